What follows belongs to an exercise in optimizing a design on an open flow for small area, a short achievable clock period and few clock cycles per item; a production flow would make more cautious choices.
At most, simulation tests tie the RTL to the original design; equivalence was not proved.
Runs are listed by start time; runs that overlapped did not see each other's results, and the first one shown may already differ from the original design.
The series may have gaps, and a smaller design here may also do less where the tests do not look.
The RTL of runs 1 to 4 was laid out without a check of its function.
Power and IR drop assume default switching activity.

==> run.sh <==
#!/bin/bash
# synth_recipe.tcl (not shown) runs the flow's synth.tcl, then flattens the netlist and writes it again
# the make line also repeats each setting of config.mk as NAME=value (left out here)
make -C /OpenROAD-flow-scripts/flow DESIGN_CONFIG=/design/flow/config.mk WORK_HOME=/design/flow/orfs CLKGATE_MAP_FILE= SYNTH_SCRIPT=/design/flow/synth_recipe.tcl finish
==> config.mk <==
export PLATFORM = sky130hd
export DESIGN_NAME = core_top
export DESIGN_NICKNAME = core_top
export VERILOG_FILES = /design/flow/design.v
export SDC_FILE = /design/flow/constraint.sdc
export NUM_CORES = 4
export LEC_CHECK = 0
export CAP_MARGIN = 20
export CORE_MARGIN = 2
export CORE_UTILIZATION = 30
export PLACE_DENSITY = 0.45
export SLEW_MARGIN = 20
==> constraint.sdc <==
create_clock -name core_clock -period 10.0 [get_ports {clk}]
set_input_delay 2.0000 -clock core_clock [delete_from_list [all_inputs] [get_ports {clk}]]
set_output_delay 2.0000 -clock core_clock [all_outputs]
set_load 0.01 [all_outputs]
==> design.v <==
package core_pkg;
    localparam int xlen = 32;
    localparam int reg_count = 32;
    typedef logic [xlen-1:0] data_t;
    typedef logic [4:0] reg_addr_t;
    localparam logic [6:0] opcode_op     = 7'b0110011;
    localparam logic [6:0] opcode_op_imm = 7'b0010011;
endpackage
`timescale 1ns/100ps
module alu_unit (
    input  core_pkg::data_t op_a,
    input  core_pkg::data_t op_b,
    input  logic [2:0]      funct3,
    input  logic            sub,      
    input  logic            arith,    
    output core_pkg::data_t result
);
    logic        do_sub;
    logic [32:0] sum;
    logic        lt_s;
    logic        lt_u;
    logic [4:0]  shamt;
    assign do_sub = sub || (funct3 == 3'b010) || (funct3 == 3'b011);
    assign sum = {1'b0, op_a} + {1'b0, op_b ^ {32{do_sub}}} + {32'b0, do_sub};
    assign lt_u = !sum[32];
    assign lt_s = (op_a[31] ^ op_b[31]) ? op_a[31] : sum[31];
    assign shamt = op_b[4:0];
    always_comb begin
        case (funct3)
            3'b000: result = sum[31:0];
            3'b001: result = op_a << shamt;
            3'b010: result = {31'b0, lt_s};
            3'b011: result = {31'b0, lt_u};
            3'b100: result = op_a ^ op_b;
            3'b101: result = $signed({arith & op_a[31], op_a}) >>> shamt;
            3'b110: result = op_a | op_b;
            default: result = op_a & op_b;
        endcase
    end
endmodule
`timescale 1ns/100ps
module register_file (
    input  logic                clk,
    input  logic                rst_n,
    input  core_pkg::reg_addr_t rs1_addr,
    input  core_pkg::reg_addr_t rs2_addr,
    output core_pkg::data_t     rs1_data,
    output core_pkg::data_t     rs2_data,
    input  logic                wr_en,
    input  core_pkg::reg_addr_t wr_addr,
    input  core_pkg::data_t     wr_data
);
    core_pkg::data_t regs [1:31];
    logic [31:1] written;
    always_ff @(posedge clk or negedge rst_n) begin
        if (!rst_n)
            written <= '0;
        else if (wr_en && wr_addr != '0)
            written[wr_addr] <= 1'b1;
    end
    always_ff @(posedge clk) begin
        if (wr_en && wr_addr != '0)
            regs[wr_addr] <= wr_data;
    end
    always_comb begin
        rs1_data = '0;
        rs2_data = '0;
        for (int i = 1; i < core_pkg::reg_count; i++) begin
            rs1_data = rs1_data | ({32{rs1_addr == i && written[i]}} & regs[i]);
            rs2_data = rs2_data | ({32{rs2_addr == i && written[i]}} & regs[i]);
        end
    end
endmodule
`timescale 1ns/100ps
module fetch_unit (
    input  logic        clk,
    input  logic        rst_n,
    input  logic        in_valid,
    input  logic [31:0] in_instr,
    output logic        in_ready,
    input  logic        stall,
    output logic        f_valid,
    output logic [31:0] f_instr
);
    logic        s_valid;
    logic [31:0] s_instr;
    logic        accept;
    logic        f_take;
    assign in_ready = !s_valid;
    assign accept = in_valid && !s_valid;
    assign f_take = !f_valid || !stall;
    always_ff @(posedge clk or negedge rst_n) begin
        if (!rst_n) begin
            s_valid <= 1'b0;
            f_valid <= 1'b0;
        end else if (f_take) begin
            s_valid <= 1'b0;
            f_valid <= s_valid || accept;
        end else if (accept) begin
            s_valid <= 1'b1;
        end
    end
    always_ff @(posedge clk) begin
        if (f_take)
            f_instr <= s_valid ? s_instr : in_instr;
        if (!f_take && accept)
            s_instr <= in_instr;
    end
endmodule
`timescale 1ns/100ps
module decode_issue (
    input  logic        clk,
    input  logic        rst_n,
    input  logic        f_valid,
    input  logic [31:0] f_instr,
    output logic        stall,
    output logic        retire_valid,
    output logic [73:0] retire,
    input  logic        retire_ready
);
    logic [6:0]  opcode;
    logic        is_reg;
    logic        legal;
    core_pkg::reg_addr_t rs1, rs2, rd;
    core_pkg::data_t rs1_data, rs2_data;
    logic        e_valid;
    core_pkg::data_t e_a, e_b;
    logic        e_fwd_a, e_fwd_b;
    logic [2:0]  e_f3;
    logic        e_sub, e_arith;
    logic        e_legal, e_wr;
    core_pkg::reg_addr_t e_rd;
    logic        o_valid;
    core_pkg::reg_addr_t o_rd;
    core_pkg::data_t o_result;
    logic        o_wr, o_illegal;
    logic [29:0] o_count;
    core_pkg::data_t alu_a, alu_b, alu_result;
    assign opcode = f_instr[6:0];
    assign rd  = f_instr[11:7];
    assign rs1 = f_instr[19:15];
    assign rs2 = f_instr[24:20];
    assign is_reg = (opcode == core_pkg::opcode_op);
    assign legal = is_reg || (opcode == core_pkg::opcode_op_imm);
    assign stall = o_valid && !retire_ready;
    register_file regfile_block (
        .clk      (clk),
        .rst_n    (rst_n),
        .rs1_addr (rs1),
        .rs2_addr (rs2),
        .rs1_data (rs1_data),
        .rs2_data (rs2_data),
        .wr_en    (e_valid && e_wr),
        .wr_addr  (e_rd),
        .wr_data  (alu_result)
    );
    always_ff @(posedge clk or negedge rst_n) begin
        if (!rst_n)
            e_valid <= 1'b0;
        else if (!stall)
            e_valid <= f_valid;
    end
    always_ff @(posedge clk) begin
        if (!stall) begin
            e_a <= rs1_data;
            e_b <= is_reg ? rs2_data : {{20{f_instr[31]}}, f_instr[31:20]};
            e_fwd_a <= e_valid && e_wr && (rs1 == e_rd);
            e_fwd_b <= is_reg && e_valid && e_wr && (rs2 == e_rd);
            e_f3 <= f_instr[14:12];
            e_sub <= is_reg && f_instr[30];
            e_arith <= f_instr[30];
            e_legal <= legal;
            e_wr <= legal && (rd != '0);
            e_rd <= rd;
        end
    end
    assign alu_a = e_fwd_a ? o_result : e_a;
    assign alu_b = e_fwd_b ? o_result : e_b;
    alu_unit alu_block (
        .op_a   (alu_a),
        .op_b   (alu_b),
        .funct3 (e_f3),
        .sub    (e_sub),
        .arith  (e_arith),
        .result (alu_result)
    );
    always_ff @(posedge clk or negedge rst_n) begin
        if (!rst_n) begin
            o_valid <= 1'b0;
            o_count <= '0;
        end else begin
            if (!stall)
                o_valid <= e_valid;
            if (o_valid && retire_ready)
                o_count <= o_count + 1'b1;
        end
    end
    always_ff @(posedge clk) begin
        if (!stall) begin
            o_rd <= e_rd;
            o_result <= e_legal ? alu_result : '0;
            o_wr <= e_wr;
            o_illegal <= !e_legal;
        end
    end
    assign retire_valid = o_valid;
    assign retire = {o_count, 2'b00, o_count[2:0], o_rd, o_result, o_wr, o_illegal};
endmodule
`timescale 1ns/100ps
module core_top (
    input  logic                     clk,
    input  logic                     rst_n,
    input  logic                     in_valid,
    input  logic [31:0]              in_instr,
    output logic                     in_ready,
    output logic                     retire_valid,
    output logic [73:0]              retire,
    input  logic                     retire_ready
);
    logic        stall;
    logic        f_valid;
    logic [31:0] f_instr;
    fetch_unit fetch_block (
        .clk      (clk),
        .rst_n    (rst_n),
        .in_valid (in_valid),
        .in_instr (in_instr),
        .in_ready (in_ready),
        .stall    (stall),
        .f_valid  (f_valid),
        .f_instr  (f_instr)
    );
    decode_issue decode_block (
        .clk          (clk),
        .rst_n        (rst_n),
        .f_valid      (f_valid),
        .f_instr      (f_instr),
        .stall        (stall),
        .retire_valid (retire_valid),
        .retire       (retire),
        .retire_ready (retire_ready)
    );
endmodule
==> results of run 1 <==
## power by group
part,total [W],internal (W),switching (W)
clock,0.00505,0.00281,0.00224
combinational,0.00362,0.00104,0.00257
sequential,0.00668,0.00644,0.000239
total,0.0153,0.0103,0.00505
## synthesized netlist by cell type (18+ instances only)
cell type and count:
nor2_1 196, a21oi_1 117, a222oi_1 32, a211oi_1 28, mux2i_1 194, ha_1 109, clkbuf_1 280, o21ai_0 63
mux2_2 54, and3_1 78, nand2_1 166, edfxtp_1 1173, inv_1 76, a22oi_1 505, and2_1 32, nand3_1 154
xor2_1 22, nor3_1 61, nand4_1 114, buf_1 42, buf_2 22, a41o_1 18, dfrtp_1 65, or4_1 36
a22o_1 238, xnor2_1 70, a221oi_1 221
## worst paths after layout
path                                        startpoint                                      to  slack [ps]  cells after the start
worst max-delay path              decode_block.e_fwd_b  decode_block.regfile_block.regs[6][22]        3800                     14
worst min-delay path            fetch_block.f_instr[7]                    decode_block.e_rd[0]         450                      0
worst max register to register    decode_block.e_fwd_b  decode_block.regfile_block.regs[6][22]        3800                     14
worst min register to register  fetch_block.f_instr[7]                    decode_block.e_rd[0]         450                      0
max in group asynchronous                        rst_n                     fetch_block.s_valid        7980                      2
min in group asynchronous                        rst_n                decode_block.o_count[23]        1370                      2
## worst max-delay path, delay by kind of cell (launching register included)
kind	cells	cell delay, ps
buffers and inverters	3	1030
AOI/OAI and AO/OA	6	2530
DFF	1	840
and+or+nand+nor	2	380
adders and majority gates	1	390
xor gates and xnor gates	1	220
muxes	1	330
## layer usage
metal  GRT usage [%]  vias to the layer above
met4            17.1                       13
li1                -                    18600
met5           0.734                        -
met2            44.9                     4400
met3            10.6                     1215
met1            39.4                    25200
## metrics by stage
step                      util, %  cells  hold WS (ps)  cell area, sq um
after CTS                    34.8   7300           449             68600
after global placement       32.5   7057           434             64300
after global routing         34.8   7301           454             68600
after floorplan                 -   4502           400             59600
final                        34.8   7311           448             68700
after detailed placement     32.6   7058           433             64300
## cell families (layout without fill, tap and decap cells)
logic type / Yosys count / in the layout / share of synthesized area [%]
AOI/OAI and AO/OA: 1428 / 1428 / 18.7
xor gates and xnor gates: 92 / 92 / 1.35
adders and majority gates: 110 / 110 / 2.32
buffers and inverters: 456 / 615 / 3.21
DFF: 1238 / 1238 / 61.8
muxes: 263 / 263 / 4.82
other: 1 / 12 / 0.00629
and+or+nand+nor: 913 / 913 / 7.80
## area by class of cell
class	instances	area, sq um
antenna	10	25.0
clock buffer	164	3500
clock inverter	78	832
fill	19400	129000
inverter	84	318
multi-input combinational	2808	21400
sequential	1238	36900
tap	2640	3300
timing repair buffer	289	2450
==> results.json, run 1 <==
{
  "outcome": "complete, no violations",
  "fmax_ghz": 0.161,
  "drv_slew": 0,
  "drive_above_1_share_pct": 13.0,
  "setup_violations": 0,
  "routed-wl-met3_um": 42700,
  "drt_iter0_drc": 9274,
  "grt_pass1_vias": 46800,
  "wl_met1_um": 121000,
  "ios": 112,
  "post-cts-setup-buffers": 0,
  "netlist_area_sq_um": 59600,
  "skew_ps": 34.8,
  "antenna_found_initial": 12,
  "async_flop_share_pct": 5.25,
  "overflow": 0,
  "synthFlopType": "edfxtp_1",
  "final_cell_mix": "edfxtp_1 (1173), a22oi_1 (505), a22o_1 (238)",
  "netlist_top_cells_area": "edfxtp_1 (59%), a22oi_1 (6.4%), a22o_1 (3.5%), mux2i_1 (3.3%), a221oi_1 (3.2%)",
  "ant_nets": 0,
  "cap_viol_max_count": 0,
  "synth.top_cell.area_share_pct": 59.1,
  "drt_pre_antenna_iters": 8,
  "final_nets": 4700,
  "viasPerCell": 6.76,
  "drt-total-wl_um": 321000,
  "slew_headroom_pct": 19.7,
  "cts_buffer_depth": 3,
  "highest_layer": "met5",
  "synthesis.instances": 4501,
  "syn_to_final_growth_pct": 15.2,
  "ir_worst_vdd_v": 0.000173,
  "ctsResizeCount": 0,
  "cp.arrival_ps": 6650,
  "crit_type": "reg -> reg",
  "p_leak_nw": 23.4,
  "initial_core_util_pct": 30.2,
  "finalSetupTns_ps": 0,
  "cellPowerDensity_nw_per_um2": 223,
  "yosys_warnings": 4,
  "tightest_slew_ps": 1200,
  "fin_crit_ps": 6200,
  "core_sq_um": 197000,
  "cts_num_sinks": 1238,
  "dr_wl_met2_um": 134000,
  "cts_max_level": 4,
  "fin_crit_sh_pct": 62.0,
  "cts_tree": "done",
  "die_width_um": 450,
  "start_kind": "flop",
  "rsz0062_at_grt": "no",
  "grt_start_max_net_pins": 66,
  "hpwl_um": 191000,
  "post_synth.cell_area_avg_sq_um": 13.2,
  "cpPeakStageDelay_ps": 900,
  "die_y_um": 450,
  "yosysUniqueCellTypes": 91,
  "cts_buffers": 133,
  "cts_hold_buf": 0,
  "crit_slowest_cell": "o21a_1",
  "die-area_sq_um": 202000,
  "synth_top_cell_by_area": "edfxtp_1",
  "hold_class": "reg -> reg",
  "synth_edf_count": 1173,
  "ys_seq_area_share_pct": 61.8,
  "registers.top_by_ff_count": "decode_block.regfile_block.regs",
  "endpoint_kind": "flop",
  "vias": 49400,
  "worstPathCellList": "mux2i_4 > buf_4 > inv_2 > buf_4 > xnor2_1 > ha_1 > a21oi_1 > o211ai_1 > nand4_1 > a21o_1 > a21boi_0 > nor3_1 > o31ai_1 > o21a_1",
  "wl_per_cell_um": 43.9,
  "grt_first_pass_wirelength_um": 425000,
  "fin_ws_ps": 3800,
  "clk_latency_ps": 820,
  "layout_commonest_cell": "edfxtp_1",
  "place_ws_ps": 3810,
  "rows": 163,
  "hold_viol": 0,
  "place_congestion": 0.974,
  "power_w": 0.0153,
  "worstPathMaxFanout": 57,
  "crit_path_frequent_cell": "buf_4",
  "io_buffer_count": 109,
  "drc_errors": 0,
  "grtUsageTotal_pct": 30.7,
  "synth_seq_cells": 1238,
  "clk_pin_slew_ps": 60,
  "cts_root_buf": "clkbuf_16",
  "critical_path_required_ps": 10450,
  "largest_register_ffs": 992
}
==> run 2, diff against run 1 <==
--- a/design.v
+++ b/design.v
@@ -10,33 +10,36 @@
 module alu_unit (
     input  core_pkg::data_t op_a,
     input  core_pkg::data_t op_b,
-    input  logic [2:0]      funct3,
-    input  logic            sub,      
-    input  logic            arith,    
+    input  logic            sel_add,    
+    input  logic            sub,        
+    input  logic            sel_sll,
+    input  logic            sel_slt,
+    input  logic            sel_sltu,
+    input  logic            sel_xor,
+    input  logic            sel_sr,
+    input  logic            arith,      
+    input  logic            sel_or,
+    input  logic            sel_and,
     output core_pkg::data_t result
 );
-    logic        do_sub;
     logic [32:0] sum;
     logic        lt_s;
     logic        lt_u;
     logic [4:0]  shamt;
-    assign do_sub = sub || (funct3 == 3'b010) || (funct3 == 3'b011);
-    assign sum = {1'b0, op_a} + {1'b0, op_b ^ {32{do_sub}}} + {32'b0, do_sub};
+    core_pkg::data_t sll, sr;
+    assign sum = {1'b0, op_a} + {1'b0, op_b ^ {32{sub}}} + {32'b0, sub};
     assign lt_u = !sum[32];
     assign lt_s = (op_a[31] ^ op_b[31]) ? op_a[31] : sum[31];
     assign shamt = op_b[4:0];
-    always_comb begin
-        case (funct3)
-            3'b000: result = sum[31:0];
-            3'b001: result = op_a << shamt;
-            3'b010: result = {31'b0, lt_s};
-            3'b011: result = {31'b0, lt_u};
-            3'b100: result = op_a ^ op_b;
-            3'b101: result = $signed({arith & op_a[31], op_a}) >>> shamt;
-            3'b110: result = op_a | op_b;
-            default: result = op_a & op_b;
-        endcase
-    end
+    assign sll = op_a << shamt;
+    assign sr = $signed({arith & op_a[31], op_a}) >>> shamt;
+    assign result = ({32{sel_add}} & sum[31:0])
+                  | ({32{sel_sll}} & sll)
+                  | {31'b0, (sel_slt & lt_s) | (sel_sltu & lt_u)}
+                  | ({32{sel_xor}} & (op_a ^ op_b))
+                  | ({32{sel_sr}} & sr)
+                  | ({32{sel_or}} & (op_a | op_b))
+                  | ({32{sel_and}} & (op_a & op_b));
 endmodule
 `timescale 1ns/100ps
 module register_file (
@@ -119,15 +122,18 @@
     input  logic        retire_ready
 );
     logic [6:0]  opcode;
+    logic [2:0]  funct3;
     logic        is_reg;
+    logic        is_imm;
     logic        legal;
     core_pkg::reg_addr_t rs1, rs2, rd;
     core_pkg::data_t rs1_data, rs2_data;
+    logic        o_fwd;
     logic        e_valid;
     core_pkg::data_t e_a, e_b;
     logic        e_fwd_a, e_fwd_b;
-    logic [2:0]  e_f3;
-    logic        e_sub, e_arith;
+    logic        e_sel_add, e_sub, e_sel_sll, e_sel_slt, e_sel_sltu;
+    logic        e_sel_xor, e_sel_sr, e_arith, e_sel_or, e_sel_and;
     logic        e_legal, e_wr;
     core_pkg::reg_addr_t e_rd;
     logic        o_valid;
@@ -138,10 +144,12 @@
     core_pkg::data_t alu_a, alu_b, alu_result;
     assign opcode = f_instr[6:0];
     assign rd  = f_instr[11:7];
+    assign funct3 = f_instr[14:12];
     assign rs1 = f_instr[19:15];
     assign rs2 = f_instr[24:20];
     assign is_reg = (opcode == core_pkg::opcode_op);
-    assign legal = is_reg || (opcode == core_pkg::opcode_op_imm);
+    assign is_imm = (opcode == core_pkg::opcode_op_imm);
+    assign legal = is_reg || is_imm;
     assign stall = o_valid && !retire_ready;
     register_file regfile_block (
         .clk      (clk),
@@ -150,10 +158,11 @@
         .rs2_addr (rs2),
         .rs1_data (rs1_data),
         .rs2_data (rs2_data),
-        .wr_en    (e_valid && e_wr),
-        .wr_addr  (e_rd),
-        .wr_data  (alu_result)
-    );
+        .wr_en    (o_valid && o_wr),
+        .wr_addr  (o_rd),
+        .wr_data  (o_result)
+    );
+    assign o_fwd = o_valid && o_wr;
     always_ff @(posedge clk or negedge rst_n) begin
         if (!rst_n)
             e_valid <= 1'b0;
@@ -162,13 +171,22 @@
     end
     always_ff @(posedge clk) begin
         if (!stall) begin
-            e_a <= rs1_data;
-            e_b <= is_reg ? rs2_data : {{20{f_instr[31]}}, f_instr[31:20]};
+            e_a <= (o_fwd && rs1 == o_rd) ? o_result : rs1_data;
+            e_b <= !is_reg ? {{20{f_instr[31]}}, f_instr[31:20]}
+                 : (o_fwd && rs2 == o_rd) ? o_result : rs2_data;
             e_fwd_a <= e_valid && e_wr && (rs1 == e_rd);
             e_fwd_b <= is_reg && e_valid && e_wr && (rs2 == e_rd);
-            e_f3 <= f_instr[14:12];
-            e_sub <= is_reg && f_instr[30];
+            e_sel_add <= legal && funct3 == 3'b000;
+            e_sub <= (is_reg && funct3 == 3'b000 && f_instr[30])
+                  || funct3 == 3'b010 || funct3 == 3'b011;
+            e_sel_sll <= legal && funct3 == 3'b001;
+            e_sel_slt <= legal && funct3 == 3'b010;
+            e_sel_sltu <= legal && funct3 == 3'b011;
+            e_sel_xor <= legal && funct3 == 3'b100;
+            e_sel_sr <= legal && funct3 == 3'b101;
             e_arith <= f_instr[30];
+            e_sel_or <= legal && funct3 == 3'b110;
+            e_sel_and <= legal && funct3 == 3'b111;
             e_legal <= legal;
             e_wr <= legal && (rd != '0);
             e_rd <= rd;
@@ -177,12 +195,19 @@
     assign alu_a = e_fwd_a ? o_result : e_a;
     assign alu_b = e_fwd_b ? o_result : e_b;
     alu_unit alu_block (
-        .op_a   (alu_a),
-        .op_b   (alu_b),
-        .funct3 (e_f3),
-        .sub    (e_sub),
-        .arith  (e_arith),
-        .result (alu_result)
+        .op_a     (alu_a),
+        .op_b     (alu_b),
+        .sel_add  (e_sel_add),
+        .sub      (e_sub),
+        .sel_sll  (e_sel_sll),
+        .sel_slt  (e_sel_slt),
+        .sel_sltu (e_sel_sltu),
+        .sel_xor  (e_sel_xor),
+        .sel_sr   (e_sel_sr),
+        .arith    (e_arith),
+        .sel_or   (e_sel_or),
+        .sel_and  (e_sel_and),
+        .result   (alu_result)
     );
     always_ff @(posedge clk or negedge rst_n) begin
         if (!rst_n) begin
@@ -198,7 +223,7 @@
     always_ff @(posedge clk) begin
         if (!stall) begin
             o_rd <= e_rd;
-            o_result <= e_legal ? alu_result : '0;
+            o_result <= alu_result;
             o_wr <= e_wr;
             o_illegal <= !e_legal;
         end
--- a/config.mk
+++ b/config.mk
@@ -5,8 +5,10 @@
 export SDC_FILE = /design/flow/constraint.sdc
 export NUM_CORES = 4
 export LEC_CHECK = 0
+export ABC_CLOCK_PERIOD_IN_PS = 4000
 export CAP_MARGIN = 20
 export CORE_MARGIN = 2
-export CORE_UTILIZATION = 30
-export PLACE_DENSITY = 0.45
+export CORE_UTILIZATION = 45
+export PLACE_DENSITY = 0.6
+export SETUP_SLACK_MARGIN = 5
 export SLEW_MARGIN = 20
==> run 2 against run 1 <==
Against the previous run: critical path depth is the same; clock skew grew 15 ps; via count down 1.7%; final cell count is 13% lower; total power up 14%; highest routed layer unchanged.
==> results.json, run 2 <==
{
  "tightest_slew_ps": 1320,
  "fmax_ghz": 0.215,
  "cts_root_buf": "clkbuf_16",
  "setup_violations": 0,
  "overflow": 0,
  "critical_path_required_ps": 10630,
  "hold_viol": 0,
  "hold_class": "reg -> reg",
  "cts_tree": "done",
  "yosys_warnings": 3,
  "cp.arrival_ps": 5280,
  "synthesis.instances": 4464,
  "registers.top_by_ff_count": "decode_block.regfile_block.regs",
  "clk_pin_slew_ps": 60,
  "r2r-end": "decode_block.o_result[20]",
  "hpwl_um": 151000,
  "syn_to_final_growth_pct": 13.6,
  "die_y_um": 367,
  "r2r_cells": 14,
  "comb_power_share_pct": 29.9,
  "synth_seq_cells": 1243,
  "largest_register_ffs": 992,
  "initial_core_util_pct": 45.3,
  "crit_type": "reg -> reg",
  "startpoint": "decode_block.e_fwd_b",
  "final_cell_mix": "edfxtp_1 (1178), a22oi_1 (305), a221oi_1 (303)",
  "ant_nets": 0,
  "post_synth.cell_area_avg_sq_um": 13.3,
  "finalSetupTns_ps": 0,
  "worstPathMaxFanout": 46,
  "synth_edf_count": 1178,
  "rsz0062_at_grt": "no",
  "vias": 48600,
  "r2r_start": "decode_block.e_fwd_b",
  "start_kind": "flop",
  "synth_top_cell_by_area": "edfxtp_1",
  "grt_pass1_vias": 45100,
  "core_sq_um": 131000,
  "fin_crit_sh_pct": 46.5,
  "cts_num_sinks": 1243,
  "drt_iter0_drc": 10300,
  "cts_buffers": 135,
  "io_buffer_count": 109,
  "netlist_area_sq_um": 59400,
  "layout_commonest_cell": "edfxtp_1",
  "fin_crit_ps": 4650,
  "cts_hold_buf": 0,
  "p_clk_share_pct": 30.0,
  "antenna_found_initial": 13,
  "ctsResizeCount": 0,
  "post-cts-setup-buffers": 0,
  "drv_slew": 0,
  "seq_power_share_pct": 40.0,
  "worstSetupEndpoint": "decode_block.o_result[20]",
  "grt_first_pass_wirelength_um": 366000,
  "swShare_pct": 34.9,
  "endpoint_kind": "flop",
  "ios": 112,
  "r2r_setup_slack_ps": 5350,
  "p_sw_w": 0.00611,
  "grtUsageTotal_pct": 38.9,
  "viasPerCell": 7.62,
  "synth.top_cell.area_share_pct": 59.6,
  "fin_ws_ps": 5350,
  "p_int_w": 0.0114,
  "dp.cells": 6118,
  "drc_errors": 0,
  "slew_headroom_pct": 12.0,
  "clk_latency_ps": 800,
  "p_leak_nw": 23.0,
  "ys_seq_area_share_pct": 62.3,
  "outcome": "complete, no violations",
  "wl_per_cell_um": 42.4,
  "final_nets": 4652,
  "die_width_um": 367,
  "synth_most_common_cell": "edfxtp_1",
  "cap_viol_max_count": 0,
  "netlist_top_cells_area": "edfxtp_1 (60%), a221oi_1 (4.5%), a22o_1 (4.4%), a22oi_1 (3.9%), mux2i_1 (2.9%)",
  "drive_above_1_share_pct": 12.4,
  "die-area_sq_um": 135000,
  "place_ws_ps": 5040,
  "cts_buffer_depth": 3,
  "cellPowerDensity_nw_per_um2": 260,
  "yosys-top-cells-count": "edfxtp_1 (1178), a22oi_1 (305), a221oi_1 (303), a22o_1 (301), clkbuf_1 (234)",
  "cts_max_level": 4,
  "ir_worst_vdd_v": 0.000175,
  "drt_pre_antenna_iters": 19,
  "skew_ps": 49.5,
  "synthFlopType": "edfxtp_1",
  "yosysUniqueCellTypes": 83,
  "async_flop_share_pct": 5.23,
  "fin_cells": 6375,
  "grt_start_max_net_pins": 69,
  "place_congestion": 0.954,
  "rows": 133,
  "drt-total-wl_um": 270000
}
run 2: logic make-up (layout without fill, tap and decap cells):
group,after synthesis,in the layout,share of synthesized area [%]
flops,1243,1243,62.3
mux,241,241,4.41
buf+inv,463,611,3.31
other cells,1,9,0.00632
fa+ha+maj,110,110,2.33
compound gates,1433,1433,18.8
simple gates,869,869,7.28
xor+xnor,104,104,1.53
run 2: power by group through the flow:
| stage | registers (W) | logic (W) | clock network (W) |
|---|---|---|---|
| 2_1_floorplan | 0.00738 | 0.00268 | 0 |
| 3_3_place_gp | 0.00720 | 0.00484 | 0 |
| 3_5_place_dp | 0.00717 | 0.00490 | 0 |
| 4_1_cts | 0.00707 | 0.00492 | 0.00526 |
| 5_1_grt | 0.00704 | 0.00549 | 0.00548 |
| 6_report | 0.00702 | 0.00524 | 0.00527 |
run 2: layout make-up:
cell class / instances / area [sq um]
tap: 1755 / 2200
sequential: 1243 / 37000
clock buffer: 155 / 3540
multi-input combinational: 2759 / 20800
clock inverter: 89 / 1050
timing repair buffer: 279 / 2430
fill: 11100 / 63700
antenna: 7 / 17.5
inverter: 88 / 340
run 2: worst max-delay path, stage by stage (launching register included):
cell	delay, ps
edfxtp_1	340
buf_6	420
mux2i_4	320
buf_6	460
xnor2_1	220
inv_1	100
fa_1	440
nor2b_1	170
o31ai_1	120
a21oi_1	510
a31oi_1	280
o21ai_0	340
a21oi_1	170
or4_1	480
nand4_1	100
run 2: per-layer routing:
metal	vias up	GRT usage, %	share of wire [%]
li1	18400	-	-
met1	23700	48.3	34
met2	5052	55.6	41
met3	1443	17.5	17
met4	20	23.3	7.8
met5	-	0.249	0.099
run 2: metrics by stage:
| step | area, sq um | hold WS [ps] | power, W | util [%] |
|---|---|---|---|---|
| after floorplan | 59400 | 417 | 0.0101 | - |
| after global placement | 62600 | 429 | 0.0120 | 47.7 |
| after detailed placement | 62600 | 435 | 0.0121 | 47.8 |
| after CTS | 67200 | 443 | 0.0172 | 51.3 |
| after global routing | 67400 | 459 | 0.0180 | 51.4 |
| final | 67400 | 442 | 0.0175 | 51.4 |
run 2: worst min-delay path by stage:
stage / startpoint / endpoint / slack, ps / depth (start not counted)
2_1_floorplan: fetch_block.f_instr[11] / decode_block.e_rd[4] / 420 / 0
3_3_place_gp: fetch_block.f_instr[11] / decode_block.e_rd[4] / 430 / 0
3_5_place_dp: fetch_block.f_instr[11] / decode_block.e_rd[4] / 440 / 0
4_1_cts: fetch_block.f_instr[11] / decode_block.e_rd[4] / 440 / 0
5_1_grt: fetch_block.f_instr[11] / decode_block.e_rd[4] / 460 / 0
6_report: fetch_block.f_instr[11] / decode_block.e_rd[4] / 440 / 0
==> run 3, diff against run 2 <==
==> config.mk (replaced) <==
export PLATFORM = sky130hd
export DESIGN_NAME = core_top
export DESIGN_NICKNAME = core_top
export VERILOG_FILES = /design/flow/design.v
export SDC_FILE = /design/flow/constraint.sdc
export NUM_CORES = 4
export LEC_CHECK = 0
export CAP_MARGIN = 20
export CORE_MARGIN = 2
export CORE_UTILIZATION = 30
export PLACE_DENSITY = 0.45
export SETUP_SLACK_MARGIN = 5
export SLEW_MARGIN = 20
==> run 3 against run 2 <==
Against the previous run: global-route usage down 11 points; critical path depth unchanged; hold slack better by 15 ps; largest cell class unchanged.
==> results.json, run 3 <==
{
  "holdWs_ps": 457,
  "cap_viol_max_count": 0,
  "synth_edf_count": 1178,
  "startpoint": "decode_block.e_fwd_b",
  "slew_headroom_pct": 13.1,
  "synth_most_common_cell": "edfxtp_1",
  "synth_seq_cells": 1243,
  "worstPathMaxFanout": 51,
  "crit_slowest_cell": "a21oi_1",
  "synthesis.instances": 4464,
  "skew_ps": 37.1,
  "cts_root_buf": "clkbuf_16",
  "registers.top_by_ff_count": "decode_block.regfile_block.regs",
  "drt_iter0_drc": 8594,
  "p_clk_share_pct": 29.4,
  "p_leak_nw": 23.0,
  "drt-total-wl_um": 297000,
  "r2r-end": "decode_block.o_result[20]",
  "regArea_sq_um": 37000,
  "core_sq_um": 197000,
  "fin_crit_ps": 4740,
  "netlist_area_sq_um": 59400,
  "gr-max-usage-layer": "met2",
  "cp.arrival_ps": 5380,
  "grt_first_pass_wirelength_um": 396000,
  "die_y_um": 449,
  "place_congestion": 0.909,
  "cts_buffer_depth": 3,
  "gr-usage-met3_pct": 9.05,
  "grt_start_max_net_pins": 69,
  "grtUsageTotal_pct": 28.4,
  "endpoint_kind": "flop",
  "die-area_sq_um": 201000,
  "cp_num_cells": 14,
  "viasPerCell": 6.57,
  "start_kind": "flop",
  "r2r_setup_slack_ps": 5260,
  "cpPeakStageDelay_ps": 530,
  "comb_power_share_pct": 30.8,
  "cts_tree": "done",
  "post_synth.cell_area_avg_sq_um": 13.3,
  "antenna_found_initial": 13,
  "final_nets": 4669,
  "rsz0062_at_grt": "no",
  "placed_area_sq_um": 63900,
  "yosys-top-cells-count": "edfxtp_1 (1178), a22oi_1 (305), a221oi_1 (303), a22o_1 (301), clkbuf_1 (234)",
  "r2r_start": "decode_block.e_fwd_b",
  "synth_top_cell_by_area": "edfxtp_1",
  "synth.top_cell.area_share_pct": 59.6,
  "wl_per_cell_um": 40.8,
  "overflow": 0,
  "fmax_ghz": 0.211,
  "drive_above_1_share_pct": 12.4,
  "cts_max_level": 4,
  "finalSetupTns_ps": 0,
  "drc_errors": 0,
  "rows": 163,
  "outcome": "complete, no violations",
  "crit_buf_inv": 2,
  "grt_pass1_vias": 44900,
  "hold_viol": 0,
  "initial_core_util_pct": 30.1,
  "swShare_pct": 35.9,
  "final_core_util_pct": 34.8,
  "clk_pin_slew_ps": 60,
  "post-cts-setup-buffers": 0,
  "largest_register_ffs": 992,
  "seq_power_share_pct": 39.8,
  "drv_slew": 0,
  "ios": 112,
  "worstSetupEndpoint": "decode_block.o_result[20]",
  "grtUsageMet2_pct": 43.1,
  "vias": 47800,
  "netlist_top_cells_area": "edfxtp_1 (60%), a221oi_1 (4.5%), a22o_1 (4.4%), a22oi_1 (3.9%), mux2i_1 (2.9%)",
  "hold_class": "reg -> reg",
  "drt_pre_antenna_iters": 10,
  "nFillCells": 19200,
  "multi_input_area_sq_um": 20800,
  "ir_worst_vdd_v": 0.000156,
  "ant_nets": 0,
  "cts_num_sinks": 1243,
  "cts_buffers": 140,
  "setup_violations": 0,
  "fin_crit_sh_pct": 47.4,
  "ys_seq_area_share_pct": 62.3,
  "cellPowerDensity_nw_per_um2": 256,
  "worstPathCellList": "buf_6 > mux2i_4 > buf_6 > a32o_1 > nor2_1 > fa_1 > nor2b_1 > o31ai_1 > a21oi_1 > a31oi_1 > o21ai_0 > a21oi_1 > or4_1 > nand4_1",
  "die_width_um": 449,
  "power_w": 0.0176,
  "critical_path_required_ps": 10640,
  "r2r_cells": 14,
  "layout_commonest_cell": "edfxtp_1",
  "yosysUniqueCellTypes": 83,
  "synthFlopType": "edfxtp_1",
  "critPathTopFamily": "compound AO/OA/AOI/OAI gates",
  "syn_to_final_growth_pct": 15.4,
  "p_sw_w": 0.00630,
  "p_int_w": 0.0113,
  "grtUsageMet1_pct": 36.3,
  "clk_latency_ps": 800,
  "tightest_slew_ps": 1290,
  "min-delay-start": "fetch_block.f_instr[7]",
  "final_cell_area_sq_um": 68500,
  "final_cell_mix": "edfxtp_1 (1178), a22oi_1 (305), a221oi_1 (303)",
  "io_buffer_count": 109,
  "yosys_warnings": 3,
  "crit_type": "reg -> reg",
  "hpwl_um": 168000,
  "async_flop_share_pct": 5.23
}
-- run 3: worst min path at each step --
stage          depth (start not counted)                   end  slack (ps)
2_1_floorplan                          0  decode_block.e_rd[4]         420
3_3_place_gp                           0  decode_block.e_rd[0]         430
3_5_place_dp                           0  decode_block.e_rd[0]         430
4_1_cts                                0  decode_block.e_rd[0]         440
5_1_grt                                0  decode_block.e_rd[0]         460
6_report                               0  decode_block.e_rd[0]         460
-- run 3: stage by stage --
step / setup WS (ps) / cells
floorplan: 5070 / 4465
global placement: 4860 / 7019
detailed placement: 4860 / 7019
CTS: 5120 / 7269
global route: 5010 / 7272
finish: 5260 / 7279
-- run 3: final cells by class --
class	instances	area share, %
antenna	8	0.0292
clock buffer	174	5.48
clock inverter	76	1.12
inverter	88	0.497
multi-input combinational	2759	30.4
sequential	1243	54.0
tap	2640	4.82
timing repair buffer	291	3.62
-- run 3: cell families after synthesis --
logic type      after synthesis  synth area share, %
compound gates             1433                 18.8
xor+xnor                    104                 1.53
fa+ha+maj                   110                 2.33
buf+inv                     463                 3.31
flops                      1243                 62.3
mux                         241                 4.41
other cells                   1              0.00632
simple gates                869                 7.28
-- run 3: repair_timing --
action | 4_1_cts | 5_1_grt
resized for setup | 1 | 1
endpoints found under the setup margin | 2 | 2
hold buffers | 0 | 0
-- run 3: worst register-to-register path, cell delays in order, from the launching register on --
cell      delay, ps
edfxtp_1        340
buf_6           420
mux2i_4         330
buf_6           440
a32o_1          270
nor2_1           80
fa_1            460
nor2b_1         200
o31ai_1         130
a21oi_1         530
a31oi_1         290
o21ai_0         330
a21oi_1         190
or4_1           490
nand4_1         110
-- run 3: power by group through the flow --
stage	clock network [W]	logic, W	registers [W]
CTS	0.00520	0.00524	0.00700
floorplan	0	0.00268	0.00738
global route	0.00541	0.00572	0.00702
global placement	0	0.00522	0.00711
finish	0.00516	0.00540	0.00699
detailed placement	0	0.00522	0.00710
-- run 3: routing by layer --
layer	share of wire (%)	vias up
met4	5.9	6
met2	44	3996
met3	13	986
met5	0.017	-
li1	-	18400
met1	38	24400
==> run 4, diff against run 3 <==
--- a/design.v
+++ b/design.v
@@ -27,9 +27,9 @@
     logic        lt_u;
     logic [4:0]  shamt;
     core_pkg::data_t sll, sr;
-    assign sum = {1'b0, op_a} + {1'b0, op_b ^ {32{sub}}} + {32'b0, sub};
+    assign sum = {1'b0, op_a} + {1'b0, op_b} + {32'b0, sub};
     assign lt_u = !sum[32];
-    assign lt_s = (op_a[31] ^ op_b[31]) ? op_a[31] : sum[31];
+    assign lt_s = (op_a[31] == op_b[31]) ? op_a[31] : sum[31];
     assign shamt = op_b[4:0];
     assign sll = op_a << shamt;
     assign sr = $signed({arith & op_a[31], op_a}) >>> shamt;
@@ -83,12 +83,18 @@
     output logic        in_ready,
     input  logic        stall,
     output logic        f_valid,
-    output logic [31:0] f_instr
+    output logic        f_is_reg,    
+    output logic        f_legal,     
+    output logic [31:7] f_instr
 );
     logic        s_valid;
-    logic [31:0] s_instr;
+    logic        s_is_reg, s_legal;
+    logic [31:7] s_instr;
+    logic        in_is_reg, in_legal;
     logic        accept;
     logic        f_take;
+    assign in_is_reg = (in_instr[6:0] == core_pkg::opcode_op);
+    assign in_legal = in_is_reg || (in_instr[6:0] == core_pkg::opcode_op_imm);
     assign in_ready = !s_valid;
     assign accept = in_valid && !s_valid;
     assign f_take = !f_valid || !stall;
@@ -104,10 +110,16 @@
         end
     end
     always_ff @(posedge clk) begin
-        if (f_take)
-            f_instr <= s_valid ? s_instr : in_instr;
-        if (!f_take && accept)
-            s_instr <= in_instr;
+        if (f_take) begin
+            f_instr <= s_valid ? s_instr : in_instr[31:7];
+            f_is_reg <= s_valid ? s_is_reg : in_is_reg;
+            f_legal <= s_valid ? s_legal : in_legal;
+        end
+        if (!f_take && accept) begin
+            s_instr <= in_instr[31:7];
+            s_is_reg <= in_is_reg;
+            s_legal <= in_legal;
+        end
     end
 endmodule
 `timescale 1ns/100ps
@@ -115,23 +127,22 @@
     input  logic        clk,
     input  logic        rst_n,
     input  logic        f_valid,
-    input  logic [31:0] f_instr,
+    input  logic        f_is_reg,
+    input  logic        f_legal,
+    input  logic [31:7] f_instr,
     output logic        stall,
     output logic        retire_valid,
     output logic [73:0] retire,
     input  logic        retire_ready
 );
-    logic [6:0]  opcode;
     logic [2:0]  funct3;
-    logic        is_reg;
-    logic        is_imm;
-    logic        legal;
     core_pkg::reg_addr_t rs1, rs2, rd;
     core_pkg::data_t rs1_data, rs2_data;
-    logic        o_fwd;
+    core_pkg::data_t rd_a, rd_b;
+    logic        ex_a, ex_b;
+    logic        sub;
     logic        e_valid;
     core_pkg::data_t e_a, e_b;
-    logic        e_fwd_a, e_fwd_b;
     logic        e_sel_add, e_sub, e_sel_sll, e_sel_slt, e_sel_sltu;
     logic        e_sel_xor, e_sel_sr, e_arith, e_sel_or, e_sel_and;
     logic        e_legal, e_wr;
@@ -141,15 +152,11 @@
     core_pkg::data_t o_result;
     logic        o_wr, o_illegal;
     logic [29:0] o_count;
-    core_pkg::data_t alu_a, alu_b, alu_result;
-    assign opcode = f_instr[6:0];
+    core_pkg::data_t alu_result;
     assign rd  = f_instr[11:7];
     assign funct3 = f_instr[14:12];
     assign rs1 = f_instr[19:15];
     assign rs2 = f_instr[24:20];
-    assign is_reg = (opcode == core_pkg::opcode_op);
-    assign is_imm = (opcode == core_pkg::opcode_op_imm);
-    assign legal = is_reg || is_imm;
     assign stall = o_valid && !retire_ready;
     register_file regfile_block (
         .clk      (clk),
@@ -158,11 +165,16 @@
         .rs2_addr (rs2),
         .rs1_data (rs1_data),
         .rs2_data (rs2_data),
-        .wr_en    (o_valid && o_wr),
-        .wr_addr  (o_rd),
-        .wr_data  (o_result)
-    );
-    assign o_fwd = o_valid && o_wr;
+        .wr_en    (e_valid && e_wr),
+        .wr_addr  (e_rd),
+        .wr_data  (alu_result)
+    );
+    assign rd_a = rs1_data;
+    assign rd_b = !f_is_reg ? {{20{f_instr[31]}}, f_instr[31:20]} : rs2_data;
+    assign ex_a = e_valid && e_wr && rs1 == e_rd;
+    assign ex_b = f_is_reg && e_valid && e_wr && rs2 == e_rd;
+    assign sub = (f_is_reg && funct3 == 3'b000 && f_instr[30])
+              || funct3 == 3'b010 || funct3 == 3'b011;
     always_ff @(posedge clk or negedge rst_n) begin
         if (!rst_n)
             e_valid <= 1'b0;
@@ -171,32 +183,26 @@
     end
     always_ff @(posedge clk) begin
         if (!stall) begin
-            e_a <= (o_fwd && rs1 == o_rd) ? o_result : rs1_data;
-            e_b <= !is_reg ? {{20{f_instr[31]}}, f_instr[31:20]}
-                 : (o_fwd && rs2 == o_rd) ? o_result : rs2_data;
-            e_fwd_a <= e_valid && e_wr && (rs1 == e_rd);
-            e_fwd_b <= is_reg && e_valid && e_wr && (rs2 == e_rd);
-            e_sel_add <= legal && funct3 == 3'b000;
-            e_sub <= (is_reg && funct3 == 3'b000 && f_instr[30])
-                  || funct3 == 3'b010 || funct3 == 3'b011;
-            e_sel_sll <= legal && funct3 == 3'b001;
-            e_sel_slt <= legal && funct3 == 3'b010;
-            e_sel_sltu <= legal && funct3 == 3'b011;
-            e_sel_xor <= legal && funct3 == 3'b100;
-            e_sel_sr <= legal && funct3 == 3'b101;
+            e_a <= ex_a ? alu_result : rd_a;
+            e_b <= (ex_b ? alu_result : rd_b) ^ {32{sub}};
+            e_sel_add <= f_legal && funct3 == 3'b000;
+            e_sub <= sub;
+            e_sel_sll <= f_legal && funct3 == 3'b001;
+            e_sel_slt <= f_legal && funct3 == 3'b010;
+            e_sel_sltu <= f_legal && funct3 == 3'b011;
+            e_sel_xor <= f_legal && funct3 == 3'b100;
+            e_sel_sr <= f_legal && funct3 == 3'b101;
             e_arith <= f_instr[30];
-            e_sel_or <= legal && funct3 == 3'b110;
-            e_sel_and <= legal && funct3 == 3'b111;
-            e_legal <= legal;
-            e_wr <= legal && (rd != '0);
+            e_sel_or <= f_legal && funct3 == 3'b110;
+            e_sel_and <= f_legal && funct3 == 3'b111;
+            e_legal <= f_legal;
+            e_wr <= f_legal && (rd != '0);
             e_rd <= rd;
         end
     end
-    assign alu_a = e_fwd_a ? o_result : e_a;
-    assign alu_b = e_fwd_b ? o_result : e_b;
     alu_unit alu_block (
-        .op_a     (alu_a),
-        .op_b     (alu_b),
+        .op_a     (e_a),
+        .op_b     (e_b),
         .sel_add  (e_sel_add),
         .sub      (e_sub),
         .sel_sll  (e_sel_sll),
@@ -244,7 +250,9 @@
 );
     logic        stall;
     logic        f_valid;
-    logic [31:0] f_instr;
+    logic        f_is_reg;
+    logic        f_legal;
+    logic [31:7] f_instr;
     fetch_unit fetch_block (
         .clk      (clk),
         .rst_n    (rst_n),
@@ -253,12 +261,16 @@
         .in_ready (in_ready),
         .stall    (stall),
         .f_valid  (f_valid),
+        .f_is_reg (f_is_reg),
+        .f_legal  (f_legal),
         .f_instr  (f_instr)
     );
     decode_issue decode_block (
         .clk          (clk),
         .rst_n        (rst_n),
         .f_valid      (f_valid),
+        .f_is_reg     (f_is_reg),
+        .f_legal      (f_legal),
         .f_instr      (f_instr),
         .stall        (stall),
         .retire_valid (retire_valid),
==> flow/run.sh (new file) <==
#!/bin/bash
set -euo pipefail
export SETUP_SLACK_MARGIN=6.5
bash standard.sh > flow_make.log 2>&1
==> standard.sh (new file) <==
#!/bin/bash
# synth_recipe.tcl (not shown) runs the flow's synth.tcl, then flattens the netlist and writes it again
# the make line also repeats each setting of config.mk as NAME=value (left out here)
make -C /OpenROAD-flow-scripts/flow DESIGN_CONFIG=/design/flow/config.mk WORK_HOME=/design/flow/orfs CLKGATE_MAP_FILE= SYNTH_SCRIPT=/design/flow/synth_recipe.tcl "${@:-finish}"
--- a/config.mk
+++ b/config.mk
@@ -7,7 +7,8 @@
 export LEC_CHECK = 0
 export CAP_MARGIN = 20
 export CORE_MARGIN = 2
-export CORE_UTILIZATION = 30
-export PLACE_DENSITY = 0.45
-export SETUP_SLACK_MARGIN = 5
+export CORE_UTILIZATION = 45
+export CTS_CLUSTER_DIAMETER = 100
+export CTS_CLUSTER_SIZE = 20
+export PLACE_DENSITY = 0.6
 export SLEW_MARGIN = 20
removed: run.sh
==> run 4 against run 3 <==
Against the previous run: clock-buffer cell count shrank 89; register-to-register slack gained 1000 ps; sequential power is essentially flat; final cell count shrank 15%; utilization grew 18 points; critical endpoint is now decode_block.e_a[13]; largest cell class unchanged; largest power group unchanged.
==> results.json, run 4 <==
{
  "outcome": "complete, no violations",
  "netlist_top_cells_area": "edfxtp_1 (61%), a221oi_1 (5.1%), a22o_1 (5.0%), a22oi_1 (3.6%), dfrtp_1 (2.8%)",
  "min-delay-start": "decode_block.e_wr",
  "synth_top_cell_by_area": "edfxtp_1",
  "cellPowerDensity_nw_per_um2": 231,
  "io_buffer_count": 109,
  "fmax_ghz": 0.269,
  "power_w": 0.0155,
  "synth_edf_count": 1166,
  "fin_ws_ps": 6290,
  "critical_path_required_ps": 10430,
  "grtUsageTotal_pct": 41.2,
  "die-area_sq_um": 131000,
  "r2r_setup_slack_ps": 6290,
  "die_width_um": 363,
  "initial_core_util_pct": 45.4,
  "cts_buffers": 72,
  "synth_most_common_cell": "edfxtp_1",
  "hold_class": "reg -> reg",
  "syn_to_final_growth_pct": 15.6,
  "ios": 112,
  "hold_viol": 0,
  "wl_per_cell_um": 45.4,
  "synth.top_cell.area_share_pct": 60.5,
  "placed_area_sq_um": 61400,
  "final_nets": 4571,
  "slew_headroom_pct": 20.6,
  "p_leak_nw": 22.6,
  "worstPathMaxFanout": 22,
  "rows": 131,
  "skew_ps": 31.7,
  "ys_seq_area_share_pct": 63.3,
  "cts_buffer_depth": 3,
  "crit_type": "reg -> reg",
  "nFillCells": 10500,
  "cts_tree": "done",
  "yosys-top-cells-count": "edfxtp_1 (1166), a221oi_1 (334), a22o_1 (331), clkbuf_1 (297), a22oi_1 (276)",
  "core_sq_um": 128000,
  "overflow": 0,
  "ir_worst_vdd_v": 0.000127,
  "die_y_um": 363,
  "drt-total-wl_um": 279000,
  "tightest_slew_ps": 1180,
  "clk_pin_slew_ps": 90,
  "final_core_util_pct": 52.5,
  "endpoint_kind": "flop",
  "drt_iter0_drc": 10400,
  "antenna_found_initial": 17,
  "ant_nets": 0,
  "grt_first_pass_wirelength_um": 373000,
  "drive_above_1_share_pct": 18.4,
  "place_ws_ps": 4900,
  "vias": 49000,
  "cap_viol_max_count": 0,
  "netlist_area_sq_um": 57900,
  "drc_errors": 0,
  "final_cell_area_sq_um": 66900,
  "synthFlopType": "edfxtp_1",
  "cp.arrival_ps": 4150,
  "synthesis.instances": 4277,
  "registers.top_by_ff_count": "decode_block.regfile_block.regs",
  "fin_crit_sh_pct": 37.1,
  "cts_num_sinks": 1231,
  "rsz0062_at_grt": "yes",
  "largest_register_ffs": 992,
  "clk_latency_ps": 700,
  "drv_slew": 0,
  "viasPerCell": 7.96,
  "yosys_warnings": 3,
  "r2r_start": "fetch_block.f_instr[15]",
  "fin_crit_ps": 3710,
  "layout_commonest_cell": "edfxtp_1",
  "r2r-end": "decode_block.e_a[13]",
  "place_congestion": 0.980,
  "finalSetupTns_ps": 0,
  "r2r_cells": 7,
  "start_kind": "flop",
  "async_flop_share_pct": 5.28,
  "holdPathStages": 0,
  "final_cell_mix": "edfxtp_1 (1166), a22o_1 (331), a221oi_1 (331)",
  "cts_root_buf": "clkbuf_16",
  "grt_pass1_vias": 45100,
  "cts_max_level": 3,
  "min_to": "decode_block.o_wr",
  "hpwl_um": 152000,
  "grt_start_max_net_pins": 66,
  "synth_seq_cells": 1231,
  "setup_violations": 0,
  "post_synth.cell_area_avg_sq_um": 13.5,
  "yosysUniqueCellTypes": 91,
  "drt_pre_antenna_iters": 10
}
==> run 4: cell types whose count changed after synthesis, moves of 19 or more <==
cell,change
a22o_1,+30
a222oi_1,-32
mux2i_1,-100
ha_1,-31
a22oi_1,-29
o21ai_0,-40
buf_2,-65
a221oi_1,+31
mux4_2,+40
clkbuf_1,+63
inv_1,+19
==> run 4: routing by layer <==
layer	part of all wire [%]	wire (um)	track usage, %
met3	19	52500	19.5
met1	33	92500	51.5
met5	0.23	634	1.44
met2	39	110000	57.2
met4	8.5	23600	25.5
==> run 4: cell families after synthesis <==
logic type / after synthesis / share of synthesized area (%)
AOI/OAI and AO/OA: 1377 / 18.8
xor gates and xnor gates: 90 / 1.36
DFF: 1231 / 63.3
muxes: 181 / 4.20
buffers and inverters: 467 / 3.18
adders and majority gates: 80 / 1.76
other: 1 / 0.00648
and+or+nand+nor: 850 / 7.37
==> run 4: critical path, cell delays in order (launching register included) <==
cell	delay (ps)
edfxtp_1	480
nor2b_1	600
and3_2	730
buf_4	650
a221oi_1	240
nand4_1	180
nor3_4	100
mux2i_1	420
==> run 4: stage by stage <==
step,hold slack (ps),cells
after global placement,430,5850
after detailed placement,430,5853
after floorplan,417,4278
final,456,6151
after CTS,457,6085
after global routing,471,6140
==> run 4: worst max path at each step <==
stage | from | end | slack (ps)
global placement | decode_block.e_b[0] | decode_block.regfile_block.regs[23][0] | 4990
finish | fetch_block.f_instr[15] | decode_block.e_a[13] | 6290
CTS | decode_block.e_b[0] | decode_block.regfile_block.regs[22][0] | 6420
detailed placement | decode_block.e_b[0] | decode_block.regfile_block.regs[9][0] | 4900
floorplan | retire_ready | fetch_block.s_instr[10] | 5770
global route | decode_block.e_b[0] | decode_block.regfile_block.regs[11][0] | 6310
==> run 4: final cells by class <==
type                    instances  area [sq um]  share of cell area (%)
repair inverters                9          67.6                   0.101
clock inverters                 9           111                   0.166
flip-flops and latches       1231         36600                    54.8
repair buffers                451          4590                    6.86
diodes                         14          35.0                  0.0524
well taps                    1662          2080                    3.11
clock buffers                  85          1870                    2.80
multi-input cells            2588         21100                    31.5
inverters                     102           429                   0.641
==> run 4: timing repair <==
item                                   in CTS  in global routing
setup endpoints to repair                2039                848
endpoints found under the hold margin       0                  0
hold buffers                                0                  0
setup buffers                             112                 43
gates resized for setup                   314                152
gates cloned                               26                  9
pin swaps                                  27                 47
==> run 4: power breakdown <==
| group | internal [W] | leakage, nW | switching [W] | total [W] |
|---|---|---|---|---|
| combinational | 0.00188 | 10.1 | 0.00348 | 0.00537 |
| sequential | 0.00674 | 11.5 | 0.000273 | 0.00702 |
| clock | 0.00135 | 0.967 | 0.00175 | 0.00310 |
==> run 5, diff against run 4 <==
--- a/design.v
+++ b/design.v
@@ -12,6 +12,7 @@
     input  core_pkg::data_t op_b,
     input  logic            sel_add,    
     input  logic            sub,        
+    input  logic [4:0]      shamt,      
     input  logic            sel_sll,
     input  logic            sel_slt,
     input  logic            sel_sltu,
@@ -22,15 +23,15 @@
     input  logic            sel_and,
     output core_pkg::data_t result
 );
+    logic [33:0] sum_c;
     logic [32:0] sum;
     logic        lt_s;
     logic        lt_u;
-    logic [4:0]  shamt;
     core_pkg::data_t sll, sr;
-    assign sum = {1'b0, op_a} + {1'b0, op_b} + {32'b0, sub};
+    assign sum_c = {1'b0, op_a, 1'b1} + {1'b0, op_b, sub};
+    assign sum = sum_c[33:1];
     assign lt_u = !sum[32];
     assign lt_s = (op_a[31] == op_b[31]) ? op_a[31] : sum[31];
-    assign shamt = op_b[4:0];
     assign sll = op_a << shamt;
     assign sr = $signed({arith & op_a[31], op_a}) >>> shamt;
     assign result = ({32{sel_add}} & sum[31:0])
@@ -93,9 +94,10 @@
     logic        in_is_reg, in_legal;
     logic        accept;
     logic        f_take;
+    logic        ready_out;
     assign in_is_reg = (in_instr[6:0] == core_pkg::opcode_op);
     assign in_legal = in_is_reg || (in_instr[6:0] == core_pkg::opcode_op_imm);
-    assign in_ready = !s_valid;
+    assign in_ready = ready_out;
     assign accept = in_valid && !s_valid;
     assign f_take = !f_valid || !stall;
     always_ff @(posedge clk or negedge rst_n) begin
@@ -108,6 +110,12 @@
         end else if (accept) begin
             s_valid <= 1'b1;
         end
+    end
+    always_ff @(posedge clk or negedge rst_n) begin
+        if (!rst_n)
+            ready_out <= 1'b1;
+        else
+            ready_out <= f_take || (ready_out && !in_valid);
     end
     always_ff @(posedge clk) begin
         if (f_take) begin
@@ -141,8 +149,11 @@
     core_pkg::data_t rd_a, rd_b;
     logic        ex_a, ex_b;
     logic        sub;
+    logic        shift;
+    core_pkg::data_t b_next;
     logic        e_valid;
     core_pkg::data_t e_a, e_b;
+    logic [4:0]  e_shamt;
     logic        e_sel_add, e_sub, e_sel_sll, e_sel_slt, e_sel_sltu;
     logic        e_sel_xor, e_sel_sr, e_arith, e_sel_or, e_sel_and;
     logic        e_legal, e_wr;
@@ -152,6 +163,7 @@
     core_pkg::data_t o_result;
     logic        o_wr, o_illegal;
     logic [29:0] o_count;
+    logic        o_valid_out;
     core_pkg::data_t alu_result;
     assign rd  = f_instr[11:7];
     assign funct3 = f_instr[14:12];
@@ -175,6 +187,8 @@
     assign ex_b = f_is_reg && e_valid && e_wr && rs2 == e_rd;
     assign sub = (f_is_reg && funct3 == 3'b000 && f_instr[30])
               || funct3 == 3'b010 || funct3 == 3'b011;
+    assign shift = f_legal && funct3[1:0] == 2'b01;
+    assign b_next = ex_b ? alu_result : rd_b;
     always_ff @(posedge clk or negedge rst_n) begin
         if (!rst_n)
             e_valid <= 1'b0;
@@ -184,7 +198,8 @@
     always_ff @(posedge clk) begin
         if (!stall) begin
             e_a <= ex_a ? alu_result : rd_a;
-            e_b <= (ex_b ? alu_result : rd_b) ^ {32{sub}};
+            e_b <= b_next ^ {32{sub}};
+            e_shamt <= shift ? b_next[4:0] : 5'b0;
             e_sel_add <= f_legal && funct3 == 3'b000;
             e_sub <= sub;
             e_sel_sll <= f_legal && funct3 == 3'b001;
@@ -203,6 +218,7 @@
     alu_unit alu_block (
         .op_a     (e_a),
         .op_b     (e_b),
+        .shamt    (e_shamt),
         .sel_add  (e_sel_add),
         .sub      (e_sub),
         .sel_sll  (e_sel_sll),
@@ -234,7 +250,13 @@
             o_illegal <= !e_legal;
         end
     end
-    assign retire_valid = o_valid;
+    always_ff @(posedge clk or negedge rst_n) begin
+        if (!rst_n)
+            o_valid_out <= 1'b0;
+        else
+            o_valid_out <= (o_valid_out && !retire_ready) || e_valid;
+    end
+    assign retire_valid = o_valid_out;
     assign retire = {o_count, 2'b00, o_count[2:0], o_rd, o_result, o_wr, o_illegal};
 endmodule
 `timescale 1ns/100ps
==> flow/run.sh (replaced) <==
#!/bin/bash
set -euo pipefail
export SETUP_SLACK_MARGIN=6.5
export BUFFER_PORTS_ARGS="-buffer_cell sky130_fd_sc_hd__buf_4"
bash standard.sh > flow_make.log 2>&1
==> run 5 against run 4 <==
Against the previous run: still clean; die area rose by 0.97%; critical path depth rose by 1; sequential cell count rose by 7; sequential power fell by 1%; maximum frequency fell by 0.10%; combinational power fell by 15%; utilization fell by 0.81 points; via count rose by 1.3%; clock skew rose by 9.0 ps; clock power rose by 4%; clock-buffer cell count rose by 1; synthesized area rose by 0.98%; critical path type unchanged; largest power group unchanged.
==> results.json, run 5 <==
{
  "start_kind": "flop",
  "crit_type": "reg -> reg",
  "nFillCells": 11000,
  "yosysUniqueCellTypes": 94,
  "wl_per_cell_um": 45.5,
  "cts_root_buf": "clkbuf_16",
  "ant_nets": 0,
  "io_buffer_count": 109,
  "tightest_slew_ps": 1190,
  "yosys_warnings": 3,
  "synth.top_cell.area_share_pct": 60.2,
  "yosys-top-cells-count": "edfxtp_1 (1171), a221oi_1 (345), a22o_1 (334), a22oi_1 (271), clkbuf_1 (246)",
  "post_synth.cell_area_avg_sq_um": 13.5,
  "ys_seq_area_share_pct": 63.0,
  "die-area_sq_um": 133000,
  "skew_ps": 40.6,
  "cts_tree": "done",
  "cts_num_sinks": 1238,
  "synthesis.instances": 4322,
  "r2r_setup_slack_ps": 6280,
  "synth_most_common_cell": "edfxtp_1",
  "p_leak_nw": 22.3,
  "clk_pin_slew_ps": 90,
  "layout_commonest_cell": "edfxtp_1",
  "drv_slew": 0,
  "final_nets": 4575,
  "min-delay-start": "fetch_block.f_instr[8]",
  "setup_violations": 0,
  "cellPowerDensity_nw_per_um2": 220,
  "cap_viol_max_count": 0,
  "vias": 49600,
  "fmax_ghz": 0.269,
  "grt_first_pass_wirelength_um": 378000,
  "dp.cells": 5959,
  "fin_cells": 6236,
  "drt-total-wl_um": 284000,
  "rows": 132,
  "hpwl_um": 155000,
  "initial_core_util_pct": 45.2,
  "holdPathStages": 0,
  "syn_to_final_growth_pct": 14.2,
  "synth_edf_count": 1171,
  "cts_buffers": 74,
  "critical_path_required_ps": 10460,
  "slew_headroom_pct": 20.7,
  "final_cell_area_sq_um": 66700,
  "netlist_area_sq_um": 58400,
  "synthFlopType": "edfxtp_1",
  "multi_input_area_sq_um": 21200,
  "r2r_cells": 8,
  "async_flop_share_pct": 5.41,
  "synth_top_cell_by_area": "edfxtp_1",
  "die_width_um": 364,
  "cts_max_level": 3,
  "grt_pass1_vias": 44900,
  "ir_worst_vdd_v": 0.000156,
  "rsz0062_at_grt": "yes",
  "clk_latency_ps": 740,
  "cts_hold_buf": 0,
  "hold_class": "reg -> reg",
  "cts_buffer_depth": 3,
  "viasPerCell": 7.96,
  "registers.top_by_ff_count": "decode_block.regfile_block.regs",
  "drt_iter0_drc": 10800,
  "hold_viol": 0,
  "final_cell_mix": "edfxtp_1 (1171), buf_4 (341), a221oi_1 (336)",
  "finalSetupTns_ps": 0,
  "grtUsageTotal_pct": 41.6,
  "synth_seq_cells": 1238,
  "regArea_sq_um": 36800,
  "outcome": "complete, no violations",
  "r2r_start": "fetch_block.f_instr[19]",
  "die_y_um": 364,
  "antenna_found_initial": 19,
  "endpoint_kind": "flop",
  "drt_pre_antenna_iters": 14,
  "place_congestion": 0.974,
  "netlist_top_cells_area": "edfxtp_1 (60%), a221oi_1 (5.2%), a22o_1 (5.0%), a22oi_1 (3.5%), dfrtp_1 (2.8%)",
  "drc_errors": 0,
  "r2r-end": "decode_block.e_a[28]",
  "drive_above_1_share_pct": 20.2,
  "overflow": 0,
  "ios": 112,
  "fin_crit_ps": 3720,
  "cp.arrival_ps": 4180,
  "core_sq_um": 129000,
  "power_w": 0.0147,
  "startpoint": "fetch_block.f_instr[19]",
  "fin_crit_sh_pct": 37.2,
  "grt_start_max_net_pins": 74,
  "min_to": "decode_block.e_rd[1]",
  "worstPathMaxFanout": 18,
  "placed_area_sq_um": 61500,
  "largest_register_ffs": 992
}
-- run 5: worst max-delay path by stage --
stage                                                    to
global route                           decode_block.e_b[18]
finish                                 decode_block.e_a[28]
global placement    decode_block.regfile_block.regs[13][14]
detailed placement  decode_block.regfile_block.regs[13][14]
CTS                                    decode_block.e_b[10]
floorplan                           fetch_block.s_instr[10]
-- run 5: worst max-delay path: stages, from the launching register on --
cell	delay [ps]
edfxtp_1	540
nor2b_1	360
nor2b_1	340
and3_4	690
buf_4	570
a22oi_1	180
nand4_1	170
nor3_1	80
mux2i_1	460
-- run 5: metrics by stage --
step                      setup slack, ps  util, %  hold WS (ps)
final                                6280     51.7           456
after global routing                 6410     51.7           464
after CTS                            6380     50.5           458
after detailed placement             5370     47.6           436
after global placement               5370     47.6           421
after floorplan                      6360        -           417
-- run 5: cell families (layout without fill, tap and decap cells) --
family	count (synthesis)	after routing	share of synthesized area, %
flops	1238	1238	63.0
buf+inv	471	628	3.40
compound gates	1410	1414	19.1
mux	155	155	4.01
fa+ha+maj	78	78	1.68
simple gates	874	874	7.37
other cells	1	12	0.00642
xor+xnor	95	95	1.42
-- run 5: layout make-up --
cell class	instances	share of cell area, %
timing repair inverter	7	0.0787
clock inverter	13	0.276
inverter	99	0.613
tap	1742	3.27
sequential	1238	55.2
multi-input combinational	2618	31.8
clock buffer	86	2.91
antenna	10	0.0375
timing repair buffer	423	5.78
-- run 5: metal layers --
metal / part of all wire (%) / GRT usage, %
met3: 19 / 21.4
met1: 33 / 51.8
met4: 8.7 / 26.5
met5: 0.22 / 0.871
met2: 39 / 56.4
-- run 5: timing repair --
| item | in CTS | in global routing |
|---|---|---|
| gates cloned | 10 | 9 |
| gates resized for setup | 162 | 176 |
| setup buffers | 82 | 67 |
| pin swaps | 18 | 41 |
| setup endpoints to repair | 1934 | 432 |
-- run 5: power breakdown --
| part | total [W] | switching [W] | internal, W |
|---|---|---|---|
| combinational | 0.00454 | 0.00307 | 0.00146 |
| clock | 0.00322 | 0.00181 | 0.00141 |
| sequential | 0.00695 | 0.000269 | 0.00668 |
Testbench counts for the RTL of run 5, summed over its fixed seeds: cycles 12,024, items 12,000.
==> run 6, diff against run 5 <==
--- a/design.v
+++ b/design.v
@@ -46,8 +46,10 @@
 module register_file (
     input  logic                clk,
     input  logic                rst_n,
-    input  core_pkg::reg_addr_t rs1_addr,
-    input  core_pkg::reg_addr_t rs2_addr,
+    input  logic [3:0]          rs1_lo,
+    input  logic [7:0]          rs1_hi,
+    input  logic [3:0]          rs2_lo,
+    input  logic [7:0]          rs2_hi,
     output core_pkg::data_t     rs1_data,
     output core_pkg::data_t     rs2_data,
     input  logic                wr_en,
@@ -70,8 +72,8 @@
         rs1_data = '0;
         rs2_data = '0;
         for (int i = 1; i < core_pkg::reg_count; i++) begin
-            rs1_data = rs1_data | ({32{rs1_addr == i && written[i]}} & regs[i]);
-            rs2_data = rs2_data | ({32{rs2_addr == i && written[i]}} & regs[i]);
+            rs1_data = rs1_data | ({32{rs1_hi[i/4] && rs1_lo[i%4] && written[i]}} & regs[i]);
+            rs2_data = rs2_data | ({32{rs2_hi[i/4] && rs2_lo[i%4] && written[i]}} & regs[i]);
         end
     end
 endmodule
@@ -86,7 +88,11 @@
     output logic        f_valid,
     output logic        f_is_reg,    
     output logic        f_legal,     
-    output logic [31:7] f_instr
+    output logic [31:7] f_instr,
+    output logic [3:0]  f_rs1_lo,
+    output logic [7:0]  f_rs1_hi,
+    output logic [3:0]  f_rs2_lo,
+    output logic [7:0]  f_rs2_hi
 );
     logic        s_valid;
     logic        s_is_reg, s_legal;
@@ -95,6 +101,7 @@
     logic        accept;
     logic        f_take;
     logic        ready_out;
+    logic [31:7] next_instr;
     assign in_is_reg = (in_instr[6:0] == core_pkg::opcode_op);
     assign in_legal = in_is_reg || (in_instr[6:0] == core_pkg::opcode_op_imm);
     assign in_ready = ready_out;
@@ -111,6 +118,7 @@
             s_valid <= 1'b1;
         end
     end
+    assign next_instr = s_valid ? s_instr : in_instr[31:7];
     always_ff @(posedge clk or negedge rst_n) begin
         if (!rst_n)
             ready_out <= 1'b1;
@@ -119,7 +127,15 @@
     end
     always_ff @(posedge clk) begin
         if (f_take) begin
-            f_instr <= s_valid ? s_instr : in_instr[31:7];
+            f_instr <= next_instr;
+            for (int i = 0; i < 4; i++) begin
+                f_rs1_lo[i] <= next_instr[16:15] == i;
+                f_rs2_lo[i] <= next_instr[21:20] == i;
+            end
+            for (int i = 0; i < 8; i++) begin
+                f_rs1_hi[i] <= next_instr[19:17] == i;
+                f_rs2_hi[i] <= next_instr[24:22] == i;
+            end
             f_is_reg <= s_valid ? s_is_reg : in_is_reg;
             f_legal <= s_valid ? s_legal : in_legal;
         end
@@ -138,6 +154,10 @@
     input  logic        f_is_reg,
     input  logic        f_legal,
     input  logic [31:7] f_instr,
+    input  logic [3:0]  f_rs1_lo,
+    input  logic [7:0]  f_rs1_hi,
+    input  logic [3:0]  f_rs2_lo,
+    input  logic [7:0]  f_rs2_hi,
     output logic        stall,
     output logic        retire_valid,
     output logic [73:0] retire,
@@ -173,8 +193,10 @@
     register_file regfile_block (
         .clk      (clk),
         .rst_n    (rst_n),
-        .rs1_addr (rs1),
-        .rs2_addr (rs2),
+        .rs1_lo   (f_rs1_lo),
+        .rs1_hi   (f_rs1_hi),
+        .rs2_lo   (f_rs2_lo),
+        .rs2_hi   (f_rs2_hi),
         .rs1_data (rs1_data),
         .rs2_data (rs2_data),
         .wr_en    (e_valid && e_wr),
@@ -275,6 +297,8 @@
     logic        f_is_reg;
     logic        f_legal;
     logic [31:7] f_instr;
+    logic [3:0]  f_rs1_lo, f_rs2_lo;
+    logic [7:0]  f_rs1_hi, f_rs2_hi;
     fetch_unit fetch_block (
         .clk      (clk),
         .rst_n    (rst_n),
@@ -285,7 +309,11 @@
         .f_valid  (f_valid),
         .f_is_reg (f_is_reg),
         .f_legal  (f_legal),
-        .f_instr  (f_instr)
+        .f_instr  (f_instr),
+        .f_rs1_lo (f_rs1_lo),
+        .f_rs1_hi (f_rs1_hi),
+        .f_rs2_lo (f_rs2_lo),
+        .f_rs2_hi (f_rs2_hi)
     );
     decode_issue decode_block (
         .clk          (clk),
@@ -294,6 +322,10 @@
         .f_is_reg     (f_is_reg),
         .f_legal      (f_legal),
         .f_instr      (f_instr),
+        .f_rs1_lo     (f_rs1_lo),
+        .f_rs1_hi     (f_rs1_hi),
+        .f_rs2_lo     (f_rs2_lo),
+        .f_rs2_hi     (f_rs2_hi),
         .stall        (stall),
         .retire_valid (retire_valid),
         .retire       (retire),
==> run 6 against run 5 <==
Against the previous run: non-clock buffer count fell by 61; still clean on timing, DRC and antenna; maximum frequency decreased by 0.71%; wire length is 3.3% lower; synthesized area rose by 1.4%.
==> results.json, run 6 <==
{
  "post_synth.cell_area_avg_sq_um": 13.7,
  "drive_above_1_share_pct": 17.8,
  "ios": 112,
  "fin_ws_ps": 6260,
  "hold_viol": 0,
  "ir_worst_vdd_v": 0.000156,
  "synth_compound_area_share_pct": 18.4,
  "wl_per_cell_um": 44.3,
  "async_flop_share_pct": 5.31,
  "synthAdderAreaFrac_pct": 1.66,
  "core_sq_um": 131000,
  "cp.arrival_ps": 4130,
  "cts_root_buf": "clkbuf_16",
  "cts_buffer_depth": 3,
  "synth_edf_count": 1195,
  "place_congestion": 0.983,
  "p_leak_nw": 22.0,
  "cellPowerDensity_nw_per_um2": 256,
  "overflow": 0,
  "viasPerCell": 7.88,
  "fin_crit_ps": 3740,
  "die_width_um": 367,
  "crit_type": "reg -> reg",
  "setup_violations": 0,
  "synth_most_common_cell": "edfxtp_1",
  "ys_seq_area_share_pct": 63.4,
  "layout_commonest_cell": "edfxtp_1",
  "synth_seq_cells": 1262,
  "rows": 133,
  "syn_to_final_growth_pct": 11.8,
  "final_cell_mix": "edfxtp_1 (1195), a22oi_1 (375), buf_4 (326)",
  "muxShareOfSynthArea_pct": 4.64,
  "slew_headroom_pct": 14.2,
  "synthesis.instances": 4331,
  "final_nets": 4529,
  "cap_viol_max_count": 0,
  "yosysUniqueCellTypes": 92,
  "grt_first_pass_wirelength_um": 369000,
  "io_buffer_count": 109,
  "fin_crit_sh_pct": 37.4,
  "yosys-top-cells-count": "edfxtp_1 (1195), a22oi_1 (375), a221oi_1 (288), a22o_1 (281), clkbuf_1 (281)",
  "registers.top_by_ff_count": "decode_block.regfile_block.regs",
  "vias": 48800,
  "outcome": "complete, no violations",
  "synthFlopType": "edfxtp_1",
  "grtUsageMet1_pct": 49.8,
  "antenna_found_initial": 13,
  "clk_latency_ps": 720,
  "cts_hold_buf": 0,
  "netlist_area_sq_um": 59300,
  "drc_errors": 0,
  "start_kind": "flop",
  "netlist_top_cells_area": "edfxtp_1 (61%), a22oi_1 (4.7%), a221oi_1 (4.3%), a22o_1 (4.2%), dfrtp_1 (2.8%)",
  "hold_class": "reg -> reg",
  "place_ws_ps": 4930,
  "synth_top_cell_by_area": "edfxtp_1",
  "hpwl_um": 151000,
  "drt_pre_antenna_iters": 13,
  "largest_register_ffs": 992,
  "worstPathMaxFanout": 21,
  "synth_xor_area_share_pct": 1.36,
  "drv_slew": 0,
  "ant_nets": 0,
  "skew_ps": 28.8,
  "gr-max-usage-layer": "met2",
  "cts_max_level": 3,
  "synth.top_cell.area_share_pct": 60.5,
  "endpoint_kind": "flop",
  "synthSimpleGateAreaFrac_pct": 7.18,
  "clk_pin_slew_ps": 90,
  "rsz0062_at_grt": "yes",
  "die_y_um": 367,
  "drt_iter0_drc": 10600,
  "tightest_slew_ps": 1290,
  "drt-total-wl_um": 275000,
  "gr-usage-met3_pct": 19.5,
  "yosys_warnings": 3,
  "cts_num_sinks": 1262,
  "cts_tree": "done",
  "synth_comb_area_leader": "compound AO/OA/AOI/OAI gates",
  "grtUsageMet2_pct": 54.5,
  "fmax_ghz": 0.267,
  "cts_buffers": 74,
  "critical_path_required_ps": 10390,
  "initial_core_util_pct": 45.2,
  "grt_start_max_net_pins": 75,
  "grtUsageTotal_pct": 39.5,
  "grt_pass1_vias": 44800,
  "die-area_sq_um": 135000,
  "finalSetupTns_ps": 0
}
[run 6: cell families after synthesis]
kind of cell             after synthesis
multiplexers                         167
flip-flops                          1262
other                                  1
buffers and inverters                488
AND/OR/NAND/NOR                      857
AO/OA/AOI/OAI                       1386
adder cells (fa/ha/maj)               78
XOR/XNOR                              92
[run 6: what timing repair did]
action / 4_1_cts / 5_1_grt
pin swaps: 18 / 18
endpoints found under the setup margin: 1205 / 518
gates cloned: 11 / 3
setup buffers: 69 / 26
resized for setup: 108 / 92
[run 6: final timing paths]
check	slack (ps)	depth (start not counted)	startpoint	endpoint
max reg2reg	6260	7	fetch_block.f_rs1_lo[3]	decode_block.e_a[5]
min	460	0	fetch_block.f_instr[7]	decode_block.e_rd[0]
max in group asynchronous	7970	1	rst_n	decode_block.o_count[24]
min reg2reg	460	0	fetch_block.f_instr[7]	decode_block.e_rd[0]
min in group asynchronous	1390	1	rst_n	decode_block.regfile_block.written[6]
max	6260	7	fetch_block.f_rs1_lo[3]	decode_block.e_a[5]
[run 6: report_power, final]
group,switching (W),internal [W],leakage [nW]
Combinational,0.00429,0.00199,9.16
Clock,0.00180,0.00140,1.01
Sequential,0.000307,0.00717,11.8
[run 6: per-stage QoR]
| stage | hold WS (ps) | power, W | utilization, % | instances | instance area, sq um |
|---|---|---|---|---|---|
| final | 460 | 0.0170 | 50.5 | 6200 | 66200 |
| after global routing | 474 | 0.0173 | 50.5 | 6192 | 66200 |
| after CTS | 465 | 0.0164 | 50.0 | 6163 | 65600 |
| after detailed placement | 442 | 0.0127 | 47.5 | 5985 | 62300 |
| after global placement | 436 | 0.0127 | 47.5 | 5983 | 62300 |
| after floorplan | 417 | 0.0105 | - | 4332 | 59300 |
[run 6: per-layer routing]
layer | routed length, um | vias to the layer above
li1 | - | 17900
met1 | 91600 | 24000
met2 | 109000 | 5326
met3 | 51000 | 1569
met4 | 23400 | 22
met5 | 208 | -
[run 6: final cells by class]
type                    instances  area (sq um)
fillers                     11200         64900
flip-flops and latches       1262         37600
multi-input cells            2583         20800
repair buffers                362          3050
well taps                    1755          2200
clock buffers                  88          1960
inverters                     121           499
clock inverters                10           109
repair inverters               11          80.1
diodes                          8          20.0
[run 6: critical path, cell delays in order, from the launching register on]
cell,delay (ps)
edfxtp_1,570
and3_2,530
buf_4,470
a22o_1,310
a221oi_1,270
nand4_1,140
nor3_1,810
mux2i_1,300
Testbench counts for the RTL of run 6, summed over its fixed seeds: cycles 12,024, items 12,000.
==> run 7, diff against run 6 <==
==> design.v: back to that of run 5 <==
--- a/config.mk
+++ b/config.mk
@@ -7,8 +7,8 @@
 export LEC_CHECK = 0
 export CAP_MARGIN = 20
 export CORE_MARGIN = 2
-export CORE_UTILIZATION = 45
+export CORE_UTILIZATION = 60
 export CTS_CLUSTER_DIAMETER = 100
 export CTS_CLUSTER_SIZE = 20
-export PLACE_DENSITY = 0.6
+export PLACE_DENSITY = 0.72
 export SLEW_MARGIN = 20
==> run 7 against run 6 <==
Against the previous run: sequential cell count decreased by 24; synthesized cell count is 0.21% lower; critical path depth is 2 higher; global-route usage grew 13 points; clock-buffer cell count increased by 7; register-to-register slack about the same; wire length decreased by 1.4%; sequential power fell by 7.2%; hold slack worse by 8.4 ps; die area fell by 26%; worst setup slack got worse by 14 ps; total power fell by 14%.
==> results.json, run 7 <==
{
  "outcome": "complete, no violations",
  "fmax_ghz": 0.266,
  "viasPerCell": 8.83,
  "critPathTopFamily": "simple AND/OR/NAND/NOR gates",
  "cpPeakStageDelay_ps": 850,
  "synth_top_cell_by_area": "edfxtp_1",
  "cts_buffer_depth": 3,
  "synthesis.instances": 4322,
  "drv_slew": 0,
  "tightest_slew_ps": 1160,
  "cts_num_sinks": 1238,
  "wl_per_cell_um": 47.2,
  "synth_most_common_cell": "edfxtp_1",
  "final_nets": 4526,
  "r2r_setup_slack_ps": 6240,
  "die_width_um": 316,
  "io_buffer_count": 109,
  "crit_type": "reg -> reg",
  "ir_worst_vdd_v": 0.000152,
  "crit_path_frequent_cell": "nor2b_1",
  "clk_pin_slew_ps": 90,
  "yosysUniqueCellTypes": 94,
  "start_kind": "flop",
  "cellPowerDensity_nw_per_um2": 222,
  "hold_viol": 0,
  "fin_crit_sh_pct": 37.6,
  "ant_nets": 0,
  "vias": 50700,
  "synth.top_cell.area_share_pct": 60.2,
  "yosys_warnings": 3,
  "netlist_area_sq_um": 58400,
  "hpwl_um": 146000,
  "grt_start_max_net_pins": 73,
  "initial_core_util_pct": 60.5,
  "crit_slowest_cell": "nor3_1",
  "rows": 114,
  "drt_iter0_drc": 12900,
  "layout_commonest_cell": "edfxtp_1",
  "worstPathCellList": "nor2b_1 > nor2b_1 > and3_2 > buf_6 > a22o_1 > a221oi_1 > nand3_1 > nor3_1 > mux2i_1",
  "grtUsageTotal_pct": 53.0,
  "finalSetupTns_ps": 0,
  "antenna_found_initial": 29,
  "crit_buf_inv": 1,
  "cp.arrival_ps": 4170,
  "cts_root_buf": "clkbuf_16",
  "cts_tree": "done",
  "post_synth.cell_area_avg_sq_um": 13.5,
  "ios": 112,
  "slew_headroom_pct": 22.8,
  "yosys-top-cells-count": "edfxtp_1 (1171), a221oi_1 (345), a22o_1 (334), a22oi_1 (271), clkbuf_1 (246)",
  "synth_edf_count": 1171,
  "core_sq_um": 96600,
  "largest_register_ffs": 992,
  "drive_above_1_share_pct": 19.0,
  "power_w": 0.0145,
  "registers.top_by_ff_count": "decode_block.regfile_block.regs",
  "place_congestion": 1.02,
  "synthFlopType": "edfxtp_1",
  "async_flop_share_pct": 5.41,
  "grt_pass1_vias": 46000,
  "syn_to_final_growth_pct": 11.9,
  "drt_pre_antenna_iters": 17,
  "grt_first_pass_wirelength_um": 361000,
  "cts_max_level": 3,
  "drt-total-wl_um": 271000,
  "endpoint_kind": "flop",
  "die_y_um": 316,
  "hold_class": "reg -> reg",
  "drc_errors": 0,
  "clk_latency_ps": 720,
  "synth_seq_cells": 1238,
  "final_cell_mix": "edfxtp_1 (1171), a221oi_1 (338), a22o_1 (334)",
  "cap_viol_max_count": 0,
  "fin_crit_ps": 3760,
  "rsz0062_at_grt": "yes",
  "skew_ps": 32.9,
  "overflow": 0,
  "cts_buffers": 72,
  "die-area_sq_um": 99900,
  "cts_hold_buf": 0,
  "nFillCells": 6703,
  "worstPathMaxFanout": 23,
  "setup_violations": 0,
  "netlist_top_cells_area": "edfxtp_1 (60%), a221oi_1 (5.2%), a22o_1 (5.0%), a22oi_1 (3.5%), dfrtp_1 (2.8%)",
  "critical_path_required_ps": 10420,
  "ys_seq_area_share_pct": 63.0,
  "p_leak_nw": 22.0
}
run 7: cell types whose count changed after synthesis, sizes merged, moves of 30 or more:
cell / before / now
o21ai: 76 / 106
nand3: 88 / 124
nand4: 163 / 122
clkbuf: 282 / 246
buf: 84 / 126
a22oi: 375 / 271
a22o: 281 / 334
a221oi: 291 / 350
run 7: power breakdown:
group	leakage [nW]	internal [W]	switching, W	total [W]
clock	0.991	0.00140	0.00172	0.00313
combinational	9.44	0.00140	0.00306	0.00447
sequential	11.6	0.00668	0.000260	0.00694
run 7: metal layers:
layer | routed length (um) | vias up | part of all wire (%) | track usage [%]
met1 | 81300 | 24100 | 30 | 62.1
met2 | 103000 | 6339 | 38 | 70.1
li1 | - | 17900 | - | -
met4 | 30600 | 57 | 11 | 38.9
met5 | 1960 | - | 0.72 | 8.19
met3 | 54600 | 2314 | 20 | 32.2
run 7: worst paths after layout:
kind                                         startpoint                  endpoint  depth (start not counted)
max in group asynchronous                         rst_n       fetch_block.s_valid                          1
min in group asynchronous                         rst_n  decode_block.o_count[23]                          1
worst min register to register   fetch_block.f_instr[7]      decode_block.e_rd[0]                          0
worst max register to register  fetch_block.f_instr[19]      decode_block.e_a[12]                          9
worst min-delay path             fetch_block.f_instr[7]      decode_block.e_rd[0]                          0
worst max-delay path            fetch_block.f_instr[19]      decode_block.e_a[12]                          9
run 7: cell families after synthesis:
family	Yosys count	share of synthesized area [%]
other cells	1	0.00642
mux	155	4.01
fa+ha+maj	78	1.68
buf+inv	471	3.40
flops	1238	63.0
compound gates	1410	19.1
simple gates	874	7.37
xor+xnor	95	1.42
run 7: cell type report:
type	count	area (sq um)	share of cell area (%)
Inverter	99	399	0.610
Timing Repair Buffer	377	3290	5.03
Multi-Input combinational cell	2620	21100	32.3
Clock buffer	95	1990	3.05
Clock inverter	4	42.5	0.0650
Tap cell	1276	1600	2.44
Sequential cell	1238	36800	56.3
Antenna cell	34	85.1	0.130
Timing Repair inverter	4	30.0	0.0459
run 7: per-stage QoR:
stage | cells | area, sq um | setup WS [ps] | hold WS (ps) | utilization [%]
2_1_floorplan | 4323 | 58600 | 6360 | 417 | -
3_3_place_gp | 5486 | 60900 | 5050 | 424 | 63.0
3_5_place_dp | 5486 | 60900 | 4980 | 440 | 63.0
4_1_cts | 5668 | 64200 | 6500 | 446 | 66.5
5_1_grt | 5720 | 65300 | 6450 | 486 | 67.7
6_report | 5747 | 65400 | 6240 | 452 | 67.7
run 7: timing repair:
item                                    in CTS  in global routing
resized for setup                          125                156
cloned                                       8                  7
setup buffers                               75                 38
pin swaps                                   21                 31
endpoints found under the setup margin    1580                392
Testbench counts for the RTL of run 7, summed over its fixed seeds: cycles 12,024, items 12,000.
==> run 8, diff against run 7 <==
--- a/config.mk
+++ b/config.mk
@@ -7,8 +7,8 @@
 export LEC_CHECK = 0
 export CAP_MARGIN = 20
 export CORE_MARGIN = 2
-export CORE_UTILIZATION = 60
+export CORE_UTILIZATION = 45
 export CTS_CLUSTER_DIAMETER = 100
 export CTS_CLUSTER_SIZE = 20
-export PLACE_DENSITY = 0.72
+export PLACE_DENSITY = 0.7
 export SLEW_MARGIN = 20
==> run 8 against run 7 <==
Against the previous run: sequential power is essentially flat; critical endpoint is now decode_block.e_b[3]; largest power group unchanged; total power shrank 1.0%; hold slack lost 1.7 ps.
==> results.json, run 8 <==
{
  "outcome": "complete, no violations",
  "yosys-top-cells-count": "edfxtp_1 (1171), a221oi_1 (345), a22o_1 (334), a22oi_1 (271), clkbuf_1 (246)",
  "io_buffer_count": 109,
  "die_y_um": 364,
  "hold_class": "reg -> reg",
  "setup_violations": 0,
  "die_width_um": 364,
  "rows": 132,
  "core_sq_um": 129000,
  "hold_viol": 0,
  "fin_crit_sh_pct": 36.4,
  "holdPathStages": 0,
  "wl_per_cell_um": 43.6,
  "synth_top_cell_by_area": "edfxtp_1",
  "ir_worst_vdd_v": 0.000125,
  "rsz0062_at_grt": "yes",
  "final_cell_mix": "edfxtp_1 (1171), a221oi_1 (339), a22o_1 (334)",
  "netlist_area_sq_um": 58400,
  "crit_type": "reg -> reg",
  "layout_commonest_cell": "edfxtp_1",
  "finalSetupTns_ps": 0,
  "ys_seq_area_share_pct": 63.0,
  "final_nets": 4522,
  "skew_ps": 31.9,
  "p_leak_nw": 21.9,
  "hpwl_um": 146000,
  "power_w": 0.0144,
  "drv_slew": 0,
  "grt_start_max_net_pins": 70,
  "placed_area_sq_um": 61400,
  "ant_nets": 0,
  "grt_first_pass_wirelength_um": 359000,
  "drt_iter0_drc": 11200,
  "drc_errors": 0,
  "cts_root_buf": "clkbuf_16",
  "r2r_cells": 11,
  "cellPowerDensity_nw_per_um2": 219,
  "registers.top_by_ff_count": "decode_block.regfile_block.regs",
  "fmax_ghz": 0.275,
  "cap_viol_max_count": 0,
  "grtUsageTotal_pct": 39.0,
  "syn_to_final_growth_pct": 12.6,
  "cts_buffers": 72,
  "clk_latency_ps": 730,
  "async_flop_share_pct": 5.41,
  "initial_core_util_pct": 45.2,
  "cp.arrival_ps": 4090,
  "netlist_top_cells_area": "edfxtp_1 (60%), a221oi_1 (5.2%), a22o_1 (5.0%), a22oi_1 (3.5%), dfrtp_1 (2.8%)",
  "cts_num_sinks": 1238,
  "overflow": 0,
  "synth_seq_cells": 1238,
  "drive_above_1_share_pct": 19.0,
  "vias": 49700,
  "worstPathMaxFanout": 19,
  "cts_buffer_depth": 3,
  "drt_pre_antenna_iters": 14,
  "start_kind": "flop",
  "viasPerCell": 8.04,
  "fin_crit_ps": 3640,
  "yosys_warnings": 3,
  "synth_most_common_cell": "edfxtp_1",
  "synth_edf_count": 1171,
  "slew_headroom_pct": 21.8,
  "synthesis.instances": 4322,
  "final_cell_area_sq_um": 65800,
  "endpoint_kind": "flop",
  "cts_tree": "done",
  "clk_pin_slew_ps": 90,
  "critical_path_required_ps": 10450,
  "yosysUniqueCellTypes": 94,
  "synth.top_cell.area_share_pct": 60.2,
  "die-area_sq_um": 133000,
  "largest_register_ffs": 992,
  "grt_pass1_vias": 45100,
  "drt-total-wl_um": 270000,
  "final_core_util_pct": 50.9,
  "post_synth.cell_area_avg_sq_um": 13.5,
  "ios": 112,
  "synthFlopType": "edfxtp_1",
  "place_congestion": 0.992,
  "antenna_found_initial": 25,
  "cts_hold_buf": 0,
  "cts_max_level": 3,
  "tightest_slew_ps": 1170
}
run 8: cell types whose count changed in the layout (fill, tap and decap cells not counted), sizes merged:
cell,previous run,this run
a21o,44,42
a221o,6,5
and3,78,79
buf,372,368
bufinv,0,1
clkbuf,100,89
clkinv,3,5
clkinvlp,9,13
diode,34,18
inv,95,94
nand3,124,125
run 8: path summary, 6_finish.rpt:
path | start | slack [ps] | end
min in group asynchronous | rst_n | 1390 | decode_block.regfile_block.written[11]
setup reg to reg | fetch_block.f_instr[20] | 6360 | decode_block.e_b[3]
setup / recovery | fetch_block.f_instr[20] | 6360 | decode_block.e_b[3]
max in group asynchronous | rst_n | 7960 | fetch_block.s_valid
hold reg to reg | fetch_block.f_instr[7] | 450 | decode_block.e_rd[0]
hold / removal | fetch_block.f_instr[7] | 450 | decode_block.e_rd[0]
run 8: stage by stage:
stage               instances  hold slack (ps)  setup WS, ps
finish                   6187              450          6360
global route             6170              467          6460
CTS                      6128              448          6430
detailed placement       5951              435          4970
global placement         5951              434          4990
floorplan                4323              417          6360
run 8: layout make-up:
class                      instances  area, sq um
clock inverter                     8          125
fill                           10900        63400
clock buffer                      85         1880
antenna                           18         45.0
tap                             1742         2180
multi-input combinational       2619        21100
timing repair buffer             372         3200
inverter                          99          407
sequential                      1238        36800
timing repair inverter             6         45.0
run 8: what timing repair did:
| item | 4_1_cts | 5_1_grt |
|---|---|---|
| setup endpoints to repair | 2110 | 421 |
| endpoints found under the hold margin | 0 | 0 |
| pin swaps | 15 | 28 |
| gates cloned | 7 | 9 |
| resized for setup | 124 | 161 |
| setup buffers | 77 | 32 |
run 8: where the power goes:
group / switching [W] / internal [W] / total, W
sequential: 0.000296 / 0.00668 / 0.00697
combinational: 0.00293 / 0.00135 / 0.00428
clock: 0.00176 / 0.00137 / 0.00313
total: 0.00499 / 0.00940 / 0.0144
run 8: kinds of logic after synthesis:
| kind of cell | synth area share, % |
|---|---|
| AO/OA/AOI/OAI | 19.1 |
| XOR/XNOR | 1.42 |
| adder cells (fa/ha/maj) | 1.68 |
| buffers and inverters | 3.40 |
| flip-flops | 63.0 |
| multiplexers | 4.01 |
| other | 0.00642 |
| AND/OR/NAND/NOR | 7.37 |
run 8: critical path, stage by stage, from the launching register on:
cell      delay [ps]
edfxtp_1         530
buf_4            200
nor3b_1          420
and3_4           570
buf_6            420
a22o_1           210
a221oi_1          60
nand4_1          140
o32a_2           360
nor2_1           100
a21oi_1          220
xor2_1           100
run 8: layer usage:
metal / share of wire (%) / global-route usage (%) / vias up
li1: - / - / 17900
met1: 32 / 47.1 / 23700
met2: 39 / 53.1 / 6054
met3: 20 / 21.7 / 2002
met4: 9.8 / 25.0 / 60
met5: 0.47 / 2.32 / -

static timing again, ports no longer ideal:
Ports are ideal in the flow. The routed layouts listed here were re-timed in OpenROAD.
Step 1 assumes that a clkbuf_16 drives the clock port and a buf_2 every other input.
Step 2 times the ports against the registers' clock, not the clock port: input delays grow and output delays shrink by t, the midpoint of the rising clock arrivals with the driver on.
a / b / c = ideal ports / drivers / drivers and shift; a / b = the first two.
run | t (ns) | slack for setup (ns) | hold WS [ns] | worst setup path after step 2 | worst register clock-pin slew, ns
run 1 | 0.899 | 3.802 / 3.802 / 3.802 | 0.448 / 0.448 / 0.448 | register to register | 0.07 / 0.07
run 2 | 0.855 | 5.351 / 5.351 / 5.351 | 0.442 / 0.442 / 0.442 | register to register | 0.07 / 0.07
run 3 | 0.870 | 5.257 / 5.257 / 4.950 | 0.457 / 0.457 / 0.457 | input to register | 0.07 / 0.07
run 4 | 0.764 | 6.288 / 6.288 / 5.908 | 0.456 / 0.456 / 0.456 | input to register | 0.09 / 0.09
run 5 | 0.795 | 6.284 / 6.284 / 5.924 | 0.456 / 0.456 / 0.456 | input to register | 0.09 / 0.09
run 6 | 0.784 | 6.257 / 6.257 / 5.820 | 0.460 / 0.460 / 0.460 | input to register | 0.10 / 0.10
run 7 | 0.774 | 6.244 / 6.244 / 5.876 | 0.452 / 0.452 / 0.452 | input to register | 0.09 / 0.09
run 8 | 0.788 | 6.360 / 6.360 / 5.970 | 0.450 / 0.450 / 0.450 | input to register | 0.10 / 0.10
After both steps every run listed still meets setup and hold. The setup slack of run 6, which loses most, moves by 0.000 ns with the drivers and by -0.437 ns with both steps.
